What follows belongs to an exercise in optimizing a design on an open flow for small area; a production flow would make more cautious choices.
RTL that was checked went through simulation tests only; none was proved equivalent to the original.
Runs are listed by start time; runs that overlapped did not see each other's results, and the first one shown may already differ from the original design.
Some runs may be left out. An edit can pass the tests and still lose a function that they never use.
For run 15, only the layout was checked, not whether the RTL still works.
The flow treats the clock pin as an ideal source. Dropping or thinning the clock tree relies on that and would not hold on a real chip.
Power and IR drop assume default switching activity.

===== flow/run.sh =====
#!/bin/bash
# synth_recipe.tcl (not shown) runs the flow's synth.tcl, then flattens the netlist and writes it again
# the make line also repeats each setting of config.mk as NAME=value (left out here)
make -C /OpenROAD-flow-scripts/flow DESIGN_CONFIG=/design/flow/config.mk WORK_HOME=/design/flow/orfs CLKGATE_MAP_FILE= SYNTH_SCRIPT=/design/flow/synth_recipe.tcl finish

===== flow/config.mk =====
export PLATFORM = sky130hd
export DESIGN_NAME = color_mapper_top
export DESIGN_NICKNAME = color_mapper_top
export VERILOG_FILES = /design/flow/design.v
export SDC_FILE = /design/flow/constraint.sdc
export NUM_CORES = 4
export LEC_CHECK = 0
export CAP_MARGIN = 20
export CORE_MARGIN = 2
export CORE_UTILIZATION = 40
export PLACE_DENSITY = 0.6
export SLEW_MARGIN = 20

===== flow/constraint.sdc =====
create_clock -name core_clock -period 15.0 [get_ports {pixel_clk}]
set_input_delay 3.0000 -clock core_clock [delete_from_list [all_inputs] [get_ports {pixel_clk}]]
set_output_delay 3.0000 -clock core_clock [all_outputs]
set_load 0.01 [all_outputs]

===== flow/design.v =====
module color_mapper_top (
	input  logic        pixel_clk,
	input  logic        arst_n,
	input  logic        blank,
	input  logic        start,
	input  logic        over,
	input  logic        play,
	input  logic [9:0]  draw_x,
	input  logic [9:0]  draw_y,
	input  logic [2:0]  tile,
	input  logic [99:0] bullets,
	input  logic [19:0] enemy_bullet,
	input  logic [39:0] enemy,
	input  logic        enemy_alive,
	input  logic [39:0] player,
	input  logic [1:0]  lives,
	output logic [7:0]  red,
	output logic [7:0]  green,
	output logic [7:0]  blue
);
	localparam logic [3:0] C_BLACK  = 4'd0;
	localparam logic [3:0] C_WHITE  = 4'd1;
	localparam logic [3:0] C_RED    = 4'd2;
	localparam logic [3:0] C_ENEMY  = 4'd3;
	localparam logic [3:0] C_PLAYER = 4'd4;
	localparam logic [3:0] C_LIFE   = 4'd5;
	localparam logic [3:0] C_START  = 4'd6;
	localparam logic [3:0] C_BANNER = 4'd7;
	function automatic logic [10:0] nsum(input logic [9:0] na, input logic [9:0] b);
		logic c;
		c = 1'b0;
		for (int i = 0; i < 10; i++) begin
			nsum[i] = na[i] ^ b[i] ^ c;
			c = (na[i] & b[i]) | (c & (na[i] ^ b[i]));
		end
		nsum[10] = c;
	endfunction
	function automatic logic [2:0] near2(input logic [10:0] s);
		logic hi1, hi0;
		hi1 = ~s[10] & (&s[9:2]);    
		hi0 = s[10] & ~(|s[9:2]);    
		near2[2] = hi1 & (s[1:0] == 2'b11);
		near2[1] = (hi1 & (s[1:0] == 2'b10)) | (hi0 & (s[1:0] == 2'b00));
		near2[0] = (hi1 & (s[1:0] == 2'b01)) | (hi0 & (s[1:0] == 2'b01));
	endfunction
	function automatic logic in_circle(input logic [9:0] nx, input logic [9:0] ny, input logic [19:0] p);
		logic [2:0] ax, ay;
		ax = near2(nsum(nx, p[19:10]));
		ay = near2(nsum(ny, p[9:0]));
		in_circle = (ax[2] & (|ay)) | (ax[1] & (ay[2] | ay[1])) | (ax[0] & ay[2]);
	endfunction
	function automatic logic absle(input logic [9:0] na, input logic [9:0] b, input logic [9:0] h);
		logic [10:0] s;
		logic r;
		s = nsum(na, b);
		r = ~s[10];
		for (int i = 0; i < 10; i++) begin
			logic v;
			v = s[i] ^ ~s[10];
			r = (~v & h[i]) | (~v & r) | (h[i] & r);
		end
		absle = r;
	endfunction
	function automatic logic in_box(input logic [9:0] nx, input logic [9:0] ny, input logic [39:0] b);
		in_box = absle(nx, b[39:30], b[19:10]) & absle(ny, b[29:20], b[9:0]);
	endfunction
	logic [9:0] nx, ny;
	logic       hit_pb, hit_eb, hit_en, hit_pl, hit_life, border, banner;
	logic       ly, l1, l2, l3;
	logic [3:0] code_d, code_q1, code_q2, code_q3;
	assign nx = ~draw_x;
	assign ny = ~draw_y;
	always_comb begin
		hit_pb = 1'b0;
		for (int i = 0; i < 5; i++) hit_pb = hit_pb | in_circle(nx, ny, bullets[20*i +: 20]);
	end
	assign hit_eb = in_circle(nx, ny, enemy_bullet);
	assign hit_en = enemy_alive & in_box(nx, ny, enemy);
	assign hit_pl = in_box(nx, ny, player);
	assign ly = (draw_y >= 10'd15) && (draw_y <= 10'd25);
	assign l1 = (draw_x >= 10'd15) && (draw_x <= 10'd25) && (lives != 2'd3);
	assign l2 = (draw_x >= 10'd35) && (draw_x <= 10'd45) && !lives[1];
	assign l3 = (draw_x >= 10'd55) && (draw_x <= 10'd65) && (lives == 2'd0);
	assign hit_life = ly & (l1 | l2 | l3);
	assign border = (draw_x <= 10'd10);
	assign banner = (draw_x >= 10'd270) && (draw_x <= 10'd370) && (draw_y >= 10'd150) && (draw_y <= 10'd225);
	always_comb begin
		if (!blank)         code_d = C_BLACK;
		else if (start)     code_d = border ? C_BLACK : C_START;
		else if (over)      code_d = banner ? C_BANNER : C_BLACK;
		else if (play) begin
			if (hit_life)      code_d = C_LIFE;
			else if (hit_pl)   code_d = C_PLAYER;
			else if (hit_en)   code_d = C_ENEMY;
			else if (hit_eb)   code_d = C_RED;
			else if (hit_pb)   code_d = C_WHITE;
			else               code_d = {1'b1, tile};
		end else            code_d = C_BLACK;
	end
	always_ff @(posedge pixel_clk or negedge arst_n) begin
		if (!arst_n) begin
			code_q1 <= C_BLACK;
			code_q2 <= C_BLACK;
			code_q3 <= C_BLACK;
		end else begin
			code_q1 <= code_d;
			code_q2 <= code_q1;
			code_q3 <= code_q2;
		end
	end
	logic [23:0] rgb;
	always_comb begin
		case (code_q3)
			C_WHITE:  rgb = 24'hffffff;
			C_RED:    rgb = 24'hff0000;
			C_ENEMY:  rgb = 24'hd08020;
			C_PLAYER: rgb = 24'h2060ff;
			C_LIFE:   rgb = 24'hffc040;
			C_START:  rgb = 24'h181860;
			C_BANNER: rgb = 24'hc02020;
			4'b1000:  rgb = 24'h4090f0;
			4'b1001:  rgb = 24'h1040c0;
			4'b1010:  rgb = 24'h30a030;
			4'b1011:  rgb = 24'h807060;
			4'b1100:  rgb = 24'h704018;
			4'b1101:  rgb = 24'h207020;
			default:  rgb = 24'h000000;
		endcase
	end
	assign red   = rgb[23:16];
	assign green = rgb[15:8];
	assign blue  = rgb[7:0];
endmodule

==> results of run 1 <==
-- Yosys cell counts, types with 6 or more instances --
master,number
fa_1,144
inv_1,67
nand2_1,40
nor2_1,29
ha_1,22
a21oi_1,20
nor2b_1,20
o21ai_0,20
nor4_1,19
xor2_1,18
nand4_1,15
o22ai_1,13
dfrtp_1,12
nand3_1,12
nor4b_1,11
nand2b_1,10
buf_4,9
o221ai_1,9
or4_1,9
a211oi_1,8
a221oi_1,7
a221o_1,6
a22oi_1,6
clkbuf_1,6
-- power breakdown --
| group | internal, uW | switching (uW) | total, uW |
|---|---|---|---|
| combinational | 189 | 184 | 373 |
| sequential | 34.7 | 3.82 | 38.6 |
| clock | 40.1 | 12.7 | 52.8 |
-- critical path: stages --
cell and delay [ps]:
clkdlybuf4s50_1 590, inv_1 330, fa_1 540, fa_1 420, fa_1 410, fa_1 410
fa_1 390, fa_1 400, fa_1 390, fa_1 400, fa_1 510, nand2_1 50
or4_1 490, a211oi_1 360, a222oi_1 200, and3b_1 230, o211ai_2 130, and4b_1 190
-- per-stage QoR --
step | cells | instance area, sq um
CTS | 1086 | 9140
finish | 1087 | 9140
floorplan | 631 | 6320
global placement | 1082 | 9050
detailed placement | 1082 | 9050
global route | 1087 | 9140
-- logic make-up (layout without fill, tap and decap cells) --
kind of cell | count (synthesis) | after routing | share of synthesized area
buffers and inverters | 83 | 327 | 0.0558
flip-flops | 12 | 12 | 0.0475
XOR/XNOR | 22 | 22 | 0.0317
other | 0 | 1 | 0
adder cells (fa/ha/maj) | 168 | 168 | 0.503
AO/OA/AOI/OAI | 150 | 150 | 0.183
AND/OR/NAND/NOR | 191 | 191 | 0.171
multiplexers | 5 | 5 | 0.00831
-- cell type report --
| class | instances | share of cell area |
|---|---|---|
| Multi-Input combinational cell | 536 | 0.621 |
| Timing Repair Buffer | 256 | 0.280 |
| Sequential cell | 12 | 0.0329 |
| Tap cell | 211 | 0.0289 |
| Inverter | 67 | 0.0275 |
| Clock buffer | 4 | 0.00972 |
| Antenna cell | 1 | 0.000274 |
-- layout by cell type, fill, tap and decap left out, drive strengths merged, types with 8 or more instances in the layout --
cell / instances
a211oi: 8
a21oi: 20
clkdlybuf4s50: 255
dfrtp: 12
fa: 144
ha: 22
inv: 67
nand2: 40
nand2b: 10
nand3: 12
nand4: 15
nor2: 29
nor2b: 20
nor4: 19
nor4b: 12
o21ai: 21
o221ai: 9
o22ai: 13
or4: 9
xor2: 19
-- registers in the layout (all words and copies together), names as in the netlist --
name / flops
code_q2: 4
code_q1: 4
code_q3: 4
-- path summary, 6_finish.rpt --
kind	from	slack, ps	depth (start not counted)	endpoint
max	draw_x[1]	5730	18	code_q1[0]
min	code_q2[0]	340	0	code_q3[0]
max reg2reg	code_q1[1]	14510	0	code_q2[1]
min reg2reg	code_q2[0]	340	0	code_q3[0]
max in group asynchronous	arst_n	11520	1	code_q2[1]
min in group asynchronous	arst_n	3120	1	code_q1[2]
-- layer usage --
| metal | vias up | wire (um) |
|---|---|---|
| li1 | 2789 | - |
| met1 | 3024 | 8580 |
| met2 | 260 | 11100 |
| met3 | 32 | 1510 |
| met4 | 2 | 437 |
| met5 | - | 10 |
==> flow_summary_export.csv, run 1 <==
group,metric,value,unit
outcome,outcome,"timing/DRC/antenna clean",
layout,multiInputGateArea,5670,sq um
cts,cts.sinks,12,
layout,layout-drive-gt1-share,0.0240,
sta,final-max-slew-violation-count,0,
routing,dr.pass1.iters,5,
floorplanning,fp.dieArea,16800,sq um
sta,fmax,108,MHz
layout,fin_util,0.597,
yosys,synth_edf_count,0,
floorplanning,die_w,130,um
routing,drc,0,
routing,antenna_violating_nets_post_route,0,
yosys,yosysTopAreaCellShare,0.456,
cts,ctsHoldBuffers,0,
sta,min_period,9270,ps
yosys,syn_area_per_cell,10.0,sq um
routing,wl_per_cell,19.9,um
yosys,async_reset_ff_frac,1.00,
cts,clk_pin_slew,40,ps
power,power_leakage,0.00350,uW
routing,vias,6107,
sta,post-route-period-util,0.618,
layout,n_fill_cell,1325,
sta,setup_tns,0,ps
floorplanning,num_io_pins,256,
global_route,grt_use_met1,0.329,
routing,drt_iter0_drc,272,
placed_design,hpwl,18.9,mm
yosys,synth-seq-cells,12,
placed_design,place_ws,5520,ps
floorplanning,chipHeight,130,um
placed_design,port_buffers,255,
yosys,synthCells,631,
routing,detail_route.wirelength,21.6,mm
global_route,grt_start_max_net_pins,27,
floorplanning,coreArea,15300,sq um
sta,worstMarginPinSlew,814,ps
flow_run,maxCapViolations,0,
layout,area_delta_synth_final,44.5,%
cts,post-cts-setup-buffer-count,0,
yosys,synth_area,6320,sq um
yosys,yosysUniqueCellTypes,74,
cts,htreeDepth,1,
setup_path,cp.required,15170,ps
yosys,synth-seq-area-share,0.0475,
yosys,synth_area_leaders,"fa_1 (46%), dfrtp_1 (4.7%), ha_1 (4.4%)",
yosys,synth_nets,1029,
global_route,grt_first_pass_wirelength,33.6,mm
global_route,antenna_found_initial,2,
power,ir_drop,35.5,uV
yosys,yosysTopAreaCell,"fa_1",
layout,fin_nets,1274,
setup_path,path_class,"in2reg",
sta,fin_hold_ws,344,ps
global_route,grt_overflow,0,
yosys,synth_ff_type,"dfrtp_1",
cts,cts_tree,"built",
floorplanning,initial_core_util,0.413,
sta,fin_skew,3.11,ps
global_route,grt_pass1_vias,6613,
cts,cts-buffers-inserted,3,
setup_path,arrival,9450,ps
cts,cts_resized,0,
global_route,grt_usage,0.261,
yosys,ys_warn_count,1,
setup_path,path_max_fanout,8,
power,power.density,50.8,nW/um^2
placed_design,gp_congestion,0.901,
floorplanning,rows,45,
sta,maxSlewHeadroom,0.457,
routing,via_per_inst,5.62,
sta,finalSetupViolations,0,
setup_path,cp-end-kind,"flip-flop",
power,power,464,uW
sta,hold_viol_final,0,
layout,regArea,300,sq um
setup_path,start_kind,"input pin",
global_route,grt.busiest_layer,"met2",
cts,cts_buffer_depth,2,
cts,cts_root_buf,"clkbuf_16",
sta,setup_slack,5730,ps
worst_hold_path,hp-class,"reg2reg",
global_route,grt_use_met2,0.479,
sta,rsz0062_at_grt,"no",
global_route,gr-usage-met3,0.0394,
cts,insertion_delay,240,ps
==> run 2: changes to the inputs <==
==> flow/flow/run.sh (new file) <==
#!/bin/bash
set -o pipefail
cp standard.sh standard_copy.txt
export BUFFER_PORTS_ARGS="-buffer_cell sky130_fd_sc_hd__buf_1"
bash standard.sh > standard.log 2>&1
==> flow/standard.sh (new file) <==
#!/bin/bash
# synth_recipe.tcl (not shown) runs the flow's synth.tcl, then flattens the netlist and writes it again
# the make line also repeats each setting of config.mk as NAME=value (left out here)
make -C /OpenROAD-flow-scripts/flow DESIGN_CONFIG=/design/flow/config.mk WORK_HOME=/design/flow/orfs CLKGATE_MAP_FILE= SYNTH_SCRIPT=/design/flow/synth_recipe.tcl "${@:-finish}"
--- a/flow/config.mk
+++ b/flow/config.mk
@@ -5,6 +5,7 @@
 export SDC_FILE = /design/flow/constraint.sdc
 export NUM_CORES = 4
 export LEC_CHECK = 0
+export ABC_AREA = 1
 export CAP_MARGIN = 20
 export CORE_MARGIN = 2
 export CORE_UTILIZATION = 40
removed: flow/run.sh
==> run 2 against run 1 <==
Against the previous run: still clean on timing, DRC and antenna; synthesized area fell by 3.4%; routed wire length fell by 15%; first-iteration DRC count fell by 4.8%; critical path type unchanged; largest power group unchanged.
==> flow_summary_export.csv, run 2 <==
group,metric,value,unit
layout,layout-drive-gt1-share,0.0136,
cts,cts_tree,"built",
yosys,async_reset_ff_frac,1.00,
setup_path,cp-end-kind,"flip-flop",
global_route,antenna_found_initial,0,
routing,via_per_inst,5.01,
cts,htreeDepth,1,
sta,fin_skew,0.190,ps
placed_design,place_ws,6320,ps
layout,fin_nets,1356,
placed_design,gp_congestion,0.909,
placed_design,port_buffers,255,
cts,insertion_delay,230,ps
cts,cts_root_buf,"clkbuf_16",
layout,final_common_cell,"buf_1",
layout,n_fill_cell,1544,
setup_path,timing.rr.end,"code_q3[3]",
worst_hold_path,hp-start,"code_q2[1]",
setup_path,timing.critical_path.mode_cell,"nand2_1",
worst_hold_path,worstHoldEndpoint,"code_q3[1]",
power,ir_drop,35.7,uV
layout,area_delta_synth_final,19.2,%
sta,post-route-period-util,0.561,
sta,maxSlewHeadroom,0.429,
yosys,syn_area_per_cell,8.60,sq um
setup_path,regToRegSetupSlack,14530,ps
sta,hold_viol_final,0,
yosys,synth_ff_type,"dfrtp_1",
floorplanning,die_w,128,um
sta,setup_slack,6590,ps
cts,ctsHoldBuffers,0,
floorplanning,fp.dieArea,16300,sq um
sta,worstMarginPinSlew,856,ps
power,power,390,uW
yosys,synth_edf_count,0,
global_route,grt_overflow,0,
yosys,synth-adder-area-share,0.517,
flow_run,maxCapViolations,0,
layout,multiInputGateArea,5270,sq um
setup_path,start_kind,"input pin",
power,power.density,53.6,nW/um^2
floorplanning,num_io_pins,256,
global_route,grt_start_max_net_pins,14,
global_route,grt_usage,0.226,
placed_design,dp.cells,1141,
layout,reg_top3,"code_q1 x4, code_q2 x4, code_q3 x4",
yosys,yosysTopAreaCell,"fa_1",
setup_path,worst-path-buf-inv,4,
placed_design,hpwl,16.3,mm
yosys,synth-seq-area-share,0.0492,
setup_path,path_delay_family,"adder cells",
sta,setup_tns,0,ps
setup_path,arrival,8510,ps
yosys,synth_comb_area_leader,"adder cells",
yosys,yosys-mux-area-fraction,0,
layout,instances_no_fill,1144,
sta,fin_hold_ws,344,ps
yosys,synth_area_leaders,"fa_1 (47%), nand2_1 (9.0%), inv_1 (7.3%)",
outcome,outcome,"timing/DRC/antenna clean",
yosys,yosysTopAreaCellShare,0.472,
worst_hold_path,min_path_cells,0,
yosys,yosysUniqueCellTypes,37,
routing,dr.pass1.iters,5,
yosys,synth-seq-cells,12,
cts,clk_pin_slew,40,ps
sta,finalSetupViolations,0,
setup_path,crit_cells,30,
yosys,synth.most_common_cell,"nand2_1",
routing,drc,0,
cts,cts_resized,0,
setup_path,path_class,"in2reg",
global_route,grt_first_pass_wirelength,28.5,mm
yosys,synth_area,6110,sq um
cts,cts-buffers-inserted,3,
setup_path,path_max_fanout,11,
sta,fmax,119,MHz
cts,post-cts-setup-buffer-count,0,
sta,min_period,8410,ps
sta,rsz0062_at_grt,"no",
routing,detail_route.wirelength,18.3,mm
setup_path,reg2reg_from,"code_q2[3]",
routing,antenna_violating_nets_post_route,0,
yosys,synthCells,710,
floorplanning,initial_core_util,0.406,
yosys,synthXorXnorAreaFrac,0.0502,
routing,drt_iter0_drc,259,
setup_path,slowest_stage,"fa_1",
power,power_leakage,0.00320,uW
setup_path,cp.required,15100,ps
yosys,synthTopCellsByCount,"nand2_1 (146), fa_1 (144), inv_1 (118)",
floorplanning,coreArea,15000,sq um
layout,regArea,300,sq um
floorplanning,rows,45,
routing,vias,5730,
cts,cts.sinks,12,
worst_hold_path,hp-class,"reg2reg",
layout,final_cell_mix,"buf_1 (255), nand2_1 (146), fa_1 (144), inv_1 (118), nor2_1 (41)",
cts,cts_buffer_depth,2,
yosys,ys_warn_count,1,
floorplanning,chipHeight,128,um
global_route,grt_pass1_vias,5840,
sta,final-max-slew-violation-count,0,
yosys,synth_nets,1108,
setup_path,reg2reg_depth,0,
layout,diodes,0,
setup_path,critical_path.max_stage_delay,530,ps
yosys,synthSimpleGateAreaFrac,0.204,
yosys,synth_compound_area_frac,0.0907,
routing,wl_per_cell,16.0,um
run 2: changes by cell type after synthesis, moves of 11 or more:
cell,delta
nand3_1,+16
nor2_1,+12
nor2b_1,-20
nor4b_1,-11
inv_1,+51
nand2_1,+106
run 2: worst max-delay path by stage:
stage / from / endpoint / slack, ps
after CTS: draw_y[0] / code_q1[2] / 6560
after global routing: draw_x[0] / code_q1[1] / 6110
after global placement: draw_y[1] / code_q1[2] / 6400
final: draw_y[0] / code_q1[2] / 6590
after detailed placement: draw_y[0] / code_q1[2] / 6320
after floorplan: draw_x[1] / code_q1[2] / 7060
run 2: cells by family (layout without fill, tap and decap cells):
family                   count (synthesis)  count (layout)
XOR/XNOR                                35              35
buffers and inverters                  131             377
flip-flops                              12              12
AO/OA/AOI/OAI                           86              86
AND/OR/NAND/NOR                        280             280
adder cells (fa/ha/maj)                166             166
run 2: where the power goes:
group,total [uW],leakage [uW],internal (uW),switching (uW)
Sequential,36.6,0.000159,34.5,2.08
Clock,46.6,0.0000370,34.6,12.0
Combinational,307,0.00301,131,176
run 2: per-layer routing:
metal | global-route usage | wire [um] | vias up
met5 | 0 | 0 | -
met4 | 0.0323 | 247 | 0
met3 | 0.0276 | 1130 | 20
met2 | 0.413 | 9290 | 209
met1 | 0.295 | 7630 | 2698
li1 | - | - | 2803
run 2: metrics by stage:
| step | util | instance area (sq um) |
|---|---|---|
| finish | 0.484 | 7280 |
| global route | 0.484 | 7280 |
| CTS | 0.484 | 7280 |
| detailed placement | 0.479 | 7210 |
| global placement | 0.479 | 7210 |
| floorplan | - | 6110 |
run 2: layout make-up:
class / count / area share
sequential: 12 / 0.0412
timing repair buffer: 255 / 0.131
inverter: 119 / 0.0613
tap: 188 / 0.0323
multi-input combinational: 567 / 0.723
clock buffer: 3 / 0.0103
==> run 3: changes to the inputs <==
--- a/flow/design.v
+++ b/flow/design.v
@@ -26,14 +26,14 @@
 	localparam logic [3:0] C_LIFE   = 4'd5;
 	localparam logic [3:0] C_START  = 4'd6;
 	localparam logic [3:0] C_BANNER = 4'd7;
-	function automatic logic [10:0] nsum(input logic [9:0] na, input logic [9:0] b);
-		logic c;
-		c = 1'b0;
+	function automatic logic [10:0] nsum(input logic [9:0] a, input logic [9:0] b);
+		logic w;
+		w = 1'b0;
 		for (int i = 0; i < 10; i++) begin
-			nsum[i] = na[i] ^ b[i] ^ c;
-			c = (na[i] & b[i]) | (c & (na[i] ^ b[i]));
+			nsum[i] = ~(a[i] ^ b[i] ^ w);
+			w = (~a[i] & b[i]) | (w & ~(a[i] ^ b[i]));
 		end
-		nsum[10] = c;
+		nsum[10] = w;
 	endfunction
 	function automatic logic [2:0] near2(input logic [10:0] s);
 		logic hi1, hi0;
@@ -68,8 +68,8 @@
 	logic       hit_pb, hit_eb, hit_en, hit_pl, hit_life, border, banner;
 	logic       ly, l1, l2, l3;
 	logic [3:0] code_d, code_q1, code_q2, code_q3;
-	assign nx = ~draw_x;
-	assign ny = ~draw_y;
+	assign nx = draw_x;
+	assign ny = draw_y;
 	always_comb begin
 		hit_pb = 1'b0;
 		for (int i = 0; i < 5; i++) hit_pb = hit_pb | in_circle(nx, ny, bullets[20*i +: 20]);
==> flow/flow/run.sh (replaced) <==
#!/bin/bash
set -euo pipefail
sed 's/yosys synth -nofsm -noshare {\*}\$args/yosys synth -nofsm -noshare -noabc {*}$args/' synth_recipe.tcl > my_synth.tcl
grep -q -- '-noabc' my_synth.tcl
sed "s#SYNTH_SCRIPT=[^ ]*#SYNTH_SCRIPT=$PWD/my_synth.tcl#" standard.sh > my_standard.sh
grep -q 'my_synth.tcl' my_standard.sh
export BUFFER_PORTS_ARGS="-buffer_cell sky130_fd_sc_hd__buf_1"
bash my_standard.sh > standard.log 2>&1
==> run 3 against run 2 <==
Against the previous run: design area down 1.6%; synthesized area down 2.2%; final cell count down 3.2%; sequential share of layout area up 0.069 points; global-route usage up 0.97 points; non-clock buffer count unchanged; combinational power about the same; die area down 2.1%; highest routed layer unchanged; still clean; fmax down 4.6%; clock skew up 1.8 ps.
==> flow_summary_export.csv, run 3 <==
group,metric,value,unit
outcome,outcome,"timing/DRC/antenna clean",
flow_run,maxCapViolations,0,
yosys,yosysTopAreaCell,"fa_1",
sta,fmax,113,MHz
global_route,grt_pass1_vias,5969,
floorplanning,num_io_pins,256,
yosys,synth-seq-cells,12,
yosys,ys_warn_count,1,
setup_path,reg2reg_depth,0,
yosys,synth_area_leaders,"fa_1 (48%), nand2_1 (7.6%), inv_1 (5.5%)",
cts,clk_pin_slew,40,ps
setup_path,slowest_stage,"fa_1",
cts,cts_root_buf,"clkbuf_16",
setup_path,path_max_fanout,11,
sta,setup_tns,0,ps
routing,antenna_violating_nets_post_route,0,
yosys,synthCells,675,
cts,insertion_delay,240,ps
placed_design,dp.cells,1103,
yosys,synthTopCellsByCount,"fa_1 (144), nand2_1 (121), inv_1 (87)",
sta,rsz0062_at_grt,"no",
worst_hold_path,min_path_cells,0,
setup_path,path_class,"in2reg",
layout,final_common_cell,"buf_1",
power,p_switching,192,uW
yosys,synth_edf_count,0,
floorplanning,chipHeight,126,um
placed_design,port_buffers,255,
cts,htreeDepth,1,
layout,diodes,0,
sta,min_period,8810,ps
yosys,syn_area_per_cell,8.85,sq um
power,power_leakage,0.00303,uW
yosys,yosysUniqueCellTypes,39,
power,pwr-share-clk,0.135,
placed_design,gp_congestion,0.883,
placed_design,hpwl,16.3,mm
sta,final-max-slew-violation-count,0,
cts,cts.sinks,12,
layout,reg_top3,"code_q1 x4, code_q2 x4, code_q3 x4",
floorplanning,initial_core_util,0.410,
routing,dr.pass1.iters,5,
layout,layout-drive-gt1-share,0.0119,
cts,cts-buffers-inserted,3,
yosys,synth_nets,1071,
cts,post-cts-setup-buffer-count,0,
cts,cts_tree,"built",
setup_path,timing.critical_path.mode_cell,"nand2_1",
cts,cts_buffer_depth,2,
worst_hold_path,hp-class,"reg2reg",
power,power.density,55.4,nW/um^2
sta,hold_viol_final,0,
floorplanning,fp.dieArea,15900,sq um
power,internal-power,205,uW
layout,n_fill_cell,1464,
sta,maxSlewHeadroom,0.452,
sta,post-route-period-util,0.588,
layout,area_delta_synth_final,19.8,%
global_route,grt_start_max_net_pins,13,
global_route,antenna_found_initial,0,
power,combPwrFrac,0.774,
routing,vias,5689,
routing,via_per_inst,5.14,
sta,worstMarginPinSlew,821,ps
layout,final_cell_mix,"buf_1 (255), fa_1 (144), nand2_1 (121), inv_1 (87), nor2_1 (61)",
setup_path,critical_path.max_stage_delay,600,ps
sta,finalSetupViolations,0,
routing,detail_route.wirelength,18.5,mm
floorplanning,rows,44,
global_route,grt_first_pass_wirelength,29.5,mm
layout,instances_no_fill,1107,
global_route,grt_usage,0.236,
routing,drt_iter0_drc,322,
yosys,synth.most_common_cell,"fa_1",
yosys,synth_area,5980,sq um
layout,fin_nets,1320,
floorplanning,coreArea,14600,sq um
sta,fin_skew,1.95,ps
layout,fin_util,0.491,
yosys,synth-seq-area-share,0.0503,
cts,cts_resized,0,
power,seqPwrFrac,0.091,
cts,ctsHoldBuffers,0,
setup_path,cp-end-kind,"flip-flop",
routing,wl_per_cell,16.7,um
setup_path,arrival,8940,ps
yosys,async_reset_ff_frac,1.00,
power,ir_drop,32.5,uV
floorplanning,die_w,126,um
power,p_sw_frac,0.483,
global_route,grt_overflow,0,
routing,drc,0,
yosys,yosysTopAreaCellShare,0.482,
yosys,synth_ff_type,"dfrtp_1",
setup_path,cp.required,15120,ps
setup_path,start_kind,"input pin",
-- run 3: cells by family (layout without fill, tap and decap cells) --
| group | after synthesis | after routing | share of synthesized area |
|---|---|---|---|
| compound gates | 89 | 89 | 0.101 |
| flops | 12 | 12 | 0.0503 |
| simple gates | 280 | 280 | 0.207 |
| buf+inv | 98 | 346 | 0.0697 |
| fa+ha+maj | 164 | 164 | 0.524 |
| xor+xnor | 32 | 32 | 0.0482 |
-- run 3: cell type report --
type | instances | area [sq um] | area share
Multi-Input combinational cell | 565 | 5260 | 0.734
Timing Repair Buffer | 255 | 957 | 0.134
Inverter | 87 | 327 | 0.0456
Sequential cell | 12 | 300 | 0.0419
Tap cell | 184 | 230 | 0.0321
Clock buffer | 4 | 88.8 | 0.0124
-- run 3: path summary, 6_finish.rpt --
| path | from | end | slack, ps |
|---|---|---|---|
| setup / recovery | draw_y[0] | code_q1[2] | 6190 |
| hold / removal | code_q2[3] | code_q3[3] | 340 |
| setup reg to reg | code_q1[0] | code_q2[0] | 14530 |
| hold reg to reg | code_q2[3] | code_q3[3] | 340 |
| max in group asynchronous | arst_n | code_q3[0] | 11840 |
| min in group asynchronous | arst_n | code_q3[1] | 2750 |
-- run 3: worst max-delay path: cells and delay by family --
kind	cells	cell delay (ps)
adder cells (fa/ha/maj)	11	4290
AND/OR/NAND/NOR	16	900
buffers and inverters	3	480
AO/OA/AOI/OAI	2	260
-- run 3: metrics by stage --
step	worst slack (ps)	total power, uW	instance area, sq um	hold slack [ps]
global route	5680	448	7160	351
CTS	6200	399	7160	342
detailed placement	5950	343	7070	335
floorplan	6760	256	5980	331
finish	6190	396	7160	340
global placement	6000	342	7070	332
-- run 3: power by group through the flow --
stage,Combinational (uW),Sequential (uW),Clock [uW]
6_report,307,36.0,53.6
2_1_floorplan,221,35.7,0
3_5_place_dp,307,36.4,0
4_1_cts,309,35.9,54.7
3_3_place_gp,305,36.4,0
5_1_grt,356,36.2,55.8
-- run 3: per-layer routing --
metal  global-route usage  wire length, um  vias up
met1                0.295             7250     2683
met5                    0                0        -
met3               0.0467             1480       32
met2                0.423             9320      235
li1                     -                -     2739
met4               0.0504              422        0
==> run 4: changes to the inputs <==
--- a/flow/design.v
+++ b/flow/design.v
@@ -26,14 +26,14 @@
 	localparam logic [3:0] C_LIFE   = 4'd5;
 	localparam logic [3:0] C_START  = 4'd6;
 	localparam logic [3:0] C_BANNER = 4'd7;
-	function automatic logic [10:0] nsum(input logic [9:0] a, input logic [9:0] b);
-		logic w;
-		w = 1'b0;
+	function automatic logic [10:0] nsum(input logic [9:0] na, input logic [9:0] b);
+		logic c;
+		c = 1'b0;
 		for (int i = 0; i < 10; i++) begin
-			nsum[i] = ~(a[i] ^ b[i] ^ w);
-			w = (~a[i] & b[i]) | (w & ~(a[i] ^ b[i]));
+			nsum[i] = na[i] ^ b[i] ^ c;
+			c = (na[i] & b[i]) | (c & (na[i] ^ b[i]));
 		end
-		nsum[10] = w;
+		nsum[10] = c;
 	endfunction
 	function automatic logic [2:0] near2(input logic [10:0] s);
 		logic hi1, hi0;
@@ -68,8 +68,8 @@
 	logic       hit_pb, hit_eb, hit_en, hit_pl, hit_life, border, banner;
 	logic       ly, l1, l2, l3;
 	logic [3:0] code_d, code_q1, code_q2, code_q3;
-	assign nx = draw_x;
-	assign ny = draw_y;
+	assign nx = ~draw_x;
+	assign ny = ~draw_y;
 	always_comb begin
 		hit_pb = 1'b0;
 		for (int i = 0; i < 5; i++) hit_pb = hit_pb | in_circle(nx, ny, bullets[20*i +: 20]);
==> run 4 against run 3 <==
Against the previous run: core utilization down 0.42 points; setup slack worse by 67 ps; sequential power about the same; largest power group unchanged; via count up 8.9%; critical path type unchanged; non-clock buffer count up 18.
==> flow_summary_export.csv, run 4 <==
group,metric,value,unit
outcome,outcome,"timing/DRC/antenna clean",
layout,reg_top3,"code_q1 x4, code_q2 x4, code_q3 x4",
global_route,grt_first_pass_wirelength,31.0,mm
layout,fin_util,0.487,
placed_design,gp_congestion,0.901,
power,ir_drop,56.4,uV
setup_path,reg2reg_depth,0,
yosys,async_reset_ff_frac,1.00,
cts,insertion_delay,240,ps
yosys,yosysTopAreaCell,"fa_1",
placed_design,port_buffers,255,
yosys,ys_warn_count,1,
placed_design,hpwl,16.7,mm
floorplanning,rows,47,
layout,layout-drive-gt1-share,0.0305,
yosys,synth-seq-cells,12,
setup_path,path_max_fanout,11,
worst_hold_path,hp-start,"code_q2[0]",
setup_path,arrival,9060,ps
floorplanning,chipHeight,133,um
routing,dr.pass1.iters,4,
routing,detail_route.wirelength,19.0,mm
global_route,grt_usage,0.223,
yosys,yosysUniqueCellTypes,42,
routing,via_per_inst,4.64,
yosys,synth_area_leaders,"fa_1 (44%), inv_1 (14%), nand2_1 (8.2%)",
power,power_leakage,0.00391,uW
setup_path,reg2reg_from,"code_q2[1]",
layout,design_area,7990,sq um
sta,maxSlewHeadroom,0.579,
layout,area_delta_synth_final,20.5,%
cts,clk_pin_slew,40,ps
sta,post-route-period-util,0.592,
worst_hold_path,worstHoldEndpoint,"code_q3[0]",
sta,fin_skew,0.536,ps
cts,cts_resized,0,
setup_path,regToRegSetupSlack,14530,ps
routing,drc,0,
routing,antenna_violating_nets_post_route,0,
routing,drt_iter0_drc,235,
layout,final_cell_mix,"buf_1 (255), inv_1 (254), nand2_1 (145), fa_1 (144), nor2_1 (47)",
sta,final-max-slew-violation-count,0,
floorplanning,initial_core_util,0.404,
cts,htreeDepth,1,
cts,cts.sinks,12,
yosys,synth_nets,1247,
floorplanning,fp.dieArea,17600,sq um
setup_path,timing.critical_path.mode_cell,"fa_1",
setup_path,slowest_stage,"fa_1",
yosys,synth_area,6630,sq um
cts,post-cts-setup-buffer-count,0,
yosys,synthCells,851,
yosys,synth.most_common_cell,"inv_1",
power,power.density,51.6,nW/um^2
global_route,grt_pass1_vias,6402,
sta,min_period,8880,ps
sta,setup_slack,6120,ps
global_route,grt_overflow,0,
yosys,synth-seq-area-share,0.0453,
sta,setup_tns,0,ps
sta,fmax,113,MHz
placed_design,placed_area,7900,sq um
layout,fin_nets,1513,
floorplanning,die_w,133,um
layout,diodes,0,
flow_run,maxCapViolations,0,
cts,cts-buffers-inserted,3,
global_route,antenna_found_initial,0,
floorplanning,num_io_pins,256,
yosys,synth_ff_type,"dfrtp_1",
yosys,yosysTopAreaCellShare,0.435,
setup_path,critical_path.max_stage_delay,610,ps
yosys,syn_area_per_cell,7.79,sq um
setup_path,cp.required,15180,ps
worst_hold_path,hp-class,"reg2reg",
cts,cts_buffer_depth,2,
yosys,synthTopCellsByCount,"inv_1 (254), nand2_1 (145), fa_1 (144)",
power,power,412,uW
sta,hold_viol_final,0,
cts,cts_root_buf,"clkbuf_16",
routing,vias,6197,
sta,worstMarginPinSlew,632,ps
routing,wl_per_cell,14.2,um
floorplanning,coreArea,16400,sq um
setup_path,timing.rr.end,"code_q3[1]",
layout,final_common_cell,"buf_1",
setup_path,start_kind,"input pin",
cts,cts_tree,"built",
placed_design,place_ws,5840,ps
sta,rsz0062_at_grt,"no",
worst_hold_path,min_path_cells,0,
setup_path,path_class,"in2reg",
setup_path,cp-end-kind,"flip-flop",
cts,ctsHoldBuffers,0,
sta,finalSetupViolations,0,
yosys,synth_edf_count,0,
global_route,grt_start_max_net_pins,13,
==> run 4: how the worst max path moves through the flow <==
stage / start / to / slack, ps
2_1_floorplan: draw_x[0] / code_q1[1] / 6790
3_3_place_gp: draw_y[0] / code_q1[1] / 5980
3_5_place_dp: draw_y[0] / code_q1[1] / 5840
4_1_cts: draw_y[0] / code_q1[1] / 6090
5_1_grt: draw_x[0] / code_q1[1] / 5630
6_report: draw_x[0] / code_q1[1] / 6120
==> run 4: cells by family after synthesis <==
| kind of cell | count (synthesis) | share of synthesized area |
|---|---|---|
| and+or+nand+nor | 283 | 0.188 |
| buffers and inverters | 266 | 0.159 |
| adders and majority gates | 164 | 0.473 |
| AOI/OAI and AO/OA | 93 | 0.0914 |
| xor gates and xnor gates | 33 | 0.0436 |
| DFF | 12 | 0.0453 |
==> run 4: layout make-up <==
class | instances | area, sq um
Inverter | 254 | 953
Multi-Input combinational cell | 573 | 5280
Clock buffer | 4 | 88.8
Sequential cell | 12 | 300
Tap cell | 220 | 275
Timing Repair Buffer | 273 | 1090
Fill cell | 1691 | 8420
==> run 4: layer usage <==
layer / up-vias / global-route usage / wire length (um)
met5: - / 0 / 0
met4: 0 / 0.0299 / 222
met3: 12 / 0.0180 / 931
met2: 180 / 0.410 / 9700
met1: 2876 / 0.294 / 8180
li1: 3129 / - / -
==> run 4: per-stage QoR <==
| step | instances | hold slack [ps] |
|---|---|---|
| 2_1_floorplan | 851 | 331 |
| 3_3_place_gp | 1332 | 331 |
| 3_5_place_dp | 1332 | 336 |
| 4_1_cts | 1336 | 346 |
| 5_1_grt | 1336 | 346 |
| 6_report | 1336 | 344 |
==> run 4: report_power, final <==
group | leakage (uW) | switching (uW) | internal, uW
combinational | 0.00370 | 185 | 137
clock | 0.0000442 | 13.8 | 40.2
sequential | 0.000160 | 1.86 | 34.5
total | 0.00391 | 200 | 212
==> run 4: worst max-delay path: cells and delay by family <==
family	cells	cell delay, ps
AO/OA/AOI/OAI	4	450
adder cells (fa/ha/maj)	11	4320
AND/OR/NAND/NOR	11	760
buffers and inverters	4	540
==> run 5: changes to the inputs <==
--- a/flow/design.v
+++ b/flow/design.v
@@ -26,14 +26,14 @@
 	localparam logic [3:0] C_LIFE   = 4'd5;
 	localparam logic [3:0] C_START  = 4'd6;
 	localparam logic [3:0] C_BANNER = 4'd7;
-	function automatic logic [10:0] nsum(input logic [9:0] na, input logic [9:0] b);
-		logic c;
-		c = 1'b0;
+	function automatic logic [10:0] nsum(input logic [9:0] a, input logic [9:0] b);
+		logic w;
+		w = 1'b0;
 		for (int i = 0; i < 10; i++) begin
-			nsum[i] = na[i] ^ b[i] ^ c;
-			c = (na[i] & b[i]) | (c & (na[i] ^ b[i]));
+			nsum[i] = ~(a[i] ^ b[i] ^ w);
+			w = (~a[i] & b[i]) | (w & ~(a[i] ^ b[i]));
 		end
-		nsum[10] = c;
+		nsum[10] = w;
 	endfunction
 	function automatic logic [2:0] near2(input logic [10:0] s);
 		logic hi1, hi0;
@@ -68,8 +68,8 @@
 	logic       hit_pb, hit_eb, hit_en, hit_pl, hit_life, border, banner;
 	logic       ly, l1, l2, l3;
 	logic [3:0] code_d, code_q1, code_q2, code_q3;
-	assign nx = ~draw_x;
-	assign ny = ~draw_y;
+	assign nx = draw_x;
+	assign ny = draw_y;
 	always_comb begin
 		hit_pb = 1'b0;
 		for (int i = 0; i < 5; i++) hit_pb = hit_pb | in_circle(nx, ny, bullets[20*i +: 20]);
==> flow/flow/run.sh (replaced) <==
#!/bin/bash
# Layout flow: the standard ORFS flow (standard.sh) with three changes.
#  1. Yosys 'synth' runs with -noabc, so the RTL's gate-level ripple adders reach extract_fa
#     as written (no pre-mapping by 'abc -fast' that scrambles their polarity).
#  2. The final ABC technology mapping uses abc_map.script (area-oriented &nf mapping)
#     instead of ORFS's abc_area.script. Everything else in synthesis (no fsm/share passes,
#     flatten, renaming of function nets, register mapping) is the standard flow's synthesis unchanged.
#  3. Port buffers use sky130_fd_sc_hd__buf_1.
# Tool output: standard.log here, and ORFS's own logs under orfs/logs.
set -euo pipefail
HERE=$PWD
python3 - "$FLOW_HOME/scripts/synth.tcl" "$HERE/my_synth_core.tcl" "$HERE/flow/abc_map.script" <<'PY'
import sys
src, dst, script = sys.argv[1:4]
s = open(src).read()
old = "  log_cmd abc {*}$abc_args\n"
assert s.count(old) == 1
s = s.replace(old, "  set abc_args [lreplace $abc_args 1 1 %s]\n" % script + old)
open(dst, "w").write(s)
PY
sed -e 's/yosys synth -nofsm -noshare {\*}\$args/yosys synth -nofsm -noshare -noabc {*}$args/' \
    -e "s#source \$::env(SCRIPTS_DIR)/synth.tcl#source $HERE/my_synth_core.tcl#" synth_recipe.tcl > my_synth.tcl
grep -q -- '-noabc' my_synth.tcl
grep -q 'my_synth_core.tcl' my_synth.tcl
sed "s#SYNTH_SCRIPT=[^ ]*#SYNTH_SCRIPT=$HERE/my_synth.tcl#" standard.sh > my_standard.sh
grep -q 'my_synth.tcl' my_standard.sh
export BUFFER_PORTS_ARGS="-buffer_cell sky130_fd_sc_hd__buf_1"
bash my_standard.sh > standard.log 2>&1
==> flow/flow/abc_map.script (new file) <==
strash
&get -n
&dch -f
&nf -R 1000
&put
topo
stime -c
buffer -c
upsize -c
dnsize -c
--- a/flow/config.mk
+++ b/flow/config.mk
@@ -9,5 +9,6 @@
 export CAP_MARGIN = 20
 export CORE_MARGIN = 2
 export CORE_UTILIZATION = 40
+export CTS_BUF_LIST = sky130_fd_sc_hd__clkbuf_2
 export PLACE_DENSITY = 0.6
 export SLEW_MARGIN = 20
==> run 5 against run 4 <==
Against the previous run: combinational power shrank 7.8%; non-clock buffer count shrank 18; flip-flop and latch count is the same; highest routed layer unchanged; global-route usage grew 1.6 points; critical path depth shrank 4; register-to-register slack lost 30 ps; critical endpoint unchanged; fmax shrank 11%; core utilization grew 0.47 points; clock power shrank 69%; still clean.
==> flow_summary_export.csv, run 5 <==
group,metric,value,unit
setup_path,start_kind,"input pin",
layout,final_cell_mix,"buf_1 (255), fa_1 (144), xor2_1 (36), nor2_1 (35), nand2_1 (29)",
setup_path,critical_path.max_stage_delay,640,ps
global_route,grt_start_max_net_pins,18,
cts,cts_tree,"built",
yosys,async_reset_ff_frac,1.00,
power,power.density,51.1,nW/um^2
setup_path,crit_cells,26,
placed_design,place_ws,4720,ps
sta,rsz0062_at_grt,"no",
routing,dr.pass1.iters,5,
sta,setup_tns,0,ps
yosys,ys_warn_count,1,
layout,reg_top3,"code_q1 x4, code_q2 x4, code_q3 x4",
outcome,outcome,"timing/DRC/antenna clean",
yosys,synth-seq-area-share,0.0524,
worst_hold_path,hp-class,"reg2reg",
sta,worstMarginPinSlew,768,ps
setup_path,path_class,"in2reg",
setup_path,startpoint,"draw_y[1]",
setup_path,reg2reg_from,"code_q2[2]",
sta,maxSlewHeadroom,0.487,
yosys,synth-adder-area-share,0.556,
yosys,synth_nets,952,
yosys,synthCells,556,
layout,diodes,0,
routing,via_per_inst,5.63,
floorplanning,coreArea,13900,sq um
setup_path,arrival,10170,ps
yosys,synthTopCellsByCount,"fa_1 (144), xor2_1 (36), nor2_1 (35)",
cts,cts_buffer_depth,2,
sta,min_period,9970,ps
sta,setup_slack,5030,ps
layout,area_delta_synth_final,19.4,%
layout,final_common_cell,"buf_1",
yosys,yosysTopAreaCellShare,0.503,
setup_path,reg2reg_depth,0,
sta,fmax,100,MHz
yosys,synthXorXnorAreaFrac,0.0550,
sta,final-max-slew-violation-count,0,
setup_path,path_delay_family,"adder cells",
floorplanning,fp.dieArea,15300,sq um
global_route,grt_first_pass_wirelength,27.6,mm
yosys,synth_area_leaders,"fa_1 (50%), xor2_1 (5.5%), dfrtp_1 (5.2%)",
cts,cts_resized,0,
yosys,yosysUniqueCellTypes,56,
sta,hold_viol_final,0,
cts,ctsHoldBuffers,0,
placed_design,port_buffers,255,
cts,cts.sinks,12,
setup_path,timing.rr.end,"code_q3[2]",
cts,clk_pin_slew,120,ps
yosys,synth_ff_type,"dfrtp_1",
yosys,synth.most_common_cell,"fa_1",
yosys,syn_area_per_cell,10.3,sq um
setup_path,timing.critical_path.mode_cell,"fa_1",
floorplanning,die_w,124,um
setup_path,path_max_fanout,11,
routing,detail_route.wirelength,18.5,mm
power,ir_drop,23.6,uV
routing,antenna_violating_nets_post_route,0,
layout,design_area,6850,sq um
floorplanning,rows,43,
setup_path,crit_end,"code_q1[1]",
sta,post-route-period-util,0.665,
routing,vias,5514,
placed_design,gp_congestion,0.946,
global_route,grt_overflow,0,
routing,drt_iter0_drc,360,
setup_path,cp.required,15200,ps
setup_path,cp-end-kind,"flip-flop",
flow_run,maxCapViolations,0,
yosys,synth_area,5740,sq um
yosys,synthSimpleGateAreaFrac,0.161,
yosys,synth-seq-cells,12,
routing,wl_per_cell,18.8,um
global_route,antenna_found_initial,0,
setup_path,worst-path-buf-inv,3,
yosys,yosysTopAreaCell,"fa_1",
cts,cts_root_buf,"clkbuf_2",
placed_design,hpwl,16.1,mm
global_route,grt_pass1_vias,5700,
layout,fin_nets,1197,
sta,fin_hold_ws,359,ps
yosys,synth_comb_area_leader,"adder cells",
setup_path,regToRegSetupSlack,14500,ps
routing,drc,0,
cts,htreeDepth,1,
setup_path,slowest_stage,"fa_1",
power,power_leakage,0.00247,uW
layout,n_fill_cell,1374,
cts,cts-buffers-inserted,3,
yosys,synth_edf_count,0,
layout,layout-drive-gt1-share,0.0175,
placed_design,placed_area,6830,sq um
floorplanning,num_io_pins,256,
floorplanning,chipHeight,124,um
floorplanning,initial_core_util,0.412,
sta,finalSetupViolations,0,
yosys,yosys-mux-area-fraction,0,
global_route,grt_usage,0.239,
yosys,synth_compound_area_frac,0.142,
cts,insertion_delay,270,ps
sta,fin_skew,0.766,ps
cts,post-cts-setup-buffer-count,0,
## run 5: worst min-delay path by stage
stage,startpoint,depth (start not counted),to,slack [ps]
finish,code_q1[3],0,code_q2[3],360
global placement,code_q2[0],0,code_q3[0],330
detailed placement,code_q1[3],0,code_q2[3],340
floorplan,code_q1[0],0,code_q2[0],330
global route,code_q2[1],0,code_q3[1],370
CTS,code_q1[1],0,code_q2[1],360
## run 5: cell families (layout without fill, tap and decap cells)
logic type | after synthesis | in the layout
xor gates and xnor gates | 36 | 36
buffers and inverters | 43 | 287
DFF | 12 | 12
adders and majority gates | 169 | 169
AOI/OAI and AO/OA | 122 | 122
and+or+nand+nor | 174 | 174
## run 5: final cells by class
type | count | area (sq um) | share of cell area
Multi-Input combinational cell | 501 | 5240 | 0.765
Timing Repair Buffer | 255 | 957 | 0.140
Sequential cell | 12 | 300 | 0.0439
Tap cell | 180 | 225 | 0.0329
Inverter | 28 | 105 | 0.0153
Clock buffer | 3 | 15.0 | 0.00219
Clock inverter | 1 | 3.75 | 0.000548
## run 5: power by group
group	switching, uW	internal (uW)
clock	10.9	5.79
combinational	167	130
sequential	2.60	34.3
total	180	170
## run 5: metal layers
layer,vias to the layer above,GRT usage,share of wire
met4,0,0.0696,0.031
li1,2499,-,-
met1,2709,0.303,0.38
met5,-,0,0
met3,35,0.0224,0.078
met2,271,0.433,0.51
## run 5: stage by stage
step           power, uW  utilization  instances
2_1_floorplan        243            -        556
3_3_place_gp         322        0.490        976
3_5_place_dp         333        0.490        976
4_1_cts              351        0.491        980
5_1_grt              392        0.491        980
6_report             350        0.491        980
==> run 6: changes to the inputs <==
==> flow/flow/abc_map.script (replaced) <==
strash
&get -n
&deepsyn -T 60
&dch -f
&nf -R 1000
&put
strash
&get -n
&dch -f
&nf -R 1000
&put
topo
--- a/flow/config.mk
+++ b/flow/config.mk
@@ -9,6 +9,8 @@
 export CAP_MARGIN = 20
 export CORE_MARGIN = 2
 export CORE_UTILIZATION = 40
-export CTS_BUF_LIST = sky130_fd_sc_hd__clkbuf_2
+export CTS_BUF_LIST = sky130_fd_sc_hd__clkbuf_4
+export CTS_CLUSTER_DIAMETER = 300
+export CTS_CLUSTER_SIZE = 30
 export PLACE_DENSITY = 0.6
 export SLEW_MARGIN = 20
==> run 6 against run 5 <==
Against the previous run: clock skew is 9.6 ps higher; count of clock-buffer cells in the layout is the same; synthesized area decreased by 4.1%; critical endpoint is now code_q1[2]; total power is 2.3% lower; still clean on timing, DRC and antenna; largest cell class unchanged; setup slack improved by 360 ps; global-route usage is 0.46 points higher.
==> flow_summary_export.csv, run 6 <==
group,metric,value,unit
routing,dr.pass1.iters,5,
routing,vias,5212,
setup_path,timing.critical_path.mode_cell,"fa_1",
floorplanning,num_io_pins,256,
sta,fin_skew,10.4,ps
cts,htreeDepth,1,
yosys,synthSimpleGateAreaFrac,0.151,
yosys,yosysTopAreaCellShare,0.524,
floorplanning,die_w,121,um
cts,cts.sinks,12,
cts,cts_buffer_depth,2,
floorplanning,fp.dieArea,14700,sq um
routing,detail_route.wirelength,17.8,mm
yosys,synth_area,5500,sq um
placed_design,hpwl,15.8,mm
global_route,grt_overflow,0,
worst_hold_path,hp-class,"reg2reg",
global_route,grt_first_pass_wirelength,27.3,mm
sta,worstMarginPinSlew,741,ps
setup_path,path_class,"in2reg",
floorplanning,coreArea,13300,sq um
layout,instances_no_fill,941,
yosys,synth_comb_area_leader,"adder cells",
global_route,grt_pass1_vias,5343,
power,ir_drop,25.1,uV
cts,cts-buffers-inserted,3,
cts,cts_tree,"built",
setup_path,start_kind,"input pin",
yosys,ys_warn_count,1,
sta,finalSetupViolations,0,
sta,rsz0062_at_grt,"no",
sta,post-route-period-util,0.641,
placed_design,dp.cells,936,
yosys,synth-adder-area-share,0.570,
cts,post-cts-setup-buffer-count,0,
power,power.density,51.4,nW/um^2
layout,final_common_cell,"buf_1",
power,power_leakage,0.00230,uW
floorplanning,rows,42,
yosys,synthTopCellsByCount,"fa_1 (144), xor2_1 (36), clkinv_1 (31)",
placed_design,gp_congestion,0.921,
yosys,synthXorXnorAreaFrac,0.0589,
cts,cts_resized,0,
placed_design,port_buffers,255,
sta,fin_hold_ws,352,ps
layout,reg_top3,"code_q1 x4, code_q2 x4, code_q3 x4",
power,power,342,uW
layout,fin_util,0.499,
yosys,synth_nets,907,
sta,fmax,104,MHz
setup_path,arrival,9730,ps
setup_path,cp.required,15120,ps
global_route,antenna_found_initial,1,
setup_path,critical_path.max_stage_delay,630,ps
sta,final-max-slew-violation-count,0,
layout,fin_nets,1161,
yosys,syn_area_per_cell,10.8,sq um
routing,antenna_violating_nets_post_route,0,
sta,min_period,9610,ps
yosys,yosysUniqueCellTypes,41,
yosys,synth_area_leaders,"fa_1 (52%), xor2_1 (5.7%), dfrtp_1 (5.5%)",
cts,ctsHoldBuffers,0,
floorplanning,chipHeight,121,um
yosys,async_reset_ff_frac,1.00,
yosys,yosysTopAreaCell,"fa_1",
yosys,synth-seq-area-share,0.0546,
yosys,synth.most_common_cell,"fa_1",
layout,layout-drive-gt1-share,0.00393,
routing,drt_iter0_drc,297,
setup_path,slowest_stage,"fa_1",
yosys,synthCells,511,
yosys,yosys-mux-area-fraction,0,
routing,drc,0,
global_route,grt_start_max_net_pins,13,
routing,via_per_inst,5.54,
cts,insertion_delay,270,ps
global_route,grt_usage,0.243,
sta,setup_tns,0,ps
layout,area_delta_synth_final,21.1,%
floorplanning,initial_core_util,0.412,
yosys,synth_ff_type,"dfrtp_1",
cts,cts_root_buf,"clkbuf_4",
yosys,synth_edf_count,0,
setup_path,cp-end-kind,"flip-flop",
setup_path,path_max_fanout,11,
routing,wl_per_cell,18.9,um
yosys,synth_compound_area_frac,0.136,
cts,clk_pin_slew,80,ps
sta,hold_viol_final,0,
layout,n_fill_cell,1280,
layout,final_cell_mix,"buf_1 (255), fa_1 (144), xor2_1 (36), clkinv_1 (32), nand2_1 (28)",
outcome,outcome,"timing/DRC/antenna clean",
sta,maxSlewHeadroom,0.500,
yosys,synth-seq-cells,12,
flow_run,maxCapViolations,0,
==> run 6: cell types whose count changed after synthesis, moves of 8 or more <==
cell      change
a21oi_1      -12
a22oi_1       +8
clkinv_1     +31
inv_1        -28
nor2_1       -15
o21ai_0       -8
==> run 6: worst paths after layout <==
check / depth (start not counted) / endpoint / start / slack, ps
max reg2reg: 0 / code_q3[2] / code_q2[2] / 14500
max: 25 / code_q1[2] / draw_x[1] / 5390
max in group asynchronous: 1 / code_q2[0] / arst_n / 11870
min reg2reg: 0 / code_q2[1] / code_q1[1] / 350
min: 0 / code_q2[1] / code_q1[1] / 350
min in group asynchronous: 1 / code_q2[2] / arst_n / 2710
==> run 6: power by group <==
| part | internal, uW | leakage [uW] | switching, uW |
|---|---|---|---|
| Combinational | 124 | 0.00213 | 163 |
| Clock | 9.62 | 0.0000154 | 10.2 |
| Sequential | 34.2 | 0.000160 | 1.86 |
| Total | 167 | 0.00230 | 175 |
==> run 6: cell type report <==
class                           instances  area [sq um]  share of cell area
Antenna cell                            1          2.50            0.000376
Clock buffer                            3          22.5             0.00338
Clock inverter                          1          3.75            0.000564
Inverter                               31           116              0.0175
Multi-Input combinational cell        462          5040               0.756
Sequential cell                        12           300              0.0451
Tap cell                              176           220              0.0331
Timing Repair Buffer                  255           957               0.144
==> run 6: per-layer routing <==
metal,GRT usage,part of all wire
met1,0.325,0.41
met5,0,0
met4,0.0568,0.021
met2,0.424,0.50
met3,0.0301,0.068
==> run 6: stage by stage <==
step | area, sq um | setup WS, ps
global route | 6660 | 4830
floorplan | 5500 | 6070
finish | 6660 | 5390
global placement | 6630 | 5190
detailed placement | 6630 | 5050
CTS | 6660 | 5320
==> run 6: cell families (layout without fill, tap and decap cells) <==
group / count (synthesis) / in the layout
other cells: 0 / 1
buf+inv: 37 / 290
flops: 12 / 12
fa+ha+maj: 164 / 164
xor+xnor: 37 / 37
compound gates: 107 / 107
simple gates: 154 / 154
==> run 6: worst max-delay path, delay by kind of cell <==
kind,cells,cell delay [ps]
AOI/OAI and AO/OA,6,910
buffers and inverters,3,860
adders and majority gates,10,4170
and+or+nand+nor,6,780
==> run 7: changes to the inputs <==
--- a/flow/config.mk
+++ b/flow/config.mk
@@ -10,7 +10,5 @@
 export CORE_MARGIN = 2
 export CORE_UTILIZATION = 40
 export CTS_BUF_LIST = sky130_fd_sc_hd__clkbuf_4
-export CTS_CLUSTER_DIAMETER = 300
-export CTS_CLUSTER_SIZE = 30
 export PLACE_DENSITY = 0.6
 export SLEW_MARGIN = 20
==> run 7 against run 6 <==
Against the previous run: routed wire length unchanged; critical path depth unchanged; largest power group unchanged; clock power about the same; final cell count unchanged; via count stayed put; fmax is the same; register-to-register slack about the same; synthesized area is the same; design area unchanged; sequential power hardly changed; total power unchanged.
==> flow_summary_export.csv, run 7 <==
group,metric,value,unit
worst_hold_path,hp-class,"reg2reg",
yosys,ys_warn_count,1,
setup_path,reg2reg_from,"code_q2[2]",
placed_design,dp.cells,936,
routing,dr.pass1.iters,5,
yosys,synth.most_common_cell,"fa_1",
placed_design,gp_congestion,0.921,
sta,finalSetupViolations,0,
routing,wl_met3,1.21,mm
routing,via_per_inst,5.54,
setup_path,slowest_stage,"fa_1",
cts,ctsHoldBuffers,0,
floorplanning,initial_core_util,0.412,
layout,fin_nets,1161,
global_route,grt_start_max_net_pins,13,
yosys,synthTopCellsByCount,"fa_1 (144), xor2_1 (36), clkinv_1 (31)",
routing,vias,5212,
global_route,antenna_found_initial,1,
routing,drc,0,
setup_path,arrival,9730,ps
layout,final_common_cell,"buf_1",
cts,htreeDepth,1,
routing,wl_met2,8.90,mm
power,power.density,51.4,nW/um^2
sta,rsz0062_at_grt,"no",
floorplanning,rows,42,
yosys,syn_area_per_cell,10.8,sq um
global_route,grt_usage,0.243,
layout,layout-drive-gt1-share,0.00393,
power,p_switching,175,uW
yosys,synth-seq-area-share,0.0546,
power,power_leakage,0.00230,uW
global_route,grt_first_pass_wirelength,27.3,mm
setup_path,cp-end-kind,"flip-flop",
routing,topRoutingLayerUsed,"met4",
power,ir_drop,25.1,uV
floorplanning,fp.dieArea,14700,sq um
cts,cts_buffer_depth,2,
setup_path,regToRegSetupSlack,14500,ps
sta,setup_tns,0,ps
routing,detail_route.wirelength,17.8,mm
layout,reg_top3,"code_q1 x4, code_q2 x4, code_q3 x4",
power,pwr-share-clk,0.058,
yosys,synth_ff_type,"dfrtp_1",
setup_path,start_kind,"input pin",
setup_path,critical_path.max_stage_delay,630,ps
cts,clk_pin_slew,80,ps
yosys,yosysTopAreaCell,"fa_1",
yosys,yosysTopAreaCellShare,0.524,
yosys,synth_area_leaders,"fa_1 (52%), xor2_1 (5.7%), dfrtp_1 (5.5%)",
sta,fin_skew,10.4,ps
global_route,grt_overflow,0,
power,p_sw_frac,0.511,
cts,cts_tree,"built",
layout,final_cell_mix,"buf_1 (255), fa_1 (144), xor2_1 (36), clkinv_1 (32), nand2_1 (28)",
sta,worstMarginPinSlew,741,ps
outcome,outcome,"timing/DRC/antenna clean",
sta,hold_viol_final,0,
power,internal-power,167,uW
sta,post-route-period-util,0.641,
flow_run,maxCapViolations,0,
sta,final-max-slew-violation-count,0,
yosys,synth-seq-cells,12,
routing,wl_per_cell,18.9,um
yosys,synth_nets,907,
global_route,grt_pass1_vias,5343,
cts,cts-buffers-inserted,3,
layout,area_delta_synth_final,21.1,%
routing,drt_iter0_drc,297,
cts,cts_root_buf,"clkbuf_4",
floorplanning,num_io_pins,256,
floorplanning,coreArea,13300,sq um
routing,wl_met1,7.33,mm
sta,fmax,104,MHz
cts,cts.sinks,12,
cts,post-cts-setup-buffer-count,0,
placed_design,hpwl,15.8,mm
floorplanning,die_w,121,um
layout,instances_no_fill,941,
yosys,synthCells,511,
setup_path,path_class,"in2reg",
setup_path,timing.critical_path.mode_cell,"fa_1",
power,seqPwrFrac,0.105,
sta,min_period,9610,ps
setup_path,cp.required,15120,ps
sta,maxSlewHeadroom,0.500,
routing,antenna_violating_nets_post_route,0,
placed_design,port_buffers,255,
cts,insertion_delay,270,ps
layout,n_fill_cell,1280,
yosys,yosysUniqueCellTypes,41,
power,combPwrFrac,0.837,
floorplanning,chipHeight,121,um
worst_hold_path,hp-start,"code_q1[1]",
setup_path,startpoint,"draw_x[1]",
setup_path,path_max_fanout,11,
yosys,synth_area,5500,sq um
yosys,synth_edf_count,0,
yosys,async_reset_ff_frac,1.00,
cts,cts_resized,0,
## run 7: cells by family (layout without fill, tap and decap cells)
family                   after synthesis  in the layout  synth area share
adder cells (fa/ha/maj)              164            164             0.570
AND/OR/NAND/NOR                      154            154             0.151
AO/OA/AOI/OAI                        107            107             0.136
XOR/XNOR                              37             37            0.0589
buffers and inverters                 37            290            0.0294
flip-flops                            12             12            0.0546
other                                  0              1                 0
## run 7: worst max-delay path: cells and delay by family
family / cells / cell delay, ps
buffers and inverters: 3 / 860
adders and majority gates: 10 / 4170
and+or+nand+nor: 6 / 780
AOI/OAI and AO/OA: 6 / 910
## run 7: power groups by stage
stage                     sequential, uW  combinational [uW]  clock (uW)
after floorplan                     36.1                 195           0
after global placement              36.7                 275           0
after detailed placement            36.7                 284           0
after CTS                           36.1                 286        20.2
after global routing                36.4                 326        21.5
final                               36.1                 286        19.8
## run 7: layout make-up
type | count | area (sq um) | area share
multi-input combinational | 462 | 5040 | 0.756
timing repair buffer | 255 | 957 | 0.144
sequential | 12 | 300 | 0.0451
tap | 176 | 220 | 0.0331
inverter | 31 | 116 | 0.0175
clock buffer | 3 | 22.5 | 0.00338
clock inverter | 1 | 3.75 | 0.000564
antenna | 1 | 2.50 | 0.000376
## run 7: final timing paths
path                               to  cells past startpoint
max                        code_q1[2]                     25
min                        code_q2[1]                      0
max reg2reg                code_q3[2]                      0
min reg2reg                code_q2[1]                      0
max in group asynchronous  code_q2[0]                      1
min in group asynchronous  code_q2[2]                      1
## run 7: layer usage
metal | GRT usage | up-vias
met2 | 0.424 | 236
met5 | 0 | -
met4 | 0.0568 | 0
li1 | - | 2392
met1 | 0.325 | 2561
met3 | 0.0301 | 23
## run 7: through the flow
stage	power [uW]	instance area [sq um]	hold WS [ps]	worst slack, ps	utilization
after floorplan	231	5500	331	6070	-
after global placement	312	6630	335	5190	0.497
after detailed placement	321	6630	335	5050	0.497
after CTS	343	6660	351	5320	0.499
after global routing	384	6660	367	4830	0.499
final	342	6660	352	5390	0.499
==> run 8: changes to the inputs <==
--- a/flow/flow/run.sh
+++ b/flow/flow/run.sh
@@ -6,6 +6,7 @@
 #     instead of ORFS's abc_area.script. Everything else in synthesis (no fsm/share passes,
 #     flatten, renaming of function nets, register mapping) is the standard flow's synthesis unchanged.
 #  3. Port buffers use sky130_fd_sc_hd__buf_1.
+#  4. Clock tree synthesis without sink clustering or dummy loads (the design has 12 registers).
 # Tool output: standard.log here, and ORFS's own logs under orfs/logs.
 set -euo pipefail
 HERE=$PWD
@@ -25,4 +26,5 @@
 sed "s#SYNTH_SCRIPT=[^ ]*#SYNTH_SCRIPT=$HERE/my_synth.tcl#" standard.sh > my_standard.sh
 grep -q 'my_synth.tcl' my_standard.sh
 export BUFFER_PORTS_ARGS="-buffer_cell sky130_fd_sc_hd__buf_1"
+export CTS_ARGS="-buf_list sky130_fd_sc_hd__clkbuf_4 -root_buf sky130_fd_sc_hd__clkbuf_4 -dont_use_dummy_load -repair_clock_nets"
 bash my_standard.sh > standard.log 2>&1
==> run 8 against run 7 <==
Against the previous run: total power is 0.33% lower; register-to-register slack worse by 20 ps; synthesized area unchanged; setup slack improved by 2.9 ps; critical path depth unchanged; flip-flop and latch count stayed put; highest routed layer unchanged; clock skew increased by 9.4 ps; clock power down 7%; fmax hardly changed; combinational power hardly changed; core utilization barely moved.
==> flow_summary_export.csv, run 8 <==
group,metric,value,unit
outcome,outcome,"timing/DRC/antenna clean",
cts,cts.sinks,12,
layout,reg_top3,"code_q1 x4, code_q2 x4, code_q3 x4",
sta,min_period,9610,ps
setup_path,cp.required,15120,ps
setup_path,path_delay_family,"adder cells",
sta,rsz0062_at_grt,"no",
sta,finalSetupViolations,0,
floorplanning,rows,42,
placed_design,port_buffers,255,
worst_hold_path,hp-class,"reg2reg",
yosys,synth-seq-area-share,0.0546,
setup_path,slowest_stage,"fa_1",
setup_path,start_kind,"input pin",
routing,vias,5202,
cts,cts_tree,"built",
floorplanning,die_w,121,um
flow_run,maxCapViolations,0,
routing,drt_iter0_drc,281,
routing,dr.pass1.iters,5,
cts,ctsHoldBuffers,0,
floorplanning,chipHeight,121,um
yosys,synth.most_common_cell,"fa_1",
cts,cts_root_buf,"clkbuf_4",
global_route,antenna_found_initial,1,
layout,final_common_cell,"buf_1",
power,power.density,51.2,nW/um^2
yosys,syn_area_per_cell,10.8,sq um
routing,via_per_inst,5.53,
floorplanning,fp.dieArea,14700,sq um
yosys,synth_area,5500,sq um
cts,clk_pin_slew,80,ps
layout,layout-drive-gt1-share,0.00393,
placed_design,gp_congestion,0.921,
sta,post-route-period-util,0.641,
global_route,grt_pass1_vias,5327,
global_route,grt_first_pass_wirelength,27.3,mm
setup_path,critical_path.max_stage_delay,630,ps
setup_path,path_max_fanout,11,
yosys,ys_warn_count,1,
yosys,synthCells,511,
cts,cts-buffers-inserted,3,
yosys,yosysUniqueCellTypes,41,
cts,insertion_delay,270,ps
routing,antenna_violating_nets_post_route,0,
cts,htreeDepth,1,
layout,area_delta_synth_final,21.0,%
setup_path,path_class,"in2reg",
yosys,synth_edf_count,0,
sta,final-max-slew-violation-count,0,
routing,detail_route.wirelength,17.8,mm
layout,final_cell_mix,"buf_1 (255), fa_1 (144), xor2_1 (36), clkinv_1 (31), nand2_1 (28)",
sta,fin_skew,19.8,ps
setup_path,worst-path-buf-inv,3,
yosys,synth_ff_type,"dfrtp_1",
global_route,grt_usage,0.243,
yosys,yosysTopAreaCellShare,0.524,
setup_path,arrival,9730,ps
placed_design,placed_area,6630,sq um
sta,hold_viol_final,0,
cts,post-cts-setup-buffer-count,0,
yosys,synth-seq-cells,12,
routing,drc,0,
setup_path,timing.critical_path.mode_cell,"fa_1",
yosys,synth_nets,907,
floorplanning,initial_core_util,0.412,
sta,fmax,104,MHz
sta,setup_tns,0,ps
sta,maxSlewHeadroom,0.507,
cts,cts_resized,0,
layout,fin_nets,1161,
power,power_leakage,0.00230,uW
yosys,async_reset_ff_frac,1.00,
power,ir_drop,25.0,uV
floorplanning,num_io_pins,256,
yosys,synth_area_leaders,"fa_1 (52%), xor2_1 (5.7%), dfrtp_1 (5.5%)",
routing,wl_per_cell,19.0,um
yosys,yosysTopAreaCell,"fa_1",
yosys,synthTopCellsByCount,"fa_1 (144), xor2_1 (36), clkinv_1 (31)",
placed_design,hpwl,15.8,mm
layout,design_area,6660,sq um
global_route,grt_overflow,0,
setup_path,cp-end-kind,"flip-flop",
floorplanning,coreArea,13300,sq um
cts,cts_buffer_depth,2,
sta,worstMarginPinSlew,730,ps
global_route,grt_start_max_net_pins,13,
## run 8: cell types whose count changed in the layout (fill, tap and decap cells not counted), sizes merged
cell / previous run / this run
clkinv: 32 / 31
## run 8: path summary, 6_finish.rpt
check,from,endpoint,slack [ps],cells after the start
min in group asynchronous,arst_n,code_q2[2],2710,1
setup / recovery,draw_x[1],code_q1[2],5390,25
hold reg to reg,code_q1[1],code_q2[1],350,0
max in group asynchronous,arst_n,code_q3[3],11860,1
hold / removal,code_q1[1],code_q2[1],350,0
setup reg to reg,code_q2[2],code_q3[2],14480,0
## run 8: area by class of cell
class                      instances  area [sq um]
clock buffer                       3          22.5
fill                            1279          6690
timing repair buffer             255           957
sequential                        12           300
antenna                            1          2.50
inverter                          31           116
tap                              176           220
multi-input combinational        462          5040
## run 8: report_power, final
part	switching [uW]	internal, uW
clock network	9.29	9.23
registers	1.84	34.2
logic	163	124
total	174	167
## run 8: layer usage
metal / vias up / share of wire / GRT usage
li1: 2391 / - / -
met1: 2565 / 0.41 / 0.325
met2: 223 / 0.50 / 0.423
met3: 23 / 0.070 / 0.0301
met4: 0 / 0.021 / 0.0568
met5: - / 0 / 0
## run 8: cells by family after synthesis
family,Yosys count,share of synthesized area
AOI/OAI and AO/OA,107,0.136
xor gates and xnor gates,37,0.0589
adders and majority gates,164,0.570
buffers and inverters,37,0.0294
DFF,12,0.0546
and+or+nand+nor,154,0.151
## run 8: per-stage QoR
stage          instances   util  setup slack (ps)  hold WS (ps)  total power [uW]
2_1_floorplan        511      -              6070           331               231
3_3_place_gp         936  0.497              5190           335               312
3_5_place_dp         936  0.497              5050           335               321
4_1_cts              939  0.499              5320           351               341
5_1_grt              939  0.499              4830           358               383
6_report             940  0.499              5390           352               341
==> run 9: changes to the inputs <==
--- a/flow/flow/run.sh
+++ b/flow/flow/run.sh
@@ -26,5 +26,5 @@
 sed "s#SYNTH_SCRIPT=[^ ]*#SYNTH_SCRIPT=$HERE/my_synth.tcl#" standard.sh > my_standard.sh
 grep -q 'my_synth.tcl' my_standard.sh
 export BUFFER_PORTS_ARGS="-buffer_cell sky130_fd_sc_hd__buf_1"
-export CTS_ARGS="-buf_list sky130_fd_sc_hd__clkbuf_4 -root_buf sky130_fd_sc_hd__clkbuf_4 -dont_use_dummy_load -repair_clock_nets"
+export CTS_ARGS="-buf_list sky130_fd_sc_hd__clkbuf_8 -root_buf sky130_fd_sc_hd__clkbuf_8 -distance_between_buffers 500 -dont_use_dummy_load -repair_clock_nets"
 bash my_standard.sh > standard.log 2>&1
==> run 9 against run 8 <==
Against the previous run: still clean; critical path depth unchanged; register-to-register slack better by 20 ps; synthesized cell count is the same; combinational power barely moved; clock skew is 6.6 ps lower; hold slack got worse by 5.5 ps; synthesized area unchanged; setup slack lost 57 ps; global-route usage did not move; via count down 0.23%; fmax decreased by 0.59%.
==> flow_summary_export.csv, run 9 <==
group,metric,value,unit
power,p_sw_frac,0.499,
setup_path,startpoint,"draw_x[1]",
floorplanning,initial_core_util,0.412,
global_route,grt_pass1_vias,5327,
setup_path,cp-end-kind,"flip-flop",
yosys,synth.most_common_cell,"fa_1",
layout,fin_nets,1161,
yosys,yosysTopAreaCellShare,0.524,
routing,detail_route.wirelength,17.8,mm
floorplanning,num_io_pins,256,
global_route,grt_usage,0.243,
sta,post-route-period-util,0.645,
power,pwr-share-clk,0.080,
routing,vias,5190,
cts,cts_resized,0,
worst_hold_path,hp-class,"reg2reg",
placed_design,port_buffers,255,
placed_design,hpwl,15.8,mm
layout,n_fill_cell,1275,
outcome,outcome,"timing/DRC/antenna clean",
yosys,synth_ff_type,"dfrtp_1",
yosys,synthTopCellsByCount,"fa_1 (144), xor2_1 (36), clkinv_1 (31)",
power,internal-power,175,uW
placed_design,gp_congestion,0.921,
sta,fmax,103,MHz
routing,drt_iter0_drc,306,
setup_path,start_kind,"input pin",
floorplanning,rows,42,
yosys,yosysUniqueCellTypes,41,
power,combPwrFrac,0.817,
global_route,antenna_found_initial,1,
floorplanning,die_w,121,um
yosys,yosysTopAreaCell,"fa_1",
yosys,syn_area_per_cell,10.8,sq um
setup_path,timing.rr.end,"code_q3[2]",
layout,fin_util,0.500,
power,seqPwrFrac,0.103,
yosys,synth-seq-area-share,0.0546,
setup_path,path_max_fanout,11,
cts,post-cts-setup-buffer-count,0,
yosys,synthCells,511,
cts,insertion_delay,240,ps
sta,rsz0062_at_grt,"no",
cts,ctsHoldBuffers,0,
sta,finalSetupViolations,0,
yosys,ys_warn_count,1,
setup_path,reg2reg_from,"code_q2[2]",
cts,cts.sinks,12,
sta,final-max-slew-violation-count,0,
layout,final_cell_mix,"buf_1 (255), fa_1 (144), xor2_1 (36), clkinv_1 (31), nand2_1 (28)",
cts,clk_pin_slew,50,ps
power,power_leakage,0.00231,uW
yosys,synth-seq-cells,12,
cts,cts_root_buf,"clkbuf_8",
layout,layout-drive-gt1-share,0.00393,
routing,drc,0,
floorplanning,coreArea,13300,sq um
sta,fin_skew,13.2,ps
setup_path,path_class,"in2reg",
routing,dr.pass1.iters,5,
yosys,synth_nets,907,
sta,worstMarginPinSlew,743,ps
setup_path,reg2reg_depth,0,
yosys,synth_area,5500,sq um
flow_run,maxCapViolations,0,
power,p_switching,175,uW
sta,setup_slack,5330,ps
placed_design,dp.cells,936,
power,ir_drop,29.1,uV
floorplanning,chipHeight,121,um
layout,area_delta_synth_final,21.4,%
cts,cts-buffers-inserted,3,
cts,htreeDepth,1,
global_route,grt_first_pass_wirelength,27.3,mm
global_route,grt_start_max_net_pins,13,
layout,instances_no_fill,940,
power,power.density,52.5,nW/um^2
sta,min_period,9670,ps
setup_path,crit_end,"code_q1[2]",
setup_path,arrival,9750,ps
sta,fin_hold_ws,346,ps
yosys,synth_edf_count,0,
sta,hold_viol_final,0,
sta,setup_tns,0,ps
yosys,synth_area_leaders,"fa_1 (52%), xor2_1 (5.7%), dfrtp_1 (5.5%)",
yosys,async_reset_ff_frac,1.00,
sta,maxSlewHeadroom,0.498,
placed_design,place_ws,5050,ps
routing,antenna_violating_nets_post_route,0,
setup_path,regToRegSetupSlack,14500,ps
routing,wl_per_cell,18.9,um
cts,cts_tree,"built",
global_route,grt_overflow,0,
layout,reg_top3,"code_q1 x4, code_q2 x4, code_q3 x4",
cts,cts_buffer_depth,2,
layout,final_common_cell,"buf_1",
floorplanning,fp.dieArea,14700,sq um
routing,via_per_inst,5.52,
setup_path,cp.required,15080,ps
[run 9: layer usage]
| metal | vias to the layer above | share of wire | global-route usage |
|---|---|---|---|
| met2 | 245 | 0.50 | 0.423 |
| met1 | 2534 | 0.40 | 0.325 |
| met5 | - | 0 | 0 |
| met4 | 0 | 0.021 | 0.0568 |
| li1 | 2388 | - | - |
| met3 | 23 | 0.075 | 0.0301 |
[run 9: final cells by class]
class                   count  area [sq um]  share of cell area
clock buffers               3          41.3             0.00619
multi-input cells         462          5040               0.755
flip-flops and latches     12           300              0.0450
repair buffers            255           957               0.143
inverters                  31           116              0.0174
diodes                      1          2.50            0.000375
well taps                 176           220              0.0330
[run 9: power groups by stage]
| stage | clock network (uW) | logic (uW) | registers [uW] |
|---|---|---|---|
| 2_1_floorplan | 0 | 195 | 36.1 |
| 3_3_place_gp | 0 | 275 | 36.7 |
| 3_5_place_dp | 0 | 284 | 36.7 |
| 4_1_cts | 28.0 | 286 | 36.2 |
| 5_1_grt | 29.5 | 326 | 36.5 |
| 6_report | 27.9 | 286 | 36.2 |
[run 9: logic make-up after synthesis]
| group | share of synthesized area |
|---|---|
| adders and majority gates | 0.570 |
| and+or+nand+nor | 0.151 |
| AOI/OAI and AO/OA | 0.136 |
| xor gates and xnor gates | 0.0589 |
| buffers and inverters | 0.0294 |
| DFF | 0.0546 |
[run 9: worst min path at each step]
stage,slack (ps),endpoint,from,cells after the start
final,350,code_q2[1],code_q1[1],0
after CTS,350,code_q2[1],code_q1[1],0
after global placement,340,code_q2[1],code_q1[1],0
after global routing,350,code_q3[0],code_q2[0],0
after floorplan,330,code_q2[0],code_q1[0],0
after detailed placement,330,code_q2[1],code_q1[1],0
[run 9: per-stage QoR]
| stage | area, sq um | total power, uW |
|---|---|---|
| 2_1_floorplan | 5500 | 231 |
| 3_3_place_gp | 6630 | 312 |
| 3_5_place_dp | 6630 | 321 |
| 4_1_cts | 6670 | 351 |
| 5_1_grt | 6670 | 392 |
| 6_report | 6680 | 350 |
[run 9: critical path, stage by stage]
cell and delay (ps):
buf_1 210, clkinv_1 560, fa_1 630, fa_1 380
fa_1 390, fa_1 380, fa_1 390, fa_1 380
fa_1 400, fa_1 390, fa_1 610, clkinv_1 100
ha_1 220, nand2_1 70, a221oi_1 70, o21ai_0 180
o221ai_1 130, a21oi_1 150, a221oi_1 60, o21ai_0 320
nand4_1 320, nand4_1 200, nand2_1 60, nand2_1 60
nand3_1 70
==> run 10: changes to the inputs <==
--- a/flow/flow/run.sh
+++ b/flow/flow/run.sh
@@ -26,5 +26,5 @@
 sed "s#SYNTH_SCRIPT=[^ ]*#SYNTH_SCRIPT=$HERE/my_synth.tcl#" standard.sh > my_standard.sh
 grep -q 'my_synth.tcl' my_standard.sh
 export BUFFER_PORTS_ARGS="-buffer_cell sky130_fd_sc_hd__buf_1"
-export CTS_ARGS="-buf_list sky130_fd_sc_hd__clkbuf_8 -root_buf sky130_fd_sc_hd__clkbuf_8 -distance_between_buffers 500 -dont_use_dummy_load -repair_clock_nets"
+export CTS_ARGS="-buf_list sky130_fd_sc_hd__clkbuf_4 -root_buf sky130_fd_sc_hd__clkbuf_4 -sink_clustering_enable -sink_clustering_size 30 -sink_clustering_max_diameter 500 -dont_use_dummy_load -repair_clock_nets"
 bash my_standard.sh > standard.log 2>&1
==> run 10 against run 9 <==
Against the previous run: still clean on timing, DRC and antenna; first-iteration DRC count down 8.2%; combinational power is essentially flat; fmax up 0.60%; core utilization shrank 0.14 points; sequential share of layout area is essentially flat; die area unchanged; critical path type unchanged; highest routed layer unchanged.
==> flow_summary_export.csv, run 10 <==
group,metric,value,unit
cts,htreeDepth,1,
flow_run,maxCapViolations,0,
yosys,synth_area,5500,sq um
floorplanning,chipHeight,121,um
setup_path,slowest_stage,"fa_1",
global_route,grt_first_pass_wirelength,27.3,mm
floorplanning,coreArea,13300,sq um
global_route,antenna_found_initial,1,
routing,detail_route.wirelength,17.8,mm
yosys,synth_edf_count,0,
yosys,synth-seq-cells,12,
power,power_leakage,0.00230,uW
sta,maxSlewHeadroom,0.507,
cts,ctsHoldBuffers,0,
yosys,synth_nets,907,
setup_path,start_kind,"input pin",
cts,post-cts-setup-buffer-count,0,
yosys,synth_ff_type,"dfrtp_1",
routing,wl_per_cell,19.0,um
sta,worstMarginPinSlew,730,ps
cts,cts.sinks,12,
routing,antenna_violating_nets_post_route,0,
setup_path,cp.required,15120,ps
yosys,synth_area_leaders,"fa_1 (52%), xor2_1 (5.7%), dfrtp_1 (5.5%)",
sta,post-route-period-util,0.641,
sta,rsz0062_at_grt,"no",
placed_design,dp.cells,936,
layout,fin_nets,1161,
yosys,yosysUniqueCellTypes,41,
outcome,outcome,"timing/DRC/antenna clean",
global_route,grt_usage,0.243,
power,ir_drop,25.0,uV
yosys,async_reset_ff_frac,1.00,
cts,cts-buffers-inserted,3,
sta,hold_viol_final,0,
layout,instances_no_fill,940,
yosys,synth.most_common_cell,"fa_1",
layout,layout-drive-gt1-share,0.00393,
layout,reg_top3,"code_q1 x4, code_q2 x4, code_q3 x4",
power,power.density,51.2,nW/um^2
layout,n_fill_cell,1279,
setup_path,arrival,9730,ps
placed_design,hpwl,15.8,mm
routing,drt_iter0_drc,281,
sta,setup_tns,0,ps
cts,insertion_delay,270,ps
yosys,synthTopCellsByCount,"fa_1 (144), xor2_1 (36), clkinv_1 (31)",
setup_path,path_class,"in2reg",
yosys,yosysTopAreaCell,"fa_1",
floorplanning,fp.dieArea,14700,sq um
floorplanning,rows,42,
yosys,yosysTopAreaCellShare,0.524,
global_route,grt_overflow,0,
layout,area_delta_synth_final,21.0,%
yosys,syn_area_per_cell,10.8,sq um
sta,fin_skew,19.8,ps
global_route,grt_start_max_net_pins,13,
routing,vias,5202,
yosys,synthCells,511,
cts,clk_pin_slew,80,ps
global_route,grt_pass1_vias,5327,
setup_path,critical_path.max_stage_delay,630,ps
placed_design,gp_congestion,0.921,
routing,via_per_inst,5.53,
sta,final-max-slew-violation-count,0,
floorplanning,num_io_pins,256,
floorplanning,initial_core_util,0.412,
sta,finalSetupViolations,0,
placed_design,port_buffers,255,
layout,final_common_cell,"buf_1",
yosys,synth-seq-area-share,0.0546,
setup_path,timing.critical_path.mode_cell,"fa_1",
setup_path,path_max_fanout,11,
cts,cts_buffer_depth,2,
setup_path,cp-end-kind,"flip-flop",
floorplanning,die_w,121,um
cts,cts_resized,0,
routing,drc,0,
routing,dr.pass1.iters,5,
yosys,ys_warn_count,1,
sta,fmax,104,MHz
sta,min_period,9610,ps
layout,final_cell_mix,"buf_1 (255), fa_1 (144), xor2_1 (36), clkinv_1 (31), nand2_1 (28)",
worst_hold_path,hp-class,"reg2reg",
cts,cts_root_buf,"clkbuf_4",
cts,cts_tree,"built",
==> run 10: cell counts after synthesis <==
No cell type changed its count.
==> run 10: power breakdown <==
group	internal (uW)	switching, uW
clock network	9.23	9.29
logic	124	163
registers	34.2	1.84
total	167	174
==> run 10: per-stage QoR <==
stage,worst slack [ps],instance area (sq um),hold slack [ps],utilization,total power (uW)
global route,4830,6650,358,0.499,383
floorplan,6070,5500,331,-,231
finish,5390,6660,352,0.499,341
global placement,5190,6630,335,0.497,312
CTS,5320,6650,351,0.499,341
detailed placement,5050,6630,335,0.497,321
==> run 10: final timing paths <==
kind                                 start          to  slack [ps]  cells after the start
worst max-delay path             draw_x[1]  code_q1[2]        5390                     25
worst min-delay path            code_q1[1]  code_q2[1]         350                      0
worst max register to register  code_q2[2]  code_q3[2]       14480                      0
worst min register to register  code_q1[1]  code_q2[1]         350                      0
max in group asynchronous           arst_n  code_q3[3]       11860                      1
min in group asynchronous           arst_n  code_q2[2]        2710                      1
==> run 10: critical path: cells and delay by family <==
| kind | cells | cell delay (ps) |
|---|---|---|
| AO/OA/AOI/OAI | 6 | 910 |
| adder cells (fa/ha/maj) | 10 | 4170 |
| buffers and inverters | 3 | 850 |
| AND/OR/NAND/NOR | 6 | 780 |
==> run 10: cells by family after synthesis <==
family | share of synthesized area
AOI/OAI and AO/OA | 0.136
adders and majority gates | 0.570
DFF | 0.0546
and+or+nand+nor | 0.151
buffers and inverters | 0.0294
xor gates and xnor gates | 0.0589
==> run 10: cell type report <==
| cell class | count | area, sq um | share of cell area |
|---|---|---|---|
| multi-input cells | 462 | 5040 | 0.757 |
| repair buffers | 255 | 957 | 0.144 |
| flip-flops and latches | 12 | 300 | 0.0451 |
| well taps | 176 | 220 | 0.0331 |
| inverters | 31 | 116 | 0.0175 |
| clock buffers | 3 | 22.5 | 0.00338 |
| diodes | 1 | 2.50 | 0.000376 |
==> run 10: metal layers <==
layer	up-vias	global-route usage	part of all wire
met1	2565	0.325	0.41
met3	23	0.0301	0.070
met4	0	0.0568	0.021
met5	-	0	0
met2	223	0.423	0.50
li1	2391	-	-
==> run 11: changes to the inputs <==
--- a/flow/design.v
+++ b/flow/design.v
@@ -19,13 +19,13 @@
 	output logic [7:0]  blue
 );
 	localparam logic [3:0] C_BLACK  = 4'd0;
-	localparam logic [3:0] C_WHITE  = 4'd1;
-	localparam logic [3:0] C_RED    = 4'd2;
+	localparam logic [3:0] C_RED    = 4'd1;
+	localparam logic [3:0] C_BANNER = 4'd2;
 	localparam logic [3:0] C_ENEMY  = 4'd3;
-	localparam logic [3:0] C_PLAYER = 4'd4;
+	localparam logic [3:0] C_START  = 4'd4;
 	localparam logic [3:0] C_LIFE   = 4'd5;
-	localparam logic [3:0] C_START  = 4'd6;
-	localparam logic [3:0] C_BANNER = 4'd7;
+	localparam logic [3:0] C_WHITE  = 4'd6;
+	localparam logic [3:0] C_PLAYER = 4'd7;
 	function automatic logic [10:0] nsum(input logic [9:0] a, input logic [9:0] b);
 		logic w;
 		w = 1'b0;
@@ -94,7 +94,7 @@
 			else if (hit_en)   code_d = C_ENEMY;
 			else if (hit_eb)   code_d = C_RED;
 			else if (hit_pb)   code_d = C_WHITE;
-			else               code_d = {1'b1, tile};
+			else               code_d = {1'b1, ~tile};
 		end else            code_d = C_BLACK;
 	end
 	always_ff @(posedge pixel_clk or negedge arst_n) begin
@@ -118,12 +118,12 @@
 			C_LIFE:   rgb = 24'hffc040;
 			C_START:  rgb = 24'h181860;
 			C_BANNER: rgb = 24'hc02020;
-			4'b1000:  rgb = 24'h4090f0;
-			4'b1001:  rgb = 24'h1040c0;
-			4'b1010:  rgb = 24'h30a030;
-			4'b1011:  rgb = 24'h807060;
-			4'b1100:  rgb = 24'h704018;
-			4'b1101:  rgb = 24'h207020;
+			4'b1111:  rgb = 24'h4090f0;
+			4'b1110:  rgb = 24'h1040c0;
+			4'b1101:  rgb = 24'h30a030;
+			4'b1100:  rgb = 24'h807060;
+			4'b1011:  rgb = 24'h704018;
+			4'b1010:  rgb = 24'h207020;
 			default:  rgb = 24'h000000;
 		endcase
 	end
--- a/flow/flow/run.sh
+++ b/flow/flow/run.sh
@@ -26,5 +26,5 @@
 sed "s#SYNTH_SCRIPT=[^ ]*#SYNTH_SCRIPT=$HERE/my_synth.tcl#" standard.sh > my_standard.sh
 grep -q 'my_synth.tcl' my_standard.sh
 export BUFFER_PORTS_ARGS="-buffer_cell sky130_fd_sc_hd__buf_1"
-export CTS_ARGS="-buf_list sky130_fd_sc_hd__clkbuf_4 -root_buf sky130_fd_sc_hd__clkbuf_4 -sink_clustering_enable -sink_clustering_size 30 -sink_clustering_max_diameter 500 -dont_use_dummy_load -repair_clock_nets"
+export CTS_ARGS="-buf_list sky130_fd_sc_hd__clkbuf_4 -root_buf sky130_fd_sc_hd__clkbuf_4 -dont_use_dummy_load -repair_clock_nets"
 bash my_standard.sh > standard.log 2>&1
==> run 11 against run 10 <==
Against the previous run: still clean; fmax decreased by 2.9%; design area is 0.36% lower; total power shrank 1.6%; combinational power fell by 2%; setup slack got worse by 290 ps; final cell count is 0.21% lower; count of clock-buffer cells in the layout did not move; routed wire length rose by 0.40%; critical path type unchanged; largest power group unchanged; highest routed layer unchanged.
==> flow_summary_export.csv, run 11 <==
group,metric,value,unit
outcome,outcome,"timing/DRC/antenna clean",
layout,area_delta_synth_final,21.1,%
global_route,grt_start_max_net_pins,13,
floorplanning,chipHeight,121,um
cts,insertion_delay,260,ps
routing,vias,5244,
cts,cts_tree,"built",
layout,multiInputGateArea,5020,sq um
routing,wl_per_cell,19.1,um
layout,diodes,0,
yosys,yosysTopAreaCellShare,0.526,
routing,detail_route.wirelength,17.9,mm
yosys,synth-seq-cells,12,
yosys,async_reset_ff_frac,1.00,
cts,htreeDepth,1,
routing,dr.pass1.iters,4,
global_route,grt_usage,0.246,
sta,post-route-period-util,0.660,
yosys,synth_ff_type,"dfrtp_1",
setup_path,path_class,"in2reg",
setup_path,critical_path.max_stage_delay,640,ps
layout,fin_nets,1160,
power,power.density,50.6,nW/um^2
floorplanning,fp.dieArea,14600,sq um
layout,fin_util,0.499,
global_route,grt_pass1_vias,5720,
global_route,grt_overflow,0,
sta,maxSlewHeadroom,0.417,
sta,worstMarginPinSlew,866,ps
sta,final-max-slew-violation-count,0,
routing,drt_iter0_drc,236,
setup_path,arrival,10100,ps
setup_path,cp.required,15200,ps
yosys,synthTopCellsByCount,"fa_1 (144), xor2_1 (36), clkinv_1 (31)",
layout,regArea,300,sq um
power,power,335,uW
cts,post-cts-setup-buffer-count,0,
cts,ctsHoldBuffers,0,
yosys,yosysTopAreaCell,"fa_1",
sta,hold_viol_final,0,
placed_design,port_buffers,255,
global_route,grt_first_pass_wirelength,27.8,mm
placed_design,placed_area,6610,sq um
placed_design,dp.cells,935,
placed_design,hpwl,16.1,mm
setup_path,slowest_stage,"fa_1",
flow_run,maxCapViolations,0,
cts,cts-buffers-inserted,3,
layout,design_area,6630,sq um
sta,fmax,101,MHz
cts,cts_buffer_depth,2,
floorplanning,coreArea,13300,sq um
cts,cts_resized,0,
setup_path,timing.critical_path.mode_cell,"fa_1",
layout,n_fill_cell,1266,
floorplanning,num_io_pins,256,
yosys,synth_area_leaders,"fa_1 (53%), xor2_1 (5.8%), dfrtp_1 (5.5%)",
yosys,synthCells,510,
layout,instances_no_fill,938,
setup_path,start_kind,"input pin",
routing,drc,0,
yosys,synth_edf_count,0,
sta,rsz0062_at_grt,"no",
setup_path,path_cells,"buf_1 -> clkinv_1 -> fa_1 -> fa_1 -> fa_1 -> fa_1 -> fa_1 -> fa_1 -> fa_1 -> fa_1 -> fa_1 -> xor2_1 -> a221oi_1 -> o21ai_0 -> o221ai_1 -> a21oi_1 -> a221oi_1 -> nor2_1 -> a221oi_1 -> nor3_1 -> nor3b_1 -> a21oi_1 -> nor3b_1 -> o221a_1",
yosys,synth_area,5480,sq um
cts,cts.sinks,12,
yosys,ys_warn_count,1,
routing,antenna_violating_nets_post_route,0,
yosys,yosysUniqueCellTypes,47,
setup_path,path_max_fanout,11,
cts,clk_pin_slew,70,ps
global_route,antenna_found_initial,0,
setup_path,cp-end-kind,"flip-flop",
sta,setup_tns,0,ps
layout,final_common_cell,"buf_1",
placed_design,gp_congestion,0.890,
floorplanning,die_w,121,um
floorplanning,rows,42,
cts,cts_root_buf,"clkbuf_4",
worst_hold_path,hp-class,"reg2reg",
yosys,syn_area_per_cell,10.7,sq um
power,power_leakage,0.00231,uW
sta,min_period,9900,ps
layout,layout-drive-gt1-share,0.00394,
yosys,synth-seq-area-share,0.0548,
yosys,synth.most_common_cell,"fa_1",
routing,via_per_inst,5.59,
sta,finalSetupViolations,0,
sta,fin_skew,4.31,ps
layout,final_cell_mix,"buf_1 (255), fa_1 (144), xor2_1 (36), clkinv_1 (31), nand2_1 (30)",
floorplanning,initial_core_util,0.412,
yosys,synth_nets,906,
layout,reg_top3,"code_q1 x4, code_q2 x4, code_q3 x4",
power,ir_drop,18.7,uV
## run 11: changes by cell type after synthesis, sizes merged, moves of 3 or more
cell / before / now
o211ai: 8 / 3
a21o: 3 / 0
nor2b: 12 / 6
and3: 0 / 4
a21oi: 15 / 19
a22oi: 13 / 10
nand4: 24 / 21
a31oi: 3 / 8
nand2b: 3 / 6
o21ai: 13 / 10
## run 11: cell families after synthesis
group | count (synthesis) | synth area share
fa+ha+maj | 164 | 0.572
simple gates | 157 | 0.155
compound gates | 102 | 0.127
xor+xnor | 37 | 0.0592
buf+inv | 37 | 0.0295
flops | 12 | 0.0548
mux | 1 | 0.00206
## run 11: power breakdown
part / switching, uW / leakage [uW] / internal [uW] / total (uW)
registers: 1.66 / 0.000163 / 34.0 / 35.6
clock network: 9.28 / 0.0000138 / 9.26 / 18.5
logic: 159 / 0.00214 / 122 / 281
## run 11: layout make-up
class	instances	share of cell area
flip-flops and latches	12	0.0453
repair buffers	255	0.144
clock buffers	3	0.00340
well taps	176	0.0332
inverters	31	0.0175
multi-input cells	461	0.756
## run 11: worst max-delay path, delay by kind of cell
kind,cells,cell delay (ps)
compound gates,8,1430
xor+xnor,1,260
fa+ha+maj,9,3980
buf+inv,2,650
simple gates,4,760
## run 11: layer usage
layer  global-route usage  wire length (um)  up-vias
met2                0.445              9120      239
met5                    0                 0        -
met3               0.0310              1350       42
met4               0.0836               615        0
met1                0.304              6840     2580
li1                     -                 -     2383
## run 11: metrics by stage
step                      worst slack [ps]  hold WS [ps]
after floorplan                       5740           331
after global placement                5040           333
after detailed placement              4860           337
after CTS                             5130           341
after global routing                  4630           340
final                                 5100           345
## run 11: path summary, 6_finish.rpt
path                       startpoint         end  slack (ps)  cells after the start
max in group asynchronous      arst_n  code_q1[2]       11860                      1
hold / removal             code_q1[3]  code_q2[3]         340                      0
setup / recovery            draw_x[1]  code_q1[2]        5100                     24
hold reg to reg            code_q1[3]  code_q2[3]         340                      0
setup reg to reg           code_q2[2]  code_q3[2]       14520                      0
min in group asynchronous      arst_n  code_q2[3]        2730                      1
==> run 12: changes to the inputs <==
--- a/flow/flow/run.sh
+++ b/flow/flow/run.sh
@@ -26,5 +26,5 @@
 sed "s#SYNTH_SCRIPT=[^ ]*#SYNTH_SCRIPT=$HERE/my_synth.tcl#" standard.sh > my_standard.sh
 grep -q 'my_synth.tcl' my_standard.sh
 export BUFFER_PORTS_ARGS="-buffer_cell sky130_fd_sc_hd__buf_1"
-export CTS_ARGS="-buf_list sky130_fd_sc_hd__clkbuf_4 -root_buf sky130_fd_sc_hd__clkbuf_4 -dont_use_dummy_load -repair_clock_nets"
+export CTS_ARGS="-buf_list sky130_fd_sc_hd__clkbuf_8 -root_buf sky130_fd_sc_hd__clkbuf_8 -sink_clustering_enable -sink_clustering_size 50 -sink_clustering_max_diameter 1000 -sink_clustering_levels 1 -dont_use_dummy_load -repair_clock_nets"
 bash my_standard.sh > standard.log 2>&1
==> run 12 against run 11 <==
Against the previous run: critical path depth did not move; non-clock buffer count did not move; combinational power barely moved; hold slack got worse by 2.1 ps; design area rose by 0.28%; via count fell by 0.19%; final cell count did not move; core utilization rose by 0.14 points; register-to-register slack barely moved; clock skew fell by 0.94 ps; synthesized cell count did not move; critical endpoint unchanged; largest cell class unchanged.
==> flow_summary_export.csv, run 12 <==
group,metric,value,unit
outcome,outcome,"timing/DRC/antenna clean",
cts,clk_pin_slew,50,ps
power,seqPwrFrac,0.104,
power,ir_drop,21.8,uV
routing,drt_iter0_drc,247,
flow_run,maxCapViolations,0,
routing,detail_route.wirelength,17.9,mm
yosys,synth_compound_area_frac,0.127,
sta,finalSetupViolations,0,
setup_path,path_class,"in2reg",
power,p_sw_frac,0.496,
cts,cts.sinks,12,
power,power.density,51.8,nW/um^2
placed_design,hpwl,16.1,mm
sta,rsz0062_at_grt,"no",
global_route,grt_pass1_vias,5714,
routing,drc,0,
cts,cts_root_buf,"clkbuf_8",
floorplanning,chipHeight,121,um
floorplanning,coreArea,13300,sq um
power,power_leakage,0.00232,uW
layout,layout-drive-gt1-share,0.00394,
floorplanning,initial_core_util,0.412,
yosys,synth-seq-cells,12,
yosys,synthCells,510,
routing,via_per_inst,5.58,
layout,final_common_cell,"buf_1",
sta,setup_slack,5090,ps
yosys,synth_area,5480,sq um
power,combPwrFrac,0.815,
setup_path,cp-end-kind,"flip-flop",
cts,cts-buffers-inserted,3,
routing,dr.pass1.iters,4,
global_route,grt_usage,0.246,
global_route,antenna_found_initial,0,
sta,min_period,9910,ps
setup_path,timing.rr.end,"code_q3[2]",
routing,antenna_violating_nets_post_route,0,
sta,fmax,101,MHz
sta,worstMarginPinSlew,865,ps
setup_path,arrival,10080,ps
global_route,grt_start_max_net_pins,13,
worst_hold_path,hp-start,"code_q1[3]",
floorplanning,num_io_pins,256,
sta,final-max-slew-violation-count,0,
yosys,yosysUniqueCellTypes,47,
setup_path,path_max_fanout,11,
power,pwr-share-clk,0.081,
yosys,synthSimpleGateAreaFrac,0.155,
yosys,yosysTopAreaCellShare,0.526,
sta,post-route-period-util,0.661,
routing,vias,5234,
sta,maxSlewHeadroom,0.418,
power,internal-power,174,uW
layout,reg_top3,"code_q1 x4, code_q2 x4, code_q3 x4",
power,p_switching,171,uW
yosys,synth-seq-area-share,0.0548,
global_route,grt_overflow,0,
layout,instances_no_fill,938,
placed_design,place_ws,4860,ps
layout,diodes,0,
yosys,synth_edf_count,0,
yosys,syn_area_per_cell,10.7,sq um
setup_path,regToRegSetupSlack,14520,ps
yosys,yosys-mux-area-fraction,0.00206,
cts,cts_resized,0,
floorplanning,die_w,121,um
yosys,async_reset_ff_frac,1.00,
sta,setup_tns,0,ps
setup_path,cp.required,15170,ps
yosys,synth_nets,906,
cts,htreeDepth,1,
placed_design,gp_congestion,0.890,
sta,fin_skew,3.37,ps
setup_path,reg2reg_from,"code_q2[2]",
placed_design,dp.cells,935,
yosys,ys_warn_count,1,
cts,ctsHoldBuffers,0,
floorplanning,rows,42,
yosys,yosysTopAreaCell,"fa_1",
layout,n_fill_cell,1266,
placed_design,port_buffers,255,
power,power,345,uW
setup_path,startpoint,"draw_x[1]",
yosys,synth-adder-area-share,0.572,
cts,cts_buffer_depth,2,
setup_path,start_kind,"input pin",
yosys,synth_ff_type,"dfrtp_1",
layout,final_cell_mix,"buf_1 (255), fa_1 (144), xor2_1 (36), clkinv_1 (31), nand2_1 (30)",
yosys,synth_area_leaders,"fa_1 (53%), xor2_1 (5.8%), dfrtp_1 (5.5%)",
sta,hold_viol_final,0,
yosys,synth_comb_area_leader,"adder cells",
cts,insertion_delay,230,ps
yosys,synth.most_common_cell,"fa_1",
yosys,synthTopCellsByCount,"fa_1 (144), xor2_1 (36), clkinv_1 (31)",
layout,area_delta_synth_final,21.4,%
global_route,grt_first_pass_wirelength,27.7,mm
cts,cts_tree,"built",
cts,post-cts-setup-buffer-count,0,
setup_path,reg2reg_depth,0,
routing,wl_per_cell,19.1,um
floorplanning,fp.dieArea,14600,sq um
yosys,synthXorXnorAreaFrac,0.0592,
layout,fin_nets,1160,
setup_path,crit_end,"code_q1[2]",
worst_hold_path,hp-class,"reg2reg",
-- run 12: metal layers --
layer	global-route usage	share of wire	vias to the layer above
met5	0	0	-
met4	0.0814	0.032	0
met3	0.0310	0.079	38
met2	0.444	0.51	255
met1	0.304	0.38	2558
li1	-	-	2383
-- run 12: how the worst min path moves through the flow --
stage                            end  slack, ps  cells past startpoint
after detailed placement  code_q2[3]        340                      0
after global placement    code_q3[0]        330                      0
after CTS                 code_q2[3]        340                      0
after floorplan           code_q2[0]        330                      0
final                     code_q2[3]        340                      0
after global routing      code_q2[3]        350                      0
-- run 12: logic make-up after synthesis --
kind of cell | Yosys count
XOR/XNOR | 37
multiplexers | 1
AO/OA/AOI/OAI | 102
adder cells (fa/ha/maj) | 164
AND/OR/NAND/NOR | 157
flip-flops | 12
buffers and inverters | 37
-- run 12: cell type report --
cell class                 count  area [sq um]  area share
tap                          176           220      0.0331
timing repair buffer         255           957       0.144
clock buffer                   3          41.3     0.00621
sequential                    12           300      0.0451
inverter                      31           116      0.0175
multi-input combinational    461          5020       0.754
-- run 12: power groups by stage --
stage                     combinational (uW)  clock [uW]  sequential, uW
after floorplan                          189           0            35.6
after global placement                   269           0            36.0
after detailed placement                 280           0            36.2
after CTS                                281        28.4            35.7
after global routing                     318        30.1            36.0
final                                    281        27.9            35.8
-- run 12: worst max-delay path, cell delays in order --
cell,delay (ps)
buf_1,120
clkinv_1,540
fa_1,640
fa_1,390
fa_1,390
fa_1,390
fa_1,390
fa_1,390
fa_1,390
fa_1,390
fa_1,610
xor2_1,260
a221oi_1,310
o21ai_0,120
o221ai_1,90
a21oi_1,100
a221oi_1,210
nor2_1,80
a221oi_1,270
nor3_1,140
nor3b_1,330
a21oi_1,120
nor3b_1,200
o221a_1,200
-- run 12: stage by stage --
stage,utilization,hold slack (ps),cell area [sq um]
global placement,0.497,333,6610
CTS,0.500,340,6650
detailed placement,0.497,337,6610
global route,0.500,346,6650
finish,0.500,343,6650
floorplan,-,331,5480
==> run 13: changes to the inputs <==
--- a/flow/flow/run.sh
+++ b/flow/flow/run.sh
@@ -1,12 +1,13 @@
 #!/bin/bash
-# Layout flow: the standard ORFS flow (standard.sh) with three changes.
+# Layout flow: the standard ORFS flow (standard.sh) with these changes.
 #  1. Yosys 'synth' runs with -noabc, so the RTL's gate-level ripple adders reach extract_fa
 #     as written (no pre-mapping by 'abc -fast' that scrambles their polarity).
 #  2. The final ABC technology mapping uses abc_map.script (area-oriented &nf mapping)
 #     instead of ORFS's abc_area.script. Everything else in synthesis (no fsm/share passes,
 #     flatten, renaming of function nets, register mapping) is the standard flow's synthesis unchanged.
 #  3. Port buffers use sky130_fd_sc_hd__buf_1.
-#  4. Clock tree synthesis without sink clustering or dummy loads (the design has 12 registers).
+#  4. Clock tree synthesis without dummy loads, and flow/post_cts.tcl then drives all 12
+#     registers from the root clock buffer (the leaf buffers CTS adds are removed).
 # Tool output: standard.log here, and ORFS's own logs under orfs/logs.
 set -euo pipefail
 HERE=$PWD
@@ -26,5 +27,6 @@
 sed "s#SYNTH_SCRIPT=[^ ]*#SYNTH_SCRIPT=$HERE/my_synth.tcl#" standard.sh > my_standard.sh
 grep -q 'my_synth.tcl' my_standard.sh
 export BUFFER_PORTS_ARGS="-buffer_cell sky130_fd_sc_hd__buf_1"
-export CTS_ARGS="-buf_list sky130_fd_sc_hd__clkbuf_8 -root_buf sky130_fd_sc_hd__clkbuf_8 -sink_clustering_enable -sink_clustering_size 50 -sink_clustering_max_diameter 1000 -sink_clustering_levels 1 -dont_use_dummy_load -repair_clock_nets"
+export CTS_ARGS="-buf_list sky130_fd_sc_hd__clkbuf_4 -root_buf sky130_fd_sc_hd__clkbuf_4 -dont_use_dummy_load -repair_clock_nets"
+export POST_CTS_TCL="$HERE/flow/post_cts.tcl"
 bash my_standard.sh > standard.log 2>&1
==> flow/flow/post_cts.tcl (new file) <==
# After clock tree synthesis: the design has 12 registers, so drive them all from the
# root clock buffer and remove the leaf buffers CTS added under it.
set block [ord::get_db_block]
set root [$block findInst clkbuf_0_pixel_clk]
if { $root != "NULL" } {
  set rootnet [[$root findITerm X] getNet]
  foreach inst [$block getInsts] {
    set name [$inst getName]
    if { ![string match "clkbuf_1_*_pixel_clk" $name] } { continue }
    set onet [[$inst findITerm X] getNet]
    foreach it [$onet getITerms] {
      if { [$it getInst] != $inst } {
        $it disconnect
        $it connect $rootnet
      }
    }
    [$inst findITerm A] disconnect
    [$inst findITerm X] disconnect
    odb::dbInst_destroy $inst
    odb::dbNet_destroy $onet
    puts "post_cts: removed leaf clock buffer $name"
  }
  # the root net now spans the whole core: route it with default rules
  $rootnet setNonDefaultRule NULL
  estimate_parasitics -placement
  report_clock_skew
}
==> run 13 against run 12 <==
Against the previous run: still clean on timing, DRC and antenna; via count rose by 0.13%; combinational power hardly changed; register-to-register slack is essentially flat.
==> flow_summary_export.csv, run 13 <==
group,metric,value,unit
yosys,synth_edf_count,0,
setup_path,worst-path-buf-inv,2,
floorplanning,die_w,121,um
sta,final-max-slew-violation-count,0,
setup_path,critical_path.max_stage_delay,640,ps
sta,fin_hold_ws,362,ps
yosys,yosysTopAreaCellShare,0.526,
setup_path,path_cells,"buf_1 -> clkinv_1 -> fa_1 -> fa_1 -> fa_1 -> fa_1 -> fa_1 -> fa_1 -> fa_1 -> fa_1 -> fa_1 -> xor2_1 -> a221oi_1 -> o21ai_0 -> o221ai_1 -> a21oi_1 -> a221oi_1 -> nor2_1 -> a221oi_1 -> nor3_1 -> nor3b_1 -> a21oi_1 -> nor3b_1 -> o221a_1",
yosys,yosysTopAreaCell,"fa_1",
setup_path,start_kind,"input pin",
sta,worstMarginPinSlew,856,ps
sta,setup_tns,0,ps
yosys,synthTopCellsByCount,"fa_1 (144), xor2_1 (36), clkinv_1 (31)",
yosys,synth_ff_type,"dfrtp_1",
layout,area_delta_synth_final,20.8,%
layout,layout-drive-gt1-share,0.00132,
global_route,grt_usage,0.245,
sta,post-route-period-util,0.663,
setup_path,slowest_stage,"fa_1",
cts,clk_pin_slew,120,ps
placed_design,hpwl,16.1,mm
floorplanning,num_io_pins,256,
floorplanning,chipHeight,121,um
yosys,synth_nets,906,
yosys,ys_warn_count,1,
yosys,async_reset_ff_frac,1.00,
power,ir_drop,20.0,uV
setup_path,path_max_fanout,11,
yosys,synth-seq-area-share,0.0548,
sta,rsz0062_at_grt,"no",
floorplanning,coreArea,13300,sq um
routing,antenna_violating_nets_post_route,0,
sta,fmax,100,MHz
setup_path,path_delay_family,"adder cells",
setup_path,timing.critical_path.mode_cell,"fa_1",
routing,detail_route.wirelength,17.9,mm
setup_path,cp-end-kind,"flip-flop",
outcome,outcome,"timing/DRC/antenna clean",
yosys,synth_area,5480,sq um
worst_hold_path,hp-class,"reg2reg",
routing,dr.pass1.iters,5,
layout,n_fill_cell,1268,
setup_path,arrival,10070,ps
global_route,antenna_found_initial,0,
global_route,grt_first_pass_wirelength,27.7,mm
setup_path,cp.required,15120,ps
layout,diodes,0,
power,power.density,49.6,nW/um^2
routing,vias,5241,
sta,min_period,9950,ps
yosys,synthCells,510,
cts,insertion_delay,170,ps
routing,wl_per_cell,19.1,um
routing,drc,0,
routing,via_per_inst,5.60,
floorplanning,fp.dieArea,14600,sq um
sta,maxSlewHeadroom,0.424,
yosys,synth.most_common_cell,"fa_1",
global_route,grt_start_max_net_pins,13,
yosys,syn_area_per_cell,10.7,sq um
sta,hold_viol_final,0,
floorplanning,rows,42,
sta,finalSetupViolations,0,
global_route,grt_pass1_vias,5690,
yosys,synth-seq-cells,12,
placed_design,gp_congestion,0.890,
global_route,grt_overflow,0,
routing,drt_iter0_drc,250,
layout,final_common_cell,"buf_1",
power,power_leakage,0.00231,uW
cts,cts.sinks,12,
placed_design,port_buffers,255,
layout,reg_top3,"code_q1 x4, code_q2 x4, code_q3 x4",
setup_path,path_class,"in2reg",
yosys,synth_area_leaders,"fa_1 (53%), xor2_1 (5.8%), dfrtp_1 (5.5%)",
floorplanning,initial_core_util,0.412,
yosys,yosysUniqueCellTypes,47,
layout,fin_nets,1158,
sta,fin_skew,0.721,ps
layout,final_cell_mix,"buf_1 (255), fa_1 (144), xor2_1 (36), clkinv_1 (31), nand2_1 (30)",
flow_run,maxCapViolations,0,
[run 13: final cells by class]
cell class                      instances  area (sq um)  share of cell area
Tap cell                              176           220              0.0333
Inverter                               31           116              0.0176
Multi-Input combinational cell        461          5020               0.758
Clock buffer                            1          7.51             0.00113
Sequential cell                        12           300              0.0454
Timing Repair Buffer                  255           957               0.145
[run 13: final timing paths]
| kind | slack (ps) | cells after the start | endpoint | from |
|---|---|---|---|---|
| max | 5050 | 24 | code_q1[2] | draw_x[1] |
| min | 360 | 0 | code_q3[1] | code_q2[1] |
| max reg2reg | 14510 | 0 | code_q3[2] | code_q2[2] |
| min reg2reg | 360 | 0 | code_q3[1] | code_q2[1] |
| max in group asynchronous | 11790 | 1 | code_q3[0] | arst_n |
| min in group asynchronous | 2800 | 1 | code_q3[2] | arst_n |
[run 13: where the power goes]
group | internal [uW] | switching [uW] | total (uW) | leakage [uW]
registers | 34.0 | 1.65 | 35.6 | 0.000163
logic | 122 | 159 | 281 | 0.00214
clock network | 3.21 | 7.78 | 11.0 | 0.00000460
[run 13: through the flow]
step                      power (uW)  cells   util  setup slack (ps)  instance area (sq um)
after floorplan                  224    510      -              5740                   5480
after global placement           305    935  0.497              5040                   6610
after detailed placement         316    935  0.497              4860                   6610
after global routing             366    936  0.498              4560                   6620
final                            328    936  0.498              5050                   6620
[run 13: logic make-up (layout without fill, tap and decap cells)]
kind of cell	Yosys count	after routing	synth area share
fa+ha+maj	164	164	0.572
buf+inv	37	287	0.0295
mux	1	1	0.00206
simple gates	157	157	0.155
flops	12	12	0.0548
compound gates	102	102	0.127
xor+xnor	37	37	0.0592
[run 13: per-layer routing]
metal	share of wire	GRT usage	vias up
li1	-	-	2375
met1	0.38	0.304	2578
met2	0.51	0.445	246
met3	0.077	0.0296	42
met4	0.034	0.0770	0
met5	0	0	-
==> run 14: changes to the inputs <==
--- a/flow/flow/run.sh
+++ b/flow/flow/run.sh
@@ -27,6 +27,6 @@
 sed "s#SYNTH_SCRIPT=[^ ]*#SYNTH_SCRIPT=$HERE/my_synth.tcl#" standard.sh > my_standard.sh
 grep -q 'my_synth.tcl' my_standard.sh
 export BUFFER_PORTS_ARGS="-buffer_cell sky130_fd_sc_hd__buf_1"
-export CTS_ARGS="-buf_list sky130_fd_sc_hd__clkbuf_4 -root_buf sky130_fd_sc_hd__clkbuf_4 -dont_use_dummy_load -repair_clock_nets"
+export CTS_ARGS="-buf_list sky130_fd_sc_hd__clkbuf_4 -root_buf sky130_fd_sc_hd__clkbuf_8 -dont_use_dummy_load -repair_clock_nets"
 export POST_CTS_TCL="$HERE/flow/post_cts.tcl"
 bash my_standard.sh > standard.log 2>&1
==> run 14 against run 13 <==
Against the previous run: combinational power barely moved; largest power group unchanged; register-to-register slack is essentially flat; synthesized area did not move; largest cell class unchanged; die area stayed put; flip-flop and latch count did not move; highest routed layer unchanged; count of clock-buffer cells in the layout unchanged; critical path depth stayed put.
==> flow_summary_export.csv, run 14 <==
group,metric,value,unit
power,ir_drop,24.6,uV
yosys,async_reset_ff_frac,1.00,
placed_design,port_buffers,255,
setup_path,reg2reg_from,"code_q2[2]",
yosys,yosysTopAreaCellShare,0.526,
yosys,ys_warn_count,1,
floorplanning,die_w,121,um
setup_path,critical_path.max_stage_delay,640,ps
layout,fin_nets,1158,
floorplanning,coreArea,13300,sq um
power,power_leakage,0.00231,uW
sta,min_period,9990,ps
yosys,synth_area,5480,sq um
setup_path,worst-path-buf-inv,2,
setup_path,timing.critical_path.mode_cell,"fa_1",
layout,area_delta_synth_final,20.9,%
setup_path,cp-end-kind,"flip-flop",
placed_design,hpwl,16.1,mm
yosys,synth_nets,906,
layout,regArea,300,sq um
routing,vias,5261,
sta,post-route-period-util,0.666,
sta,maxSlewHeadroom,0.433,
routing,antenna_violating_nets_post_route,0,
global_route,antenna_found_initial,0,
flow_run,maxCapViolations,0,
setup_path,path_delay_family,"adder cells",
setup_path,cp.required,15080,ps
sta,worstMarginPinSlew,843,ps
layout,final_cell_mix,"buf_1 (255), fa_1 (144), xor2_1 (36), clkinv_1 (31), nand2_1 (30)",
yosys,synthTopCellsByCount,"fa_1 (144), xor2_1 (36), clkinv_1 (31)",
layout,multiInputGateArea,5020,sq um
layout,layout-drive-gt1-share,0.00132,
yosys,synth_area_leaders,"fa_1 (53%), xor2_1 (5.8%), dfrtp_1 (5.5%)",
sta,fin_skew,0.644,ps
outcome,outcome,"timing/DRC/antenna clean",
sta,final-max-slew-violation-count,0,
routing,dr.pass1.iters,5,
cts,cts.sinks,12,
sta,hold_viol_final,0,
yosys,synth_comb_area_leader,"adder cells",
yosys,synth-seq-cells,12,
placed_design,gp_congestion,0.890,
layout,reg_top3,"code_q1 x4, code_q2 x4, code_q3 x4",
yosys,synth-adder-area-share,0.572,
sta,setup_tns,0,ps
yosys,synth_edf_count,0,
yosys,yosysTopAreaCell,"fa_1",
floorplanning,num_io_pins,256,
global_route,grt_overflow,0,
global_route,grt_first_pass_wirelength,27.7,mm
yosys,synth-seq-area-share,0.0548,
sta,rsz0062_at_grt,"no",
sta,fmax,100,MHz
yosys,synth.most_common_cell,"fa_1",
routing,detail_route.wirelength,17.9,mm
yosys,yosys-mux-area-fraction,0.00206,
yosys,synth_compound_area_frac,0.127,
setup_path,startpoint,"draw_x[1]",
cts,clk_pin_slew,80,ps
worst_hold_path,hp-start,"code_q2[1]",
cts,insertion_delay,140,ps
global_route,grt_usage,0.245,
setup_path,path_cells,"buf_1 -> clkinv_1 -> fa_1 -> fa_1 -> fa_1 -> fa_1 -> fa_1 -> fa_1 -> fa_1 -> fa_1 -> fa_1 -> xor2_1 -> a221oi_1 -> o21ai_0 -> o221ai_1 -> a21oi_1 -> a221oi_1 -> nor2_1 -> a221oi_1 -> nor3_1 -> nor3b_1 -> a21oi_1 -> nor3b_1 -> o221a_1",
yosys,synthSimpleGateAreaFrac,0.155,
layout,instances_no_fill,936,
yosys,syn_area_per_cell,10.7,sq um
global_route,grt_pass1_vias,5685,
layout,n_fill_cell,1267,
floorplanning,rows,42,
layout,diodes,0,
global_route,grt_start_max_net_pins,13,
setup_path,path_max_fanout,11,
floorplanning,chipHeight,121,um
placed_design,dp.cells,935,
yosys,synthXorXnorAreaFrac,0.0592,
setup_path,slowest_stage,"fa_1",
yosys,synth_ff_type,"dfrtp_1",
routing,drt_iter0_drc,264,
floorplanning,fp.dieArea,14600,sq um
floorplanning,initial_core_util,0.412,
routing,via_per_inst,5.62,
setup_path,start_kind,"input pin",
sta,finalSetupViolations,0,
layout,final_common_cell,"buf_1",
setup_path,path_class,"in2reg",
routing,drc,0,
yosys,yosysUniqueCellTypes,47,
yosys,synthCells,510,
power,power.density,50.0,nW/um^2
routing,wl_per_cell,19.2,um
worst_hold_path,hp-class,"reg2reg",
setup_path,arrival,10080,ps
run 14: cell families after synthesis:
| kind of cell | count (synthesis) |
|---|---|
| AOI/OAI and AO/OA | 102 |
| xor gates and xnor gates | 37 |
| adders and majority gates | 164 |
| buffers and inverters | 37 |
| DFF | 12 |
| muxes | 1 |
| and+or+nand+nor | 157 |
run 14: worst paths after layout:
path	end	slack (ps)	cells past startpoint
hold / removal	code_q3[1]	350	0
min in group asynchronous	code_q3[2]	2850	1
setup reg to reg	code_q3[2]	14520	0
max in group asynchronous	code_q1[1]	11740	1
hold reg to reg	code_q3[1]	350	0
setup / recovery	code_q1[2]	5010	24
run 14: power breakdown:
group / internal, uW / leakage, uW / switching, uW
combinational: 122 / 0.00214 / 159
sequential: 34.0 / 0.000163 / 1.67
clock: 6.11 / 0.00000719 / 8.19
total: 162 / 0.00231 / 169
run 14: area by class of cell:
cell class / instances / share of cell area
Clock buffer: 1 / 0.00208
Sequential cell: 12 / 0.0453
Inverter: 31 / 0.0176
Tap cell: 176 / 0.0332
Multi-Input combinational cell: 461 / 0.757
Timing Repair Buffer: 255 / 0.145
run 14: routing by layer:
layer | GRT usage | up-vias | wire (um)
met5 | 0 | - | 0
met2 | 0.444 | 259 | 9120
met4 | 0.0749 | 0 | 607
met1 | 0.304 | 2582 | 6800
met3 | 0.0296 | 42 | 1400
li1 | - | 2378 | -
run 14: through the flow:
stage	utilization	power [uW]	hold WS (ps)	area (sq um)	setup WS [ps]
global placement	0.497	305	333	6610	5040
global route	0.498	369	360	6620	4500
detailed placement	0.497	316	337	6610	4860
floorplan	-	224	331	5480	5740
finish	0.498	331	353	6620	5010
==> run 15: changes to the inputs <==
--- a/flow/design.v
+++ b/flow/design.v
@@ -18,14 +18,14 @@
 	output logic [7:0]  green,
 	output logic [7:0]  blue
 );
-	localparam logic [3:0] C_BLACK  = 4'd0;
-	localparam logic [3:0] C_RED    = 4'd1;
-	localparam logic [3:0] C_BANNER = 4'd2;
-	localparam logic [3:0] C_ENEMY  = 4'd3;
-	localparam logic [3:0] C_START  = 4'd4;
-	localparam logic [3:0] C_LIFE   = 4'd5;
-	localparam logic [3:0] C_WHITE  = 4'd6;
-	localparam logic [3:0] C_PLAYER = 4'd7;
+	localparam logic [3:0] C_WHITE  = 4'd14;
+	localparam logic [3:0] C_RED    = 4'd13;
+	localparam logic [3:0] C_ENEMY  = 4'd10;
+	localparam logic [3:0] C_PLAYER = 4'd15;
+	localparam logic [3:0] C_LIFE   = 4'd12;
+	localparam logic [3:0] C_START  = 4'd8;
+	localparam logic [3:0] C_BANNER = 4'd11;
+	localparam logic [3:0] C_BLACK  = 4'd9;
 	function automatic logic [10:0] nsum(input logic [9:0] a, input logic [9:0] b);
 		logic w;
 		w = 1'b0;
@@ -94,7 +94,7 @@
 			else if (hit_en)   code_d = C_ENEMY;
 			else if (hit_eb)   code_d = C_RED;
 			else if (hit_pb)   code_d = C_WHITE;
-			else               code_d = {1'b1, ~tile};
+			else               code_d = {1'b0, tile ^ 3'd0};
 		end else            code_d = C_BLACK;
 	end
 	always_ff @(posedge pixel_clk or negedge arst_n) begin
@@ -118,12 +118,12 @@
 			C_LIFE:   rgb = 24'hffc040;
 			C_START:  rgb = 24'h181860;
 			C_BANNER: rgb = 24'hc02020;
-			4'b1111:  rgb = 24'h4090f0;
-			4'b1110:  rgb = 24'h1040c0;
-			4'b1101:  rgb = 24'h30a030;
-			4'b1100:  rgb = 24'h807060;
-			4'b1011:  rgb = 24'h704018;
-			4'b1010:  rgb = 24'h207020;
+			4'd0: rgb = 24'h4090f0;
+			4'd1: rgb = 24'h1040c0;
+			4'd2: rgb = 24'h30a030;
+			4'd3: rgb = 24'h807060;
+			4'd4: rgb = 24'h704018;
+			4'd5: rgb = 24'h207020;
 			default:  rgb = 24'h000000;
 		endcase
 	end
==> run 15 against run 14 <==
Against the previous run: core utilization increased by 0.066 points; die area is 0.15% higher; hold slack worse by 0.98 ps; synthesized cell count increased by 0.78%; combinational power about the same; largest power group unchanged.
==> flow_summary_export.csv, run 15 <==
group,metric,value,unit
yosys,syn_area_per_cell,10.7,sq um
floorplanning,coreArea,13300,sq um
setup_path,start_kind,"input pin",
yosys,synth_area,5490,sq um
sta,worstMarginPinSlew,728,ps
yosys,synth_nets,910,
routing,antenna_violating_nets_post_route,0,
sta,hold_viol_final,0,
power,power_leakage,0.00226,uW
flow_run,maxCapViolations,0,
layout,n_fill_cell,1289,
floorplanning,initial_core_util,0.413,
layout,final_common_cell,"buf_1",
floorplanning,chipHeight,121,um
sta,setup_tns,0,ps
global_route,grt_pass1_vias,5606,
sta,min_period,10010,ps
setup_path,cp.required,15010,ps
yosys,synth_ff_type,"dfstp_2",
placed_design,place_ws,4830,ps
global_route,grt_usage,0.244,
yosys,synth_area_leaders,"fa_1 (53%), xor2_1 (5.7%), ha_1 (4.6%)",
placed_design,port_buffers,255,
global_route,grt_overflow,0,
routing,vias,5238,
sta,setup_slack,4990,ps
routing,wl_per_cell,18.9,um
global_route,antenna_found_initial,0,
setup_path,arrival,10020,ps
global_route,grt_first_pass_wirelength,27.3,mm
yosys,async_reset_ff_frac,1.00,
floorplanning,die_w,121,um
yosys,yosysUniqueCellTypes,45,
cts,cts.sinks,12,
power,power.density,49.6,nW/um^2
power,internal-power,162,uW
outcome,outcome,"timing/DRC/antenna clean",
worst_hold_path,hp-class,"reg2reg",
layout,diodes,0,
layout,layout-drive-gt1-share,0.00916,
routing,drc,0,
sta,fin_skew,0.342,ps
floorplanning,num_io_pins,256,
power,ir_drop,26.4,uV
floorplanning,fp.dieArea,14700,sq um
yosys,synth.most_common_cell,"fa_1",
power,seqPwrFrac,0.110,
layout,fin_nets,1162,
routing,via_per_inst,5.57,
placed_design,gp_congestion,0.961,
yosys,synthCells,514,
cts,insertion_delay,130,ps
sta,rsz0062_at_grt,"no",
sta,fmax,99.9,MHz
cts,clk_pin_slew,70,ps
power,p_switching,167,uW
yosys,yosysTopAreaCell,"fa_1",
routing,detail_route.wirelength,17.8,mm
yosys,synth-seq-cells,12,
sta,final-max-slew-violation-count,0,
yosys,synth_edf_count,0,
sta,maxSlewHeadroom,0.512,
layout,area_delta_synth_final,20.9,%
sta,finalSetupViolations,0,
layout,reg_top3,"code_q1 x4, code_q2 x4, code_q3 x4",
layout,final_cell_mix,"buf_1 (255), fa_1 (144), xor2_1 (36), nor2_1 (34), clkinv_1 (32)",
power,pwr-share-clk,0.041,
setup_path,path_max_fanout,11,
placed_design,hpwl,15.7,mm
yosys,ys_warn_count,1,
power,combPwrFrac,0.849,
global_route,grt_start_max_net_pins,13,
yosys,synthTopCellsByCount,"fa_1 (144), xor2_1 (36), nor2_1 (34)",
floorplanning,rows,42,
setup_path,cp-end-kind,"flip-flop",
power,p_sw_frac,0.507,
setup_path,path_class,"in2reg",
sta,post-route-period-util,0.668,
yosys,synth-seq-area-share,0.0561,
routing,drt_iter0_drc,307,
yosys,yosysTopAreaCellShare,0.525,
routing,dr.pass1.iters,5,
run 15: changes by cell type after synthesis, moves of 3 or more:
cell,previous run,this run
nor2_1,20,34
and3_1,4,0
dfrtp_1,12,6
nand4b_1,4,7
nand3_1,11,8
dfstp_2,0,6
nand2_1,30,26
run 15: power by group through the flow:
stage                     registers, uW  logic (uW)  clock network, uW
after global routing               36.4         316               14.9
after detailed placement           36.7         278                  0
after global placement             36.6         269                  0
after floorplan                    36.3         189                  0
final                              36.1         279               13.5
run 15: area by class of cell:
cell class	instances	area (sq um)	share of cell area
multi-input cells	464	5010	0.756
repair buffers	255	957	0.144
flip-flops and latches	12	308	0.0464
well taps	176	220	0.0332
inverters	32	120	0.0181
clock buffers	1	13.8	0.00208
run 15: worst paths after layout:
kind	from	end	slack [ps]	cells after the start
min reg2reg	code_q2[1]	code_q3[1]	350	0
min in group asynchronous	arst_n	code_q3[1]	2850	1
max in group asynchronous	arst_n	code_q3[2]	11760	1
min	code_q2[1]	code_q3[1]	350	0
max reg2reg	code_q1[3]	code_q2[3]	14430	0
max	draw_y[1]	code_q1[1]	4990	25
run 15: through the flow:
stage / area [sq um] / utilization / power (uW) / std cells / hold WS, ps
6_report: 6630 / 0.499 / 329 / 940 / 352
5_1_grt: 6630 / 0.499 / 368 / 940 / 355
3_5_place_dp: 6620 / 0.498 / 315 / 939 / 337
3_3_place_gp: 6620 / 0.498 / 305 / 939 / 337
2_1_floorplan: 5490 / - / 225 / 514 / 331
run 15: critical path, cell delays in order:
cell and delay (ps):
buf_1 180, clkinv_1 550, fa_1 630, fa_1 390, fa_1 390, fa_1 390
fa_1 400, fa_1 400, fa_1 400, fa_1 400, fa_1 620, xor2_1 270
a221oi_1 320, o21ai_0 130, o221ai_1 80, a21oi_1 80, a221oi_1 220, nor2_1 80
a221oi_1 320, nor3_1 120, nand2b_1 180, nor2_1 200, o21ai_0 110, nand3_1 90
o31ai_1 80
run 15: cells by family (layout without fill, tap and decap cells):
group / Yosys count / count (layout) / share of synthesized area
xor gates and xnor gates: 36 / 36 / 0.0575
buffers and inverters: 38 / 288 / 0.0301
adders and majority gates: 164 / 164 / 0.571
AOI/OAI and AO/OA: 105 / 105 / 0.132
and+or+nand+nor: 159 / 159 / 0.154
DFF: 12 / 12 / 0.0561
run 15: layer usage:
metal / track usage / wire, um
met2: 0.443 / 9090
met5: 0 / 0
met4: 0.0770 / 581
met1: 0.304 / 6940
met3: 0.0273 / 1190

## separate check: timing with driven ports
In the flow no input, the clock included, has a driving cell. The finished layouts below were timed again as built, in two steps.
Step 1: set_driving_cell puts a clkbuf_16 on pixel_clk and a buf_2 on each other input, an assumption about the parent block.
Step 2 times the ports against the registers' clock, not the clock port: input delays grow and output delays shrink by t, the midpoint of the rising clock arrivals with the driver on.
a / b / c = no drivers / after step 1 / after step 2; a / b = the first two.
| run | t (ns) | setup slack, ns | latest minus earliest clock arrival (ns) |
|---|---|---|---|
| run 1 | 0.267 | 5.725 / 5.728 / 5.462 | 0.003 / 0.003 |
| run 2 | 0.260 | 6.590 / 6.573 / 6.313 | 0.001 / 0.001 |
| run 3 | 0.267 | 6.187 / 6.192 / 5.926 | 0.003 / 0.003 |
| run 4 | 0.263 | 6.120 / 6.105 / 5.843 | 0.001 / 0.001 |
| run 5 | 0.284 | 5.031 / 4.994 / 4.710 | 0.001 / 0.000 |
| run 6 | 0.288 | 5.386 / 5.385 / 5.097 | 0.011 / 0.010 |
| run 7 | 0.288 | 5.386 / 5.385 / 5.097 | 0.011 / 0.010 |
| run 8 | 0.284 | 5.389 / 5.389 / 5.105 | 0.020 / 0.020 |
| run 9 | 0.258 | 5.332 / 5.333 / 5.075 | 0.013 / 0.013 |
| run 10 | 0.284 | 5.389 / 5.389 / 5.105 | 0.020 / 0.020 |
| run 11 | 0.279 | 5.103 / 5.100 / 4.821 | 0.005 / 0.004 |
| run 12 | 0.253 | 5.085 / 5.083 / 4.831 | 0.003 / 0.003 |
| run 13 | 0.192 | 5.049 / 5.046 / 4.855 | 0.001 / 0.001 |
| run 14 | 0.158 | 5.006 / 5.002 / 4.845 | 0.001 / 0.001 |
| run 15 | 0.159 | 4.987 / 4.967 / 4.808 | 0.001 / 0.000 |
After both steps setup and hold are still met in every run listed. For run 5, which loses most, drivers alone change the setup slack by -0.037 ns; drivers and shift together by -0.321 ns.
